Source: an optimization exercise on an open RTL-to-GDS flow (aim: a short achievable clock period and few clock cycles). Production flows keep margins and buffers that such runs may drop.
Only simulation tests tie the RTL to the original design; equivalence was not proved.
Order is by start time. A run may have started before the one above it ended, and the first run may already hold edits.
The series may have gaps, and a smaller design here may also do less where the tests do not look.
Power is estimated from default activity; no workload was simulated.

### flow/run.sh
#!/bin/bash
# synth_recipe.tcl (not shown) runs the flow's synth.tcl, then flattens the netlist and writes it again
# the make line also repeats each setting of config.mk as NAME=value (left out here)
make -C /OpenROAD-flow-scripts/flow DESIGN_CONFIG=/design/flow/config.mk WORK_HOME=/design/flow/orfs CLKGATE_MAP_FILE= SYNTH_SCRIPT=/design/flow/synth_recipe.tcl finish
### flow/config.mk
export PLATFORM = sky130hd
export DESIGN_NAME = rvCore
export DESIGN_NICKNAME = rvCore
export VERILOG_FILES = /design/flow/design.v
export SDC_FILE = /design/flow/constraint.sdc
export NUM_CORES = 4
export LEC_CHECK = 0
export CAP_MARGIN = 20
export CORE_MARGIN = 2
export CORE_UTILIZATION = 35
export PLACE_DENSITY = 0.5
export SETUP_SLACK_MARGIN = 4.8
export SLEW_MARGIN = 20
export SYNTH_HIERARCHICAL = 1
export TNS_END_PERCENT = 30
### flow/constraint.sdc
create_clock -name core_clock -period 8.0 [get_ports {clock}]
set_input_delay 1.6000 -clock core_clock [delete_from_list [all_inputs] [get_ports {clock}]]
set_output_delay 1.6000 -clock core_clock [all_outputs]
set_load 0.01 [all_outputs]
### flow/design.v
package rvPkg;
    typedef logic [31:0] wordT;
    typedef logic [4:0]  regIdxT;
    localparam logic [6:0] opLoad   = 7'b0000011;
    localparam logic [6:0] opImm    = 7'b0010011;
    localparam logic [6:0] opStore  = 7'b0100011;
    localparam logic [6:0] opReg    = 7'b0110011;
    localparam logic [6:0] opBranch = 7'b1100011;
    localparam logic [6:0] opJal    = 7'b1101111;
endpackage
`timescale 1ns/1ps
module fetchStage (
    input  logic        clock,
    input  logic        rstN,
    input  logic        imemWrEn,
    input  logic [6:0]  imemWrAddr,
    input  logic [31:0] imemWrData,
    input  logic [6:0]  fAddr,
    output logic [31:0] fInstr,
    output logic        fPredTaken,
    output logic [6:0]  fPredNext,
    output logic [6:0]  fAltNext,
    output logic        fHaz,
    input  logic [6:0]  aAddr,
    output logic [31:0] aInstr,
    output logic        aPredTaken,
    output logic [6:0]  aPredNext,
    output logic [6:0]  aAltNext,
    output logic        aHaz,
    output logic [31:0] w0Instr,
    output logic        w0PredTaken,
    output logic [6:0]  w0PredNext,
    output logic [6:0]  w0AltNext
);
    logic [31:0] imem [128];
    logic [14:0] pd   [128];
    logic        lrValid;
    logic [6:0]  lrAddr;
    logic [31:0] lrData;
    logic        lpValid;
    logic [6:0]  lpAddr;
    logic [31:0] lpData;
    logic [14:0] lpPd;
    function automatic logic [14:0] predecode(input logic [31:0] w, input logic [6:0] k);
        logic       isJal;
        logic       isBr;
        logic       tk;
        logic [6:0] tgt;
        logic [6:0] nxt;
        isJal = (w[6:0] == rvPkg::opJal);
        isBr  = (w[6:0] == rvPkg::opBranch) && !w[13];
        tgt   = k + (isJal ? w[28:22] : {w[28:25], w[11:9]});
        nxt   = k + 7'd1;
        tk    = isJal || (isBr && (w[31] || w[14:12] == 3'b001 || w[14:12] == 3'b101));
        predecode = {tk, tk ? tgt : nxt, tk ? nxt : tgt};
    endfunction
    always_ff @(posedge clock) begin
        lrValid <= !rstN && imemWrEn;
        lrAddr  <= imemWrAddr;
        lrData  <= imemWrData;
        lpValid <= lrValid;
        lpAddr  <= lrAddr;
        lpData  <= lrData;
        lpPd    <= predecode(lrData, lrAddr);
    end
    always_ff @(posedge clock) begin
        if (lpValid) begin
            imem[lpAddr] <= lpData;
            pd[lpAddr]   <= lpPd;
        end
    end
    assign fInstr = imem[fAddr];
    assign {fPredTaken, fPredNext, fAltNext} = pd[fAddr];
    assign fHaz = (lrValid && lrAddr == fAddr) || (lpValid && lpAddr == fAddr);
    assign aInstr = imem[aAddr];
    assign {aPredTaken, aPredNext, aAltNext} = pd[aAddr];
    assign aHaz = (lrValid && lrAddr == aAddr) || (lpValid && lpAddr == aAddr);
    assign w0Instr = (lrValid && lrAddr == 7'd0) ? lrData :
                     ((lpValid && lpAddr == 7'd0) ? lpData : imem[0]);
    assign {w0PredTaken, w0PredNext, w0AltNext} = predecode(w0Instr, 7'd0);
endmodule
`timescale 1ns/1ps
module decodeStage (
    input  logic        clock,
    input  logic        wbValid,
    input  logic [4:0]  wbRd,
    input  logic [31:0] wbData,
    input  logic [4:0]  rs1N,
    input  logic [4:0]  rs2N,
    input  logic [4:0]  rs1A,
    input  logic [4:0]  rs2A,
    output logic [31:0] rs1ValN,
    output logic [31:0] rs2ValN,
    output logic [31:0] rs1ValA,
    output logic [31:0] rs2ValA
);
    logic [31:0] regFile [32];
    function automatic logic [31:0] readReg(input logic [4:0] idx);
        if (idx == 5'd0) begin
            readReg = 32'd0;
        end else if (wbValid && wbRd == idx) begin
            readReg = wbData;
        end else begin
            readReg = regFile[idx];
        end
    endfunction
    always_ff @(posedge clock) begin
        if (wbValid) begin
            regFile[wbRd] <= wbData;
        end
    end
    always_comb begin
        rs1ValN = readReg(rs1N);
        rs2ValN = readReg(rs2N);
        rs1ValA = readReg(rs1A);
        rs2ValA = readReg(rs2A);
    end
endmodule
`timescale 1ns/1ps
module executeStage (
    input  logic        clock,
    input  logic [31:0] opA,
    input  logic [31:0] opB,
    input  logic [10:0] memSum,
    input  logic        isLoad,
    input  logic        sraFill,
    input  logic        store,
    input  logic        misEq,
    input  logic        misNe,
    input  logic        misLt,
    input  logic        misGe,
    output logic [31:0] addOut,
    output logic [31:0] subOut,
    output logic [31:0] andOut,
    output logic [31:0] orOut,
    output logic [31:0] sllOut,
    output logic [31:0] srOut,
    output logic [31:0] loadOut,
    output logic        mispredict
);
    logic [32:0] srIn;
    logic [32:0] srFull;
    logic [63:0] memSel;
    logic [63:0] ldSel;
    always_comb begin
        for (int k = 0; k < 64; k++) begin
            memSel[k] = (memSum[0] == k[0]);
            for (int i = 1; i < 6; i++) begin
                if (k[i-1]) begin
                    memSel[k] = memSel[k] & (memSum[5 + i] == k[i]);
                end else begin
                    memSel[k] = memSel[k] & (memSum[i] == k[i]);
                end
            end
        end
    end
    assign ldSel = isLoad ? memSel : 64'd0;
    memoryStage uMemory (
        .clock(clock),
        .rdSel(ldSel),
        .wrSel(memSel),
        .wrEn(store),
        .wrData(opB),
        .rdData(loadOut)
    );
    assign srIn  = {sraFill && opA[31], opA};
    assign srFull = 33'($signed(srIn) >>> opB[4:0]);
    assign addOut = opA + opB;
    assign subOut = opA - opB;
    assign andOut = opA & opB;
    assign orOut  = opA | opB;
    assign sllOut = opA << opB[4:0];
    assign srOut  = srFull[31:0];
    branchUnit uBranch (
        .opA(opA),
        .opB(opB),
        .misEq(misEq),
        .misNe(misNe),
        .misLt(misLt),
        .misGe(misGe),
        .mispredict(mispredict)
    );
endmodule
module branchUnit (
    input  logic [31:0] opA,
    input  logic [31:0] opB,
    input  logic        misEq,
    input  logic        misNe,
    input  logic        misLt,
    input  logic        misGe,
    output logic        mispredict
);
    logic eq;
    logic lt;
    assign eq = (opA == opB);
    assign lt = $signed(opA) < $signed(opB);
    assign mispredict = (misEq && eq) || (misNe && !eq) || (misLt && lt) || (misGe && !lt);
endmodule
module operandSelect (
    input  logic        fwd,
    input  logic [31:0] other,
    input  logic        selAdd,
    input  logic        selSub,
    input  logic        selAnd,
    input  logic        selOr,
    input  logic        selSll,
    input  logic        selSr,
    input  logic [31:0] addOut,
    input  logic [31:0] subOut,
    input  logic [31:0] andOut,
    input  logic [31:0] orOut,
    input  logic [31:0] sllOut,
    input  logic [31:0] srOut,
    input  logic [31:0] loadOut,
    output logic [31:0] operand
);
    assign operand = ({32{fwd && selAdd}} & addOut)
                   | ({32{fwd && selSub}} & subOut)
                   | ({32{fwd && selAnd}} & andOut)
                   | ({32{fwd && selOr}}  & orOut)
                   | ({32{fwd && selSll}} & sllOut)
                   | ({32{fwd && selSr}}  & srOut)
                   | ({32{fwd}}           & loadOut)
                   | ({32{!fwd}}          & other);
endmodule
`timescale 1ns/1ps
module memoryStage (
    input  logic        clock,
    input  logic [63:0] rdSel,
    input  logic [63:0] wrSel,
    input  logic        wrEn,
    input  logic [31:0] wrData,
    output logic [31:0] rdData
);
    logic [31:0] dmem [64];
    always_ff @(posedge clock) begin
        for (int k = 0; k < 64; k++) begin
            if (wrEn && wrSel[k]) begin
                dmem[k] <= wrData;
            end
        end
    end
    always_comb begin
        rdData = 32'd0;
        for (int k = 0; k < 64; k++) begin
            rdData = rdData | ({32{rdSel[k]}} & dmem[k]);
        end
    end
endmodule
`timescale 1ns/1ps
module rvCore #(
    parameter int imemWords = 128,
    parameter int dmemWords = 64
) (
    input  logic                         clock,
    input  logic                         rstN,
    input  logic                         imemWrEn,
    input  logic [$clog2(imemWords)-1:0] imemWrAddr,
    input  rvPkg::wordT                  imemWrData,
    output logic                         wbValid,
    output rvPkg::regIdxT                wbRd,
    output rvPkg::wordT                  wbData
);
    logic [6:0]  pc;
    logic [31:0] fInstr;
    logic        fPredTaken;
    logic [6:0]  fPredNext;
    logic [6:0]  fAltNext;
    logic        fHaz;
    logic [31:0] aInstr;
    logic        aPredTaken;
    logic [6:0]  aPredNext;
    logic [6:0]  aAltNext;
    logic        aHaz;
    logic [31:0] w0Instr;
    logic        w0PredTaken;
    logic [6:0]  w0PredNext;
    logic [6:0]  w0AltNext;
    logic        stale0;
    logic        nValid;
    logic [31:0] nInstr;
    logic        nPredTaken;
    logic [6:0]  nAltNext;
    logic [6:0]  nFetch;
    logic        mValid;
    logic [6:0]  mFetch;
    logic        dValid;
    logic        useAlt;
    logic [31:0] dFInstr;
    logic        dFPredTaken;
    logic [6:0]  dFAltNext;
    logic [31:0] dAInstr;
    logic        dAPredTaken;
    logic [6:0]  dAAltNext;
    logic [31:0] dInstr;
    logic        dPredTaken;
    logic [6:0]  dAltNext;
    logic [31:0] rs1ValN;
    logic [31:0] rs2ValN;
    logic [31:0] rs1ValA;
    logic [31:0] rs2ValA;
    logic [6:0]  opcode;
    logic [4:0]  rd;
    logic [4:0]  rs1;
    logic [4:0]  rs2;
    logic [2:0]  funct3;
    logic        isOp;
    logic        isImm;
    logic        isLoad;
    logic        isStore;
    logic        isBranch;
    logic        isJal;
    logic        regWrite;
    logic [3:0]  aluCode;
    logic [31:0] rs1Val;
    logic [31:0] rs2Val;
    logic [31:0] immI;
    logic [31:0] immS;
    logic [7:0]  linkWord;
    logic        brEq;
    logic        brNe;
    logic        brLt;
    logic        brGe;
    logic        fwdA;
    logic        fwdB;
    logic        memStall;
    logic [10:0] memSum;
    logic [31:0] nextOpA;
    logic [31:0] nextOpB;
    logic        xSquash;
    logic        xRegWrite;
    logic        xStore;
    logic [4:0]  xRd;
    logic [31:0] xOpA;
    logic [31:0] xOpB;
    logic [10:0] xMemSum;
    logic        xIsLoad;
    logic        xSelAdd;
    logic        xSelSub;
    logic        xSelAnd;
    logic        xSelOr;
    logic        xSelSll;
    logic        xSelSr;
    logic        xSraFill;
    logic        xMisEq;
    logic        xMisNe;
    logic        xMisLt;
    logic        xMisGe;
    logic [31:0] xAltInstr;
    logic [6:0]  xAltPc;
    logic        xAltPredTaken;
    logic [6:0]  xAltPredNext;
    logic [6:0]  xAltAltNext;
    logic        xAltOk;
    logic        xWrites;
    logic [31:0] result;
    logic [31:0] addOut;
    logic [31:0] subOut;
    logic [31:0] andOut;
    logic [31:0] orOut;
    logic [31:0] sllOut;
    logic [31:0] srOut;
    logic [31:0] loadOut;
    logic [31:0] opAOther;
    logic [31:0] opBOther;
    logic        mispredict;
    fetchStage uFetch (
        .clock(clock),
        .rstN(rstN),
        .imemWrEn(imemWrEn),
        .imemWrAddr(imemWrAddr),
        .imemWrData(imemWrData),
        .fAddr(pc),
        .fInstr(fInstr),
        .fPredTaken(fPredTaken),
        .fPredNext(fPredNext),
        .fAltNext(fAltNext),
        .fHaz(fHaz),
        .aAddr(dAltNext),
        .aInstr(aInstr),
        .aPredTaken(aPredTaken),
        .aPredNext(aPredNext),
        .aAltNext(aAltNext),
        .aHaz(aHaz),
        .w0Instr(w0Instr),
        .w0PredTaken(w0PredTaken),
        .w0PredNext(w0PredNext),
        .w0AltNext(w0AltNext)
    );
    assign stale0 = imemWrEn && imemWrAddr == 7'd0;
    always_comb begin
        if (!rstN) begin
            nValid     = !stale0;
            nInstr     = w0Instr;
            nPredTaken = w0PredTaken;
            nAltNext   = w0AltNext;
            nFetch     = stale0 ? 7'd0 : w0PredNext;
        end else if (memStall) begin
            nValid     = 1'b1;
            nInstr     = dInstr;
            nPredTaken = dPredTaken;
            nAltNext   = dAltNext;
            nFetch     = pc;
        end else begin
            nValid     = !fHaz;
            nInstr     = fInstr;
            nPredTaken = fPredTaken;
            nAltNext   = fAltNext;
            nFetch     = fHaz ? pc : fPredNext;
        end
    end
    assign mValid = rstN ? xAltOk : !stale0;
    assign mFetch = !rstN ? (stale0 ? 7'd0 : w0PredNext) : (xAltOk ? xAltPredNext : xAltPc);
    always_ff @(posedge clock) begin
        dFInstr     <= nInstr;
        dFPredTaken <= nPredTaken;
        dFAltNext   <= nAltNext;
        dAInstr     <= xAltInstr;
        dAPredTaken <= xAltPredTaken;
        dAAltNext   <= xAltAltNext;
        useAlt      <= rstN && mispredict;
        dValid      <= mispredict ? mValid : nValid;
        pc          <= mispredict ? mFetch : nFetch;
    end
    assign dInstr     = useAlt ? dAInstr     : dFInstr;
    assign dPredTaken = useAlt ? dAPredTaken : dFPredTaken;
    assign dAltNext   = useAlt ? dAAltNext   : dFAltNext;
    function automatic logic [7:0] memOffset(input logic [31:0] ins);
        memOffset = (ins[6:0] == rvPkg::opStore) ? {ins[27:25], ins[11:7]} : ins[27:20];
    endfunction
    function automatic logic [10:0] wordSum(input logic [7:0] base, input logic [7:0] off);
        logic [5:0] p;
        logic [5:0] g;
        logic       c0;
        p  = base[7:2] ^ off[7:2];
        g  = base[7:2] & off[7:2];
        c0 = (base[1] & off[1]) | ((base[1] | off[1]) & base[0] & off[0]);
        wordSum = {p[5:1] ^ g[4:0], p[5:1] ^ (g[4:0] | p[4:0]), p[0] ^ c0};
    endfunction
    assign opcode = dInstr[6:0];
    assign rd     = dInstr[11:7];
    assign funct3 = dInstr[14:12];
    assign rs1    = dInstr[19:15];
    assign rs2    = dInstr[24:20];
    assign isOp     = opcode == rvPkg::opReg;
    assign isImm    = opcode == rvPkg::opImm;
    assign isLoad   = opcode == rvPkg::opLoad;
    assign isStore  = opcode == rvPkg::opStore;
    assign isBranch = opcode == rvPkg::opBranch;
    assign isJal    = opcode == rvPkg::opJal;
    assign regWrite = (isOp || isImm || isLoad || isJal) && rd != 5'd0;
    assign aluCode  = isOp ? {dInstr[30], funct3} : (isImm ? {1'b0, funct3} : 4'b0000);
    assign immI = {{20{dInstr[31]}}, dInstr[31:20]};
    assign immS = {{20{dInstr[31]}}, dInstr[31:25], dInstr[11:7]};
    assign linkWord = {dAltNext == 7'd0, dAltNext};
    assign brEq = isBranch && funct3 == 3'b000;
    assign brNe = isBranch && funct3 == 3'b001;
    assign brLt = isBranch && funct3 == 3'b100;
    assign brGe = isBranch && funct3 == 3'b101;
    decodeStage uDecode (
        .clock(clock),
        .wbValid(wbValid),
        .wbRd(wbRd),
        .wbData(wbData),
        .rs1N(dFInstr[19:15]),
        .rs2N(dFInstr[24:20]),
        .rs1A(dAInstr[19:15]),
        .rs2A(dAInstr[24:20]),
        .rs1ValN(rs1ValN),
        .rs2ValN(rs2ValN),
        .rs1ValA(rs1ValA),
        .rs2ValA(rs2ValA)
    );
    assign rs1Val = useAlt ? rs1ValA : rs1ValN;
    assign rs2Val = useAlt ? rs2ValA : rs2ValN;
    assign xWrites = xRegWrite && !xSquash;
    assign memStall = dValid && (isLoad || isStore) && xWrites && xRd == rs1;
    assign memSum   = useAlt ? wordSum(rs1ValA[7:0], memOffset(dAInstr))
                             : wordSum(rs1ValN[7:0], memOffset(dFInstr));
    assign opAOther = isJal ? 32'd0 : rs1Val;
    assign opBOther = isJal ? {22'd0, linkWord, 2'b00} : (isImm ? immI : rs2Val);
    operandSelect uSelA (
        .fwd(fwdA),
        .other(opAOther),
        .selAdd(xSelAdd),
        .selSub(xSelSub),
        .selAnd(xSelAnd),
        .selOr(xSelOr),
        .selSll(xSelSll),
        .selSr(xSelSr),
        .addOut(addOut),
        .subOut(subOut),
        .andOut(andOut),
        .orOut(orOut),
        .sllOut(sllOut),
        .srOut(srOut),
        .loadOut(loadOut),
        .operand(nextOpA)
    );
    operandSelect uSelB (
        .fwd(fwdB),
        .other(opBOther),
        .selAdd(xSelAdd),
        .selSub(xSelSub),
        .selAnd(xSelAnd),
        .selOr(xSelOr),
        .selSll(xSelSll),
        .selSr(xSelSr),
        .addOut(addOut),
        .subOut(subOut),
        .andOut(andOut),
        .orOut(orOut),
        .sllOut(sllOut),
        .srOut(srOut),
        .loadOut(loadOut),
        .operand(nextOpB)
    );
    operandSelect uResult (
        .fwd(1'b1),
        .other(32'd0),
        .selAdd(xSelAdd),
        .selSub(xSelSub),
        .selAnd(xSelAnd),
        .selOr(xSelOr),
        .selSll(xSelSll),
        .selSr(xSelSr),
        .addOut(addOut),
        .subOut(subOut),
        .andOut(andOut),
        .orOut(orOut),
        .sllOut(sllOut),
        .srOut(srOut),
        .loadOut(loadOut),
        .operand(result)
    );
    assign fwdA = !isJal && xWrites && xRd == rs1;
    assign fwdB = !isJal && !isImm && xWrites && xRd == rs2;
    always_ff @(posedge clock) begin
        xSquash   <= mispredict;
        xRegWrite <= rstN && dValid && !memStall && regWrite;
        xStore    <= rstN && dValid && !memStall && isStore;
        xMisEq    <= rstN && dValid && (dPredTaken ? brNe : brEq);
        xMisNe    <= rstN && dValid && (dPredTaken ? brEq : brNe);
        xMisLt    <= rstN && dValid && (dPredTaken ? brGe : brLt);
        xMisGe    <= rstN && dValid && (dPredTaken ? brLt : brGe);
    end
    always_ff @(posedge clock) begin
        xRd      <= rd;
        xOpA     <= nextOpA;
        xOpB     <= nextOpB;
        xMemSum  <= memSum;
        xIsLoad  <= isLoad;
        xSelSub  <= !isLoad && aluCode == 4'b1000;
        xSelAnd  <= !isLoad && aluCode == 4'b0111;
        xSelOr   <= !isLoad && aluCode == 4'b0110;
        xSelSll  <= !isLoad && aluCode == 4'b0001;
        xSelSr   <= !isLoad && (aluCode == 4'b0101 || aluCode == 4'b1101);
        xSraFill <= aluCode == 4'b1101;
        xSelAdd  <= !isLoad && aluCode != 4'b1000 && aluCode != 4'b0111 && aluCode != 4'b0110
                    && aluCode != 4'b0001 && aluCode != 4'b0101 && aluCode != 4'b1101;
        xAltInstr     <= aInstr;
        xAltPc        <= dAltNext;
        xAltPredTaken <= aPredTaken;
        xAltPredNext  <= aPredNext;
        xAltAltNext   <= aAltNext;
        xAltOk        <= !aHaz;
    end
    executeStage uExecute (
        .clock(clock),
        .opA(xOpA),
        .opB(xOpB),
        .memSum(xMemSum),
        .isLoad(xIsLoad),
        .sraFill(xSraFill),
        .store(xStore && !xSquash),
        .misEq(xMisEq && !xSquash),
        .misNe(xMisNe && !xSquash),
        .misLt(xMisLt && !xSquash),
        .misGe(xMisGe && !xSquash),
        .addOut(addOut),
        .subOut(subOut),
        .andOut(andOut),
        .orOut(orOut),
        .sllOut(sllOut),
        .srOut(srOut),
        .loadOut(loadOut),
        .mispredict(mispredict)
    );
    always_ff @(posedge clock) begin
        wbValid <= rstN && xWrites;
        wbRd    <= xRd;
        wbData  <= result;
    end
endmodule
==> flow_metrics.env, run 1 <==
export IMPL_syn_mean_instance_area_um2=19.6
export IMPL_synth_ff_type="edfxtp_1"
export IMPL_crit_arrival_ps=4940
export IMPL_synth_top_area_share=0.622
export IMPL_worst_path_buf_inv=7
export IMPL_wire_per_inst_um=44.6
export IMPL_yosys_top_cells_area="edfxtp_1, mux4_2, mux2i_1"
export IMPL_route_detailed_drc=0
export IMPL_first_global_vias=265695
export IMPL_hold_path_class="reg -> reg"
export IMPL_grt_pass1_wl_um=2460000
export IMPL_io_pins=80
export IMPL_antenna_found_initial=170
export IMPL_port_buffers=79
export IMPL_yosysWarnings=12
export IMPL_synth_simple_area_share=0.0215
export IMPL_ctsHoldBuffers=0
export IMPL_cts_tree="built"
export IMPL_dieWidth_um=1120
export IMPL_endpoint_kind="register"
export IMPL_h_tree_depth=7
export IMPL_reg2reg_depth=15
export IMPL_rr_endpoint="dFInstr[27]"
export IMPL_slowest_delay_ps=500
export IMPL_relSlewSlack=0.124
export IMPL_layout_common_cells="edfxtp_1, mux4_2, buf_4"
export IMPL_post_dp_hpwl_um=1030000
export IMPL_cp_required_ps=9020
export IMPL_power_switching_mw=81.1
export IMPL_die_y_um=1120
export IMPL_synthArstFlopShare=0
export IMPL_crit_chain="buf_4, buf_16, buf_16, buf_16, buf_4, buf_16, mux4_2, mux4_2, mux2i_4, buf_4, nand2_2, and3_4, nand2_4, a31oi_1, a221o_1"
export IMPL_clock_skew_ps=72.8
export IMPL_firstDrtPassIters=14
export IMPL_hold_violations=0
export IMPL_fin_crit_ps=3910
export IMPL_clockBufferDepth=5
export IMPL_r2r_setup_slack_ps=4090
export IMPL_gp_congestion=0.899
export IMPL_antenna_left=0
export IMPL_fp_row_count=411
export IMPL_synth_cells=22377
export IMPL_core_area_mm2=1.25
export IMPL_finalWirelength_um=1870000
export IMPL_clk_latency_ps=1180
export IMPL_ys_seq_elements=9460
export IMPL_min_from="xAltInstr[28]"
export IMPL_clkTransAtPathRegs_ps=60
export IMPL_vdd_drop_max_mv=0.328
export IMPL_worst_pin_slew_ps=1310
export IMPL_setup_viol=0
export IMPL_hold_depth=0
export IMPL_syn_area_mm2=0.439
export IMPL_ys_seq_area_frac=0.638
export IMPL_pwr_share_comb=0.485
export IMPL_numClockSinks=9460
export IMPL_p_int_mw=129
export IMPL_status="finished clean"
export IMPL_switching_share=0.386
export IMPL_maxCapViolCount=0
export IMPL_synthMuxAreaShare=0.259
export IMPL_slew_violations=0
export IMPL_synth_compound_area_frac=0.0527
export IMPL_rsz0062_at_grt="true"
export IMPL_synthXorXnorAreaFrac=0.00305
export IMPL_yosys_area_top_type="edfxtp_1"
export IMPL_synth_comb_area_leader="multiplexers"
export IMPL_fin_util=0.427
export IMPL_cts_root_buf="clkbuf_16"
export IMPL_drive_gt1_frac=0.418
export IMPL_grt_overflow_total=0
export IMPL_p_clk_frac=0.229
export IMPL_die_area_mm2=1.26
export IMPL_fmax_ghz=0.255
export IMPL_numCtsBuffers=1062
export IMPL_cp_start_kind="register"
export IMPL_fin_setup_tns_ps=0
export IMPL_yosysUniqueCellTypes=109
export IMPL_vias=274488
export IMPL_yosys_area_share_adder=0.00458
export IMPL_final_nets=24431
export IMPL_seqPwrFrac=0.286
export IMPL_syn_to_final_growth_pct=21.7
export IMPL_crit_type="reg -> reg"
export IMPL_drt_iter0_markers=46629
export IMPL_r2r_start="pc[1]"
export IMPL_period_share=0.489
export IMPL_power_density_mw_per_mm2=393
export IMPL_track_usage=0.288
export IMPL_worst_path_max_delay_cell="mux4_2"
export IMPL_synth_edf_count=9095
export IMPL_cp_top_family="buffers and inverters"
export IMPL_final_common_cell="edfxtp_1"
export IMPL_p_leak_nw=169
export IMPL_grt_max_degree=82
export IMPL_crit_path_frequent_cell="buf_16"
export IMPL_start_util=0.351
export IMPL_via_per_inst=6.54
export IMPL_cp_max_fo=19
export IMPL_holdPathEnd="dAInstr[28]"
-- synthesized netlist by cell type (23+ instances only) --
| cell | number |
|---|---|
| inv_1 | 200 |
| mux2_2 | 109 |
| a221oi_1 | 636 |
| nand2b_1 | 27 |
| ha_1 | 156 |
| o22ai_1 | 109 |
| and3_1 | 123 |
| and2_1 | 88 |
| a31oi_1 | 87 |
| nor2_1 | 736 |
| a22o_1 | 529 |
| o21ai_1 | 98 |
| xor2_1 | 49 |
| mux4_2 | 4627 |
| nand4_1 | 150 |
| xnor2_1 | 100 |
| buf_2 | 556 |
| nand3_1 | 78 |
| a22oi_1 | 340 |
| a32o_1 | 35 |
| nand2_1 | 471 |
| a41oi_1 | 96 |
| o211ai_1 | 33 |
| buf_6 | 65 |
| a211oi_1 | 65 |
| mux2i_1 | 837 |
| dfxtp_1 | 365 |
| o21ai_0 | 245 |
| nor2b_1 | 47 |
| buf_4 | 68 |
| edfxtp_1 | 9095 |
| or4_1 | 37 |
| a221o_1 | 50 |
| o2bb2ai_1 | 34 |
| buf_1 | 212 |
| o221ai_1 | 40 |
| clkbuf_1 | 912 |
| nor3_1 | 80 |
| nor4_1 | 32 |
| nand3b_1 | 23 |
| a222oi_1 | 96 |
| a21oi_1 | 360 |
-- repair_timing --
item,CTS,global route
resized for setup,2808,568
setup endpoints to repair,5403,2536
setup buffers,814,309
pin swaps,401,304
gates cloned,298,50
-- area by class of cell --
cell class	count	area [µm²]
multi-input combinational	10944	161000
inverter	204	817
timing repair inverter	1	8.76
timing repair buffer	2557	36800
sequential	9460	281000
tap	16726	20900
fill	108639	717000
clock buffer	1399	29100
antenna	181	453
clock inverter	491	4090
-- per-module statistics from Yosys (local to each module, per instance) --
module / cells inside / flip-flops and latches / cell area, µm² / times used
decodeStage: 4038 / 1024 / 64600 / 1
branchUnit: 117 / 0 / 840 / 1
operandSelect: 185 / 0 / 1280 / 3
rvCore: 894 / 277 / 10000 / 1
executeStage: 1245 / 0 / 7800 / 1
memoryStage: 3494 / 2048 / 73000 / 1
fetchStage: 12034 / 6111 / 279000 / 1
-- how the worst max path moves through the flow --
| stage | startpoint | to | slack (ps) | cells after the start |
|---|---|---|---|---|
| CTS | pc[1] | dFInstr[27] | 4080 | 14 |
| detailed placement | useAlt | xAltInstr[30] | 1900 | 8 |
| global placement | useAlt | xAltInstr[31] | 1380 | 8 |
| floorplan | uFetch.lpAddr[1] | uFetch.imem[104][0] | 4230 | 4 |
| finish | pc[1] | dFInstr[27] | 4090 | 15 |
| global route | xOpB[1] | xOpB[31] | 4070 | 16 |
-- metrics by stage --
stage | hold slack, ps | worst slack (ps) | power, mW | std cells | instance area [µm²]
final | 320 | 4090 | 210 | 41963 | 535000
after global routing | 329 | 4070 | 214 | 41901 | 535000
after CTS | 315 | 4080 | 205 | 41422 | 527000
after detailed placement | 313 | 1900 | 139 | 38420 | 465000
after global placement | 311 | 1380 | 138 | 38400 | 465000
after floorplan | 310 | 4230 | 106 | 22408 | 440000
-- worst register-to-register path, delay by kind of cell, from the launching register on --
kind / cells / cell delay, ps
muxes: 3 / 1010
buffers and inverters: 7 / 1300
DFF: 1 / 410
and+or+nand+nor: 3 / 700
AOI/OAI and AO/OA: 2 / 380
-- state kept, by name, indices dropped and copies added (netlist names), 11 cells and up --
signal                 cells
uFetch.lpPd               15
xOpA                      32
xOpB                      32
uExecute.uMemory.dmem   2048
xMemSum                   11
uFetch.lpData             32
uFetch.lrData             32
xAltInstr                 32
dAInstr                   32
uFetch.pd               1920
wbData                    32
uFetch.imem             4096
uDecode.regFile         1024
dFInstr                   32
-- cells by family after synthesis --
| kind of cell | after synthesis |
|---|---|
| XOR/XNOR | 151 |
| adder cells (fa/ha/maj) | 159 |
| other | 2 |
| AND/OR/NAND/NOR | 1984 |
| multiplexers | 5574 |
| AO/OA/AOI/OAI | 3027 |
| flip-flops | 9460 |
| buffers and inverters | 2020 |
-- power by group through the flow --
| stage | Sequential (mW) | Combinational [mW] | Clock, mW |
|---|---|---|---|
| after detailed placement | 62.2 | 76.4 | 0 |
| after floorplan | 60.8 | 45.6 | 0 |
| after CTS | 59.9 | 96.5 | 48.6 |
| after global placement | 62.1 | 76.0 | 0 |
| after global routing | 60.0 | 103 | 50.4 |
| final | 60.0 | 102 | 48.1 |
-- per-layer routing --
layer  global-route usage  routed length (µm)  up-vias
met1                0.377              697000   149782
met4                0.156              124000       80
met3               0.0697              200000     3864
met2                0.445              851000    18517
li1                     -                   -   102245
met5                    0                 559        -
Testbench counts, summed over its fixed seeds: cycles 17,147.
==> run 2, diff against run 1 <==
--- a/flow/design.v
+++ b/flow/design.v
@@ -15,22 +15,29 @@
     input  logic        imemWrEn,
     input  logic [6:0]  imemWrAddr,
     input  logic [31:0] imemWrData,
+    input  logic        flipEn,
+    input  logic [6:0]  flipAddr,
     input  logic [6:0]  fAddr,
+    input  logic [7:0]  fHi,
+    input  logic [15:0] fLo,
     output logic [31:0] fInstr,
     output logic        fPredTaken,
     output logic [6:0]  fPredNext,
     output logic [6:0]  fAltNext,
     output logic        fHaz,
     input  logic [6:0]  aAddr,
+    input  logic [7:0]  aHi,
+    input  logic [15:0] aLo,
     output logic [31:0] aInstr,
     output logic        aPredTaken,
     output logic [6:0]  aPredNext,
     output logic [6:0]  aAltNext,
     output logic        aHaz,
     output logic [31:0] w0Instr,
-    output logic        w0PredTaken,
-    output logic [6:0]  w0PredNext,
-    output logic [6:0]  w0AltNext
+    output logic [14:0] w0Pd,
+    output logic [31:0] w1Instr,
+    output logic [14:0] w1Pd,
+    output logic        w1Ok
 );
     logic [31:0] imem [128];
     logic [14:0] pd   [128];
@@ -41,6 +48,8 @@
     logic [6:0]  lpAddr;
     logic [31:0] lpData;
     logic [14:0] lpPd;
+    logic [14:0] fPd;
+    logic [14:0] aPd;
     function automatic logic [14:0] predecode(input logic [31:0] w, input logic [6:0] k);
         logic       isJal;
         logic       isBr;
@@ -66,18 +75,40 @@
     always_ff @(posedge clock) begin
         if (lpValid) begin
             imem[lpAddr] <= lpData;
-            pd[lpAddr]   <= lpPd;
         end
     end
-    assign fInstr = imem[fAddr];
-    assign {fPredTaken, fPredNext, fAltNext} = pd[fAddr];
+    always_ff @(posedge clock) begin
+        for (int k = 0; k < 128; k++) begin
+            if (lpValid && lpAddr == k) begin
+                pd[k] <= lpPd;
+            end else if (flipEn && flipAddr == k) begin
+                pd[k] <= {!pd[k][14], pd[k][6:0], pd[k][13:7]};
+            end
+        end
+    end
+    always_comb begin
+        fInstr = 32'd0;
+        fPd    = 15'd0;
+        aInstr = 32'd0;
+        aPd    = 15'd0;
+        for (int k = 0; k < 128; k++) begin
+            fInstr = fInstr | ({32{fHi[k / 16] && fLo[k % 16]}} & imem[k]);
+            fPd    = fPd    | ({15{fHi[k / 16] && fLo[k % 16]}} & pd[k]);
+            aInstr = aInstr | ({32{aHi[k / 16] && aLo[k % 16]}} & imem[k]);
+            aPd    = aPd    | ({15{aHi[k / 16] && aLo[k % 16]}} & pd[k]);
+        end
+    end
+    assign {fPredTaken, fPredNext, fAltNext} = fPd;
+    assign {aPredTaken, aPredNext, aAltNext} = aPd;
     assign fHaz = (lrValid && lrAddr == fAddr) || (lpValid && lpAddr == fAddr);
-    assign aInstr = imem[aAddr];
-    assign {aPredTaken, aPredNext, aAltNext} = pd[aAddr];
     assign aHaz = (lrValid && lrAddr == aAddr) || (lpValid && lpAddr == aAddr);
     assign w0Instr = (lrValid && lrAddr == 7'd0) ? lrData :
                      ((lpValid && lpAddr == 7'd0) ? lpData : imem[0]);
-    assign {w0PredTaken, w0PredNext, w0AltNext} = predecode(w0Instr, 7'd0);
+    assign w0Pd    = predecode(w0Instr, 7'd0);
+    assign w1Instr = (lrValid && lrAddr == 7'd1) ? lrData :
+                     ((lpValid && lpAddr == 7'd1) ? lpData : imem[1]);
+    assign w1Pd    = (lpValid && lpAddr == 7'd1) ? lpPd : pd[1];
+    assign w1Ok    = !(lrValid && lrAddr == 7'd1);
 endmodule
 `timescale 1ns/1ps
 module decodeStage (
@@ -89,10 +120,14 @@
     input  logic [4:0]  rs2N,
     input  logic [4:0]  rs1A,
     input  logic [4:0]  rs2A,
+    input  logic [4:0]  rs1S,
+    input  logic [4:0]  rs2S,
     output logic [31:0] rs1ValN,
     output logic [31:0] rs2ValN,
     output logic [31:0] rs1ValA,
-    output logic [31:0] rs2ValA
+    output logic [31:0] rs2ValA,
+    output logic [31:0] rs1ValS,
+    output logic [31:0] rs2ValS
 );
     logic [31:0] regFile [32];
     function automatic logic [31:0] readReg(input logic [4:0] idx);
@@ -114,6 +149,8 @@
         rs2ValN = readReg(rs2N);
         rs1ValA = readReg(rs1A);
         rs2ValA = readReg(rs2A);
+        rs1ValS = readReg(rs1S);
+        rs2ValS = readReg(rs2S);
     end
 endmodule
 `timescale 1ns/1ps
@@ -121,6 +158,11 @@
     input  logic        clock,
     input  logic [31:0] opA,
     input  logic [31:0] opB,
+    input  logic [31:0] shA,
+    input  logic [4:0]  shamt,
+    input  logic [31:0] stData,
+    input  logic [31:0] cmpA,
+    input  logic [31:0] cmpB,
     input  logic [10:0] memSum,
     input  logic        isLoad,
     input  logic        sraFill,
@@ -160,20 +202,36 @@
         .rdSel(ldSel),
         .wrSel(memSel),
         .wrEn(store),
-        .wrData(opB),
+        .wrData(stData),
         .rdData(loadOut)
     );
-    assign srIn  = {sraFill && opA[31], opA};
-    assign srFull = 33'($signed(srIn) >>> opB[4:0]);
-    assign addOut = opA + opB;
-    assign subOut = opA - opB;
+    assign srIn  = {sraFill && shA[31], shA};
+    addUnit uAdd (
+        .a(opA),
+        .b(opB),
+        .sum(addOut)
+    );
+    subUnit uSub (
+        .a(opA),
+        .b(opB),
+        .diff(subOut)
+    );
+    shiftLeftUnit uSll (
+        .a(shA),
+        .sh(shamt),
+        .out(sllOut)
+    );
+    shiftRightUnit uSr (
+        .a(srIn),
+        .sh(shamt),
+        .out(srFull)
+    );
     assign andOut = opA & opB;
     assign orOut  = opA | opB;
-    assign sllOut = opA << opB[4:0];
     assign srOut  = srFull[31:0];
     branchUnit uBranch (
-        .opA(opA),
-        .opB(opB),
+        .opA(cmpA),
+        .opB(cmpB),
         .misEq(misEq),
         .misNe(misNe),
         .misLt(misLt),
@@ -223,6 +281,34 @@
                    | ({32{fwd}}           & loadOut)
                    | ({32{!fwd}}          & other);
 endmodule
+module addUnit (
+    input  logic [31:0] a,
+    input  logic [31:0] b,
+    output logic [31:0] sum
+);
+    assign sum = a + b;
+endmodule
+module subUnit (
+    input  logic [31:0] a,
+    input  logic [31:0] b,
+    output logic [31:0] diff
+);
+    assign diff = a - b;
+endmodule
+module shiftLeftUnit (
+    input  logic [31:0] a,
+    input  logic [4:0]  sh,
+    output logic [31:0] out
+);
+    assign out = a << sh;
+endmodule
+module shiftRightUnit (
+    input  logic [32:0] a,
+    input  logic [4:0]  sh,
+    output logic [32:0] out
+);
+    assign out = 33'($signed(a) >>> sh);
+endmodule
 `timescale 1ns/1ps
 module memoryStage (
     input  logic        clock,
@@ -262,6 +348,17 @@
     output rvPkg::wordT                  wbData
 );
     logic [6:0]  pc;
+    logic [7:0]  pcHi;
+    logic [15:0] pcLo;
+    logic [7:0]  nHi;
+    logic [6:0]  pcHeld;
+    logic [15:0] nLo;
+    logic [7:0]  dFAltHi;
+    logic [15:0] dFAltLo;
+    logic [7:0]  dAAltHi;
+    logic [15:0] dAAltLo;
+    logic [7:0]  altHi;
+    logic [15:0] altLo;
     logic [31:0] fInstr;
     logic        fPredTaken;
     logic [6:0]  fPredNext;
@@ -273,10 +370,37 @@
     logic [6:0]  aAltNext;
     logic        aHaz;
     logic [31:0] w0Instr;
-    logic        w0PredTaken;
-    logic [6:0]  w0PredNext;
-    logic [6:0]  w0AltNext;
+    logic [14:0] w0Pd;
+    logic [14:0] s0Pd;
+    logic        s0Fresh;
     logic        stale0;
+    logic [31:0] w1Instr;
+    logic [14:0] w1Pd;
+    logic        w1Ok;
+    logic [31:0] s0Instr;
+    logic        s0Ok;
+    logic [31:0] s1Instr;
+    logic [14:0] s1Pd;
+    logic        s1Ok;
+    logic        seedOk;
+    logic [31:0] rs1ValS;
+    logic [31:0] rs2ValS;
+    logic [6:0]  sOpcode;
+    logic [4:0]  sRd;
+    logic        sIsOp;
+    logic        sIsImm;
+    logic        sIsLoad;
+    logic        sIsStore;
+    logic [3:0]  sAluCode;
+    logic [31:0] sImmI;
+    logic        eLoad;
+    logic [3:0]  eCode;
+    logic        rValid;
+    logic [31:0] rInstr;
+    logic        rPredTaken;
+    logic [6:0]  rAltNext;
+    logic [6:0]  rPc;
+    logic [6:0]  rFetch;
     logic        nValid;
     logic [31:0] nInstr;
     logic        nPredTaken;
@@ -295,6 +419,12 @@
     logic [31:0] dInstr;
     logic        dPredTaken;
     logic [6:0]  dAltNext;
+    logic [6:0]  dFPc;
+    logic [6:0]  dAPc;
+    logic [6:0]  dPc;
+    logic [6:0]  nPc;
+    logic [6:0]  xPc;
+    logic [6:0]  xPcQ;
     logic [31:0] rs1ValN;
     logic [31:0] rs2ValN;
     logic [31:0] rs1ValA;
@@ -333,6 +463,14 @@
     logic [4:0]  xRd;
     logic [31:0] xOpA;
     logic [31:0] xOpB;
+    logic [4:0]  xShamt;
+    logic [31:0] xShA;
+    logic [31:0] xStData;
+    logic        eStore;
+    logic [31:0] xCmpA;
+    logic [31:0] xCmpB;
+    logic        eShift;
+    logic        eBranch;
     logic [10:0] xMemSum;
     logic        xIsLoad;
     logic        xSelAdd;
@@ -370,61 +508,143 @@
         .imemWrEn(imemWrEn),
         .imemWrAddr(imemWrAddr),
         .imemWrData(imemWrData),
+        .flipEn(xSquash),
+        .flipAddr(xPcQ),
         .fAddr(pc),
+        .fHi(pcHi),
+        .fLo(pcLo),
         .fInstr(fInstr),
         .fPredTaken(fPredTaken),
         .fPredNext(fPredNext),
         .fAltNext(fAltNext),
         .fHaz(fHaz),
         .aAddr(dAltNext),
+        .aHi(altHi),
+        .aLo(altLo),
         .aInstr(aInstr),
         .aPredTaken(aPredTaken),
         .aPredNext(aPredNext),
         .aAltNext(aAltNext),
         .aHaz(aHaz),
         .w0Instr(w0Instr),
-        .w0PredTaken(w0PredTaken),
-        .w0PredNext(w0PredNext),
-        .w0AltNext(w0AltNext)
+        .w0Pd(w0Pd),
+        .w1Instr(w1Instr),
+        .w1Pd(w1Pd),
+        .w1Ok(w1Ok)
     );
     assign stale0 = imemWrEn && imemWrAddr == 7'd0;
+    always_ff @(posedge clock) begin
+        s0Instr <= w0Instr;
+        s0Pd    <= w0Pd;
+        s0Fresh <= !(!rstN && imemWrEn && imemWrAddr == 7'd0);
+        s0Ok    <= !(!rstN && imemWrEn && imemWrAddr == 7'd0)
+                   && w0Instr[6:0] != rvPkg::opBranch && w0Instr[6:0] != rvPkg::opJal;
+        s1Instr <= w1Instr;
+        s1Pd    <= w1Pd;
+        s1Ok    <= w1Ok && !(!rstN && imemWrEn && imemWrAddr == 7'd1);
+    end
+    assign seedOk = s0Ok && s1Ok && !(imemWrEn && imemWrAddr[6:1] == 6'd0);
+    always_comb begin
+        if (seedOk) begin
+            rValid     = 1'b1;
+            rInstr     = s1Instr;
+            rPredTaken = s1Pd[14];
+            rAltNext   = s1Pd[6:0];
+            rPc        = 7'd1;
+            rFetch     = s1Pd[13:7];
+        end else begin
+            rValid     = s0Fresh && !stale0;
+            rInstr     = s0Instr;
+            rPredTaken = s0Pd[14];
+            rAltNext   = s0Pd[6:0];
+            rPc        = 7'd0;
+            rFetch     = (s0Fresh && !stale0) ? s0Pd[13:7] : 7'd0;
+        end
+    end
     always_comb begin
         if (!rstN) begin
-            nValid     = !stale0;
-            nInstr     = w0Instr;
-            nPredTaken = w0PredTaken;
-            nAltNext   = w0AltNext;
-            nFetch     = stale0 ? 7'd0 : w0PredNext;
+            nValid     = rValid;
+            nInstr     = rInstr;
+            nPredTaken = rPredTaken;
+            nAltNext   = rAltNext;
+            nPc        = rPc;
+            nFetch     = rFetch;
         end else if (memStall) begin
             nValid     = 1'b1;
             nInstr     = dInstr;
             nPredTaken = dPredTaken;
             nAltNext   = dAltNext;
-            nFetch     = pc;
+            nPc        = dPc;
+            nFetch     = pcHeld;
         end else begin
             nValid     = !fHaz;
             nInstr     = fInstr;
             nPredTaken = fPredTaken;
             nAltNext   = fAltNext;
-            nFetch     = fHaz ? pc : fPredNext;
+            nPc        = pc;
+            nFetch     = fHaz ? pcHeld : fPredNext;
         end
     end
-    assign mValid = rstN ? xAltOk : !stale0;
-    assign mFetch = !rstN ? (stale0 ? 7'd0 : w0PredNext) : (xAltOk ? xAltPredNext : xAltPc);
+    assign mValid = rstN ? xAltOk : rValid;
+    assign mFetch = !rstN ? rFetch : (xAltOk ? xAltPredNext : xAltPc);
     always_ff @(posedge clock) begin
         dFInstr     <= nInstr;
         dFPredTaken <= nPredTaken;
         dFAltNext   <= nAltNext;
+        dFPc        <= nPc;
+        dAPc        <= xAltPc;
+        xPc         <= rstN ? dPc : 7'd0;
+        xPcQ        <= xPc;
         dAInstr     <= xAltInstr;
         dAPredTaken <= xAltPredTaken;
         dAAltNext   <= xAltAltNext;
         useAlt      <= rstN && mispredict;
         dValid      <= mispredict ? mValid : nValid;
         pc          <= mispredict ? mFetch : nFetch;
+        pcHi        <= mispredict ? oneHot8(mFetch[6:4]) : nHi;
+        pcLo        <= mispredict ? oneHot16(mFetch[3:0]) : nLo;
+        dFAltHi     <= oneHot8(nAltNext[6:4]);
+        dFAltLo     <= oneHot16(nAltNext[3:0]);
+        dAAltHi     <= oneHot8(xAltAltNext[6:4]);
+        dAAltLo     <= oneHot16(xAltAltNext[3:0]);
     end
     assign dInstr     = useAlt ? dAInstr     : dFInstr;
     assign dPredTaken = useAlt ? dAPredTaken : dFPredTaken;
     assign dAltNext   = useAlt ? dAAltNext   : dFAltNext;
+    assign dPc        = useAlt ? dAPc        : dFPc;
+    assign altHi      = useAlt ? dAAltHi     : dFAltHi;
+    assign altLo      = useAlt ? dAAltLo     : dFAltLo;
+    always_comb begin
+        pcHeld = 7'd0;
+        for (int k = 0; k < 8; k++) begin
+            pcHeld[6:4] = pcHeld[6:4] | (pcHi[k] ? 3'(k) : 3'd0);
+        end
+        for (int k = 0; k < 16; k++) begin
+            pcHeld[3:0] = pcHeld[3:0] | (pcLo[k] ? 4'(k) : 4'd0);
+        end
+    end
+    always_comb begin
+        if (!rstN) begin
+            nHi = oneHot8(rFetch[6:4]);
+            nLo = oneHot16(rFetch[3:0]);
+        end else if (memStall || fHaz) begin
+            nHi = oneHot8(pc[6:4]);
+            nLo = oneHot16(pc[3:0]);
+        end else begin
+            nHi = oneHot8(fPredNext[6:4]);
+            nLo = oneHot16(fPredNext[3:0]);
+        end
+    end
+    function automatic logic [7:0] oneHot8(input logic [2:0] idx);
+        for (int k = 0; k < 8; k++) begin
+            oneHot8[k] = (idx == k);
+        end
+    endfunction
+    function automatic logic [15:0] oneHot16(input logic [3:0] idx);
+        for (int k = 0; k < 16; k++) begin
+            oneHot16[k] = (idx == k);
+        end
+    endfunction
     function automatic logic [7:0] memOffset(input logic [31:0] ins);
         memOffset = (ins[6:0] == rvPkg::opStore) ? {ins[27:25], ins[11:7]} : ins[27:20];
     endfunction
@@ -466,19 +686,37 @@
         .rs2N(dFInstr[24:20]),
         .rs1A(dAInstr[19:15]),
         .rs2A(dAInstr[24:20]),
+        .rs1S(s0Instr[19:15]),
+        .rs2S(s0Instr[24:20]),
         .rs1ValN(rs1ValN),
         .rs2ValN(rs2ValN),
         .rs1ValA(rs1ValA),
-        .rs2ValA(rs2ValA)
+        .rs2ValA(rs2ValA),
+        .rs1ValS(rs1ValS),
+        .rs2ValS(rs2ValS)
     );
+    assign sOpcode  = s0Instr[6:0];
+    assign sRd      = s0Instr[11:7];
+    assign sIsOp    = sOpcode == rvPkg::opReg;
+    assign sIsImm   = sOpcode == rvPkg::opImm;
+    assign sIsLoad  = sOpcode == rvPkg::opLoad;
+    assign sIsStore = sOpcode == rvPkg::opStore;
+    assign sAluCode = sIsOp ? {s0Instr[30], s0Instr[14:12]} : (sIsImm ? {1'b0, s0Instr[14:12]} : 4'b0000);
+    assign sImmI    = {{20{s0Instr[31]}}, s0Instr[31:20]};
+    assign eLoad = rstN ? isLoad : sIsLoad;
+    assign eCode = rstN ? aluCode : sAluCode;
+    assign eShift = !eLoad && (eCode == 4'b0001 || eCode == 4'b0101 || eCode == 4'b1101);
+    assign eBranch = rstN && isBranch;
+    assign eStore  = rstN ? isStore : sIsStore;
     assign rs1Val = useAlt ? rs1ValA : rs1ValN;
     assign rs2Val = useAlt ? rs2ValA : rs2ValN;
     assign xWrites = xRegWrite && !xSquash;
     assign memStall = dValid && (isLoad || isStore) && xWrites && xRd == rs1;
     assign memSum   = useAlt ? wordSum(rs1ValA[7:0], memOffset(dAInstr))
                              : wordSum(rs1ValN[7:0], memOffset(dFInstr));
-    assign opAOther = isJal ? 32'd0 : rs1Val;
-    assign opBOther = isJal ? {22'd0, linkWord, 2'b00} : (isImm ? immI : rs2Val);
+    assign opAOther = !rstN ? rs1ValS : (isJal ? 32'd0 : rs1Val);
+    assign opBOther = !rstN ? (sIsImm ? sImmI : rs2ValS)
+                            : (isJal ? {22'd0, linkWord, 2'b00} : (isImm ? immI : rs2Val));
     operandSelect uSelA (
         .fwd(fwdA),
         .other(opAOther),
@@ -533,31 +771,37 @@
         .loadOut(loadOut),
         .operand(result)
     );
-    assign fwdA = !isJal && xWrites && xRd == rs1;
-    assign fwdB = !isJal && !isImm && xWrites && xRd == rs2;
+    assign fwdA = rstN && !isJal && xWrites && xRd == rs1;
+    assign fwdB = rstN && !isJal && !isImm && xWrites && xRd == rs2;
     always_ff @(posedge clock) begin
-        xSquash   <= mispredict;
-        xRegWrite <= rstN && dValid && !memStall && regWrite;
-        xStore    <= rstN && dValid && !memStall && isStore;
+        xSquash   <= rstN && mispredict;
+        xRegWrite <= rstN ? (dValid && !memStall && regWrite)
+                          : (seedOk && (sIsOp || sIsImm || sIsLoad) && sRd != 5'd0);
+        xStore    <= rstN ? (dValid && !memStall && isStore) : (seedOk && sIsStore);
         xMisEq    <= rstN && dValid && (dPredTaken ? brNe : brEq);
         xMisNe    <= rstN && dValid && (dPredTaken ? brEq : brNe);
         xMisLt    <= rstN && dValid && (dPredTaken ? brGe : brLt);
         xMisGe    <= rstN && dValid && (dPredTaken ? brLt : brGe);
     end
     always_ff @(posedge clock) begin
-        xRd      <= rd;
+        xRd      <= rstN ? rd : sRd;
         xOpA     <= nextOpA;
         xOpB     <= nextOpB;
-        xMemSum  <= memSum;
-        xIsLoad  <= isLoad;
-        xSelSub  <= !isLoad && aluCode == 4'b1000;
-        xSelAnd  <= !isLoad && aluCode == 4'b0111;
-        xSelOr   <= !isLoad && aluCode == 4'b0110;
-        xSelSll  <= !isLoad && aluCode == 4'b0001;
-        xSelSr   <= !isLoad && (aluCode == 4'b0101 || aluCode == 4'b1101);
-        xSraFill <= aluCode == 4'b1101;
-        xSelAdd  <= !isLoad && aluCode != 4'b1000 && aluCode != 4'b0111 && aluCode != 4'b0110
-                    && aluCode != 4'b0001 && aluCode != 4'b0101 && aluCode != 4'b1101;
+        xShamt   <= eShift ? nextOpB[4:0] : 5'd0;
+        xShA     <= eShift ? nextOpA : 32'd0;
+        xStData  <= eStore ? nextOpB : 32'd0;
+        xCmpA    <= eBranch ? nextOpA : 32'd0;
+        xCmpB    <= eBranch ? nextOpB : 32'd0;
+        xMemSum  <= rstN ? memSum : wordSum(rs1ValS[7:0], memOffset(s0Instr));
+        xIsLoad  <= eLoad;
+        xSelSub  <= !eLoad && eCode == 4'b1000;
+        xSelAnd  <= !eLoad && eCode == 4'b0111;
+        xSelOr   <= !eLoad && eCode == 4'b0110;
+        xSelSll  <= !eLoad && eCode == 4'b0001;
+        xSelSr   <= !eLoad && (eCode == 4'b0101 || eCode == 4'b1101);
+        xSraFill <= eCode == 4'b1101;
+        xSelAdd  <= !eLoad && eCode != 4'b1000 && eCode != 4'b0111 && eCode != 4'b0110
+                    && eCode != 4'b0001 && eCode != 4'b0101 && eCode != 4'b1101;
         xAltInstr     <= aInstr;
         xAltPc        <= dAltNext;
         xAltPredTaken <= aPredTaken;
@@ -569,10 +813,15 @@
         .clock(clock),
         .opA(xOpA),
         .opB(xOpB),
+        .shA(xShA),
+        .shamt(xShamt),
+        .stData(xStData),
+        .cmpA(xCmpA),
+        .cmpB(xCmpB),
         .memSum(xMemSum),
         .isLoad(xIsLoad),
         .sraFill(xSraFill),
-        .store(xStore && !xSquash),
+        .store(rstN && xStore && !xSquash),
         .misEq(xMisEq && !xSquash),
         .misNe(xMisNe && !xSquash),
         .misLt(xMisLt && !xSquash),
--- a/flow/config.mk
+++ b/flow/config.mk
@@ -7,8 +7,8 @@
 export LEC_CHECK = 0
 export CAP_MARGIN = 20
 export CORE_MARGIN = 2
-export CORE_UTILIZATION = 35
-export PLACE_DENSITY = 0.5
+export CORE_UTILIZATION = 45
+export PLACE_DENSITY = 0.62
 export SETUP_SLACK_MARGIN = 4.8
 export SLEW_MARGIN = 20
 export SYNTH_HIERARCHICAL = 1
==> flow_metrics.env, run 2 <==
export IMPL_dp_cells=44720
export IMPL_start_util=0.451
export IMPL_status="did not finish"
export IMPL_h_tree_depth=7
export IMPL_port_buffers=79
export IMPL_io_pins=80
export IMPL_track_usage=0.859
export IMPL_gp_congestion=1.29
export IMPL_numCtsBuffers=1175
export IMPL_clockBufferDepth=6
export IMPL_syn_area_mm2=0.465
export IMPL_yosysWarnings=13
export IMPL_first_global_vias=473716
export IMPL_grt_pass1_wl_um=5740000
export IMPL_die_y_um=1020
export IMPL_fp_row_count=373
export IMPL_grt_overflow_total=1423
export IMPL_dieWidth_um=1020
export IMPL_dp_slack_ps=2240
export IMPL_syn_mean_instance_area_um2=14.8
export IMPL_synth_cells=31481
export IMPL_firstError="[ERROR GRT-0116] Global routing finished with congestion. Check the congestion regions in the DRC Viewer."
export IMPL_numClockSinks=9789
export IMPL_cts_root_buf="clkbuf_16"
export IMPL_stop_stage="global routing (5_1_grt)"
export IMPL_grt_max_degree=131
export IMPL_post_dp_hpwl_um=2750000
==> run 2: power by group through the flow <==
stage | Clock, mW | Sequential [mW] | Combinational, mW
after detailed placement | 0 | 61.0 | 44.8
after floorplan | 0 | 59.7 | 22.4
after CTS | 52.9 | 59.6 | 60.0
after global placement | 0 | 61.0 | 45.1
==> run 2: what timing repair did <==
item	4_1_cts
endpoints found under the setup margin	9049
pin swaps	1180
setup buffers	2269
cloned	275
gates resized for setup	5765
hold buffers	0
==> run 2: worst min path at each step <==
stage	cells past startpoint	slack [ps]	endpoint	startpoint
2_1_floorplan	0	310	dAInstr[0]	xAltInstr[0]
3_3_place_gp	0	310	dAInstr[9]	xAltInstr[9]
3_5_place_dp	0	310	dAInstr[11]	xAltInstr[11]
4_1_cts	0	290	xPcQ[1]	xPc[1]
==> run 2: metrics by stage <==
stage,hold WS (ps),power (mW),util,cell area [µm²]
CTS,292,172,0.572,589000
detailed placement,312,106,0.481,496000
global placement,314,106,0.480,495000
floorplan,310,82.1,-,466000
==> run 2: routing by layer <==
layer,GRT usage,GRT overflow
met2,0.919,639
met1,0.876,127
met5,0.738,18
met3,0.811,173
met4,0.794,466
Testbench counts for the RTL of run 2, summed over its fixed seeds: cycles 16,899.
==> run 3, diff against run 2 <==
--- a/flow/design.v
+++ b/flow/design.v
@@ -15,29 +15,22 @@
     input  logic        imemWrEn,
     input  logic [6:0]  imemWrAddr,
     input  logic [31:0] imemWrData,
-    input  logic        flipEn,
-    input  logic [6:0]  flipAddr,
     input  logic [6:0]  fAddr,
-    input  logic [7:0]  fHi,
-    input  logic [15:0] fLo,
     output logic [31:0] fInstr,
     output logic        fPredTaken,
     output logic [6:0]  fPredNext,
     output logic [6:0]  fAltNext,
     output logic        fHaz,
     input  logic [6:0]  aAddr,
-    input  logic [7:0]  aHi,
-    input  logic [15:0] aLo,
     output logic [31:0] aInstr,
     output logic        aPredTaken,
     output logic [6:0]  aPredNext,
     output logic [6:0]  aAltNext,
     output logic        aHaz,
     output logic [31:0] w0Instr,
-    output logic [14:0] w0Pd,
-    output logic [31:0] w1Instr,
-    output logic [14:0] w1Pd,
-    output logic        w1Ok
+    output logic        w0PredTaken,
+    output logic [6:0]  w0PredNext,
+    output logic [6:0]  w0AltNext
 );
     logic [31:0] imem [128];
     logic [14:0] pd   [128];
@@ -48,8 +41,6 @@
     logic [6:0]  lpAddr;
     logic [31:0] lpData;
     logic [14:0] lpPd;
-    logic [14:0] fPd;
-    logic [14:0] aPd;
     function automatic logic [14:0] predecode(input logic [31:0] w, input logic [6:0] k);
         logic       isJal;
         logic       isBr;
@@ -75,40 +66,18 @@
     always_ff @(posedge clock) begin
         if (lpValid) begin
             imem[lpAddr] <= lpData;
+            pd[lpAddr]   <= lpPd;
         end
     end
-    always_ff @(posedge clock) begin
-        for (int k = 0; k < 128; k++) begin
-            if (lpValid && lpAddr == k) begin
-                pd[k] <= lpPd;
-            end else if (flipEn && flipAddr == k) begin
-                pd[k] <= {!pd[k][14], pd[k][6:0], pd[k][13:7]};
-            end
-        end
-    end
-    always_comb begin
-        fInstr = 32'd0;
-        fPd    = 15'd0;
-        aInstr = 32'd0;
-        aPd    = 15'd0;
-        for (int k = 0; k < 128; k++) begin
-            fInstr = fInstr | ({32{fHi[k / 16] && fLo[k % 16]}} & imem[k]);
-            fPd    = fPd    | ({15{fHi[k / 16] && fLo[k % 16]}} & pd[k]);
-            aInstr = aInstr | ({32{aHi[k / 16] && aLo[k % 16]}} & imem[k]);
-            aPd    = aPd    | ({15{aHi[k / 16] && aLo[k % 16]}} & pd[k]);
-        end
-    end
-    assign {fPredTaken, fPredNext, fAltNext} = fPd;
-    assign {aPredTaken, aPredNext, aAltNext} = aPd;
+    assign fInstr = imem[fAddr];
+    assign {fPredTaken, fPredNext, fAltNext} = pd[fAddr];
     assign fHaz = (lrValid && lrAddr == fAddr) || (lpValid && lpAddr == fAddr);
+    assign aInstr = imem[aAddr];
+    assign {aPredTaken, aPredNext, aAltNext} = pd[aAddr];
     assign aHaz = (lrValid && lrAddr == aAddr) || (lpValid && lpAddr == aAddr);
     assign w0Instr = (lrValid && lrAddr == 7'd0) ? lrData :
                      ((lpValid && lpAddr == 7'd0) ? lpData : imem[0]);
-    assign w0Pd    = predecode(w0Instr, 7'd0);
-    assign w1Instr = (lrValid && lrAddr == 7'd1) ? lrData :
-                     ((lpValid && lpAddr == 7'd1) ? lpData : imem[1]);
-    assign w1Pd    = (lpValid && lpAddr == 7'd1) ? lpPd : pd[1];
-    assign w1Ok    = !(lrValid && lrAddr == 7'd1);
+    assign {w0PredTaken, w0PredNext, w0AltNext} = predecode(w0Instr, 7'd0);
 endmodule
 `timescale 1ns/1ps
 module decodeStage (
@@ -120,14 +89,10 @@
     input  logic [4:0]  rs2N,
     input  logic [4:0]  rs1A,
     input  logic [4:0]  rs2A,
-    input  logic [4:0]  rs1S,
-    input  logic [4:0]  rs2S,
     output logic [31:0] rs1ValN,
     output logic [31:0] rs2ValN,
     output logic [31:0] rs1ValA,
-    output logic [31:0] rs2ValA,
-    output logic [31:0] rs1ValS,
-    output logic [31:0] rs2ValS
+    output logic [31:0] rs2ValA
 );
     logic [31:0] regFile [32];
     function automatic logic [31:0] readReg(input logic [4:0] idx);
@@ -149,8 +114,6 @@
         rs2ValN = readReg(rs2N);
         rs1ValA = readReg(rs1A);
         rs2ValA = readReg(rs2A);
-        rs1ValS = readReg(rs1S);
-        rs2ValS = readReg(rs2S);
     end
 endmodule
 `timescale 1ns/1ps
@@ -158,11 +121,6 @@
     input  logic        clock,
     input  logic [31:0] opA,
     input  logic [31:0] opB,
-    input  logic [31:0] shA,
-    input  logic [4:0]  shamt,
-    input  logic [31:0] stData,
-    input  logic [31:0] cmpA,
-    input  logic [31:0] cmpB,
     input  logic [10:0] memSum,
     input  logic        isLoad,
     input  logic        sraFill,
@@ -202,10 +160,10 @@
         .rdSel(ldSel),
         .wrSel(memSel),
         .wrEn(store),
-        .wrData(stData),
+        .wrData(opB),
         .rdData(loadOut)
     );
-    assign srIn  = {sraFill && shA[31], shA};
+    assign srIn  = {sraFill && opA[31], opA};
     addUnit uAdd (
         .a(opA),
         .b(opB),
@@ -217,21 +175,21 @@
         .diff(subOut)
     );
     shiftLeftUnit uSll (
-        .a(shA),
-        .sh(shamt),
+        .a(opA),
+        .sh(opB[4:0]),
         .out(sllOut)
     );
     shiftRightUnit uSr (
         .a(srIn),
-        .sh(shamt),
+        .sh(opB[4:0]),
         .out(srFull)
     );
     assign andOut = opA & opB;
     assign orOut  = opA | opB;
     assign srOut  = srFull[31:0];
     branchUnit uBranch (
-        .opA(cmpA),
-        .opB(cmpB),
+        .opA(opA),
+        .opB(opB),
         .misEq(misEq),
         .misNe(misNe),
         .misLt(misLt),
@@ -348,17 +306,6 @@
     output rvPkg::wordT                  wbData
 );
     logic [6:0]  pc;
-    logic [7:0]  pcHi;
-    logic [15:0] pcLo;
-    logic [7:0]  nHi;
-    logic [6:0]  pcHeld;
-    logic [15:0] nLo;
-    logic [7:0]  dFAltHi;
-    logic [15:0] dFAltLo;
-    logic [7:0]  dAAltHi;
-    logic [15:0] dAAltLo;
-    logic [7:0]  altHi;
-    logic [15:0] altLo;
     logic [31:0] fInstr;
     logic        fPredTaken;
     logic [6:0]  fPredNext;
@@ -370,37 +317,10 @@
     logic [6:0]  aAltNext;
     logic        aHaz;
     logic [31:0] w0Instr;
-    logic [14:0] w0Pd;
-    logic [14:0] s0Pd;
-    logic        s0Fresh;
+    logic        w0PredTaken;
+    logic [6:0]  w0PredNext;
+    logic [6:0]  w0AltNext;
     logic        stale0;
-    logic [31:0] w1Instr;
-    logic [14:0] w1Pd;
-    logic        w1Ok;
-    logic [31:0] s0Instr;
-    logic        s0Ok;
-    logic [31:0] s1Instr;
-    logic [14:0] s1Pd;
-    logic        s1Ok;
-    logic        seedOk;
-    logic [31:0] rs1ValS;
-    logic [31:0] rs2ValS;
-    logic [6:0]  sOpcode;
-    logic [4:0]  sRd;
-    logic        sIsOp;
-    logic        sIsImm;
-    logic        sIsLoad;
-    logic        sIsStore;
-    logic [3:0]  sAluCode;
-    logic [31:0] sImmI;
-    logic        eLoad;
-    logic [3:0]  eCode;
-    logic        rValid;
-    logic [31:0] rInstr;
-    logic        rPredTaken;
-    logic [6:0]  rAltNext;
-    logic [6:0]  rPc;
-    logic [6:0]  rFetch;
     logic        nValid;
     logic [31:0] nInstr;
     logic        nPredTaken;
@@ -419,12 +339,6 @@
     logic [31:0] dInstr;
     logic        dPredTaken;
     logic [6:0]  dAltNext;
-    logic [6:0]  dFPc;
-    logic [6:0]  dAPc;
-    logic [6:0]  dPc;
-    logic [6:0]  nPc;
-    logic [6:0]  xPc;
-    logic [6:0]  xPcQ;
     logic [31:0] rs1ValN;
     logic [31:0] rs2ValN;
     logic [31:0] rs1ValA;
@@ -463,14 +377,6 @@
     logic [4:0]  xRd;
     logic [31:0] xOpA;
     logic [31:0] xOpB;
-    logic [4:0]  xShamt;
-    logic [31:0] xShA;
-    logic [31:0] xStData;
-    logic        eStore;
-    logic [31:0] xCmpA;
-    logic [31:0] xCmpB;
-    logic        eShift;
-    logic        eBranch;
     logic [10:0] xMemSum;
     logic        xIsLoad;
     logic        xSelAdd;
@@ -508,143 +414,61 @@
         .imemWrEn(imemWrEn),
         .imemWrAddr(imemWrAddr),
         .imemWrData(imemWrData),
-        .flipEn(xSquash),
-        .flipAddr(xPcQ),
         .fAddr(pc),
-        .fHi(pcHi),
-        .fLo(pcLo),
         .fInstr(fInstr),
         .fPredTaken(fPredTaken),
         .fPredNext(fPredNext),
         .fAltNext(fAltNext),
         .fHaz(fHaz),
         .aAddr(dAltNext),
-        .aHi(altHi),
-        .aLo(altLo),
         .aInstr(aInstr),
         .aPredTaken(aPredTaken),
         .aPredNext(aPredNext),
         .aAltNext(aAltNext),
         .aHaz(aHaz),
         .w0Instr(w0Instr),
-        .w0Pd(w0Pd),
-        .w1Instr(w1Instr),
-        .w1Pd(w1Pd),
-        .w1Ok(w1Ok)
+        .w0PredTaken(w0PredTaken),
+        .w0PredNext(w0PredNext),
+        .w0AltNext(w0AltNext)
     );
     assign stale0 = imemWrEn && imemWrAddr == 7'd0;
-    always_ff @(posedge clock) begin
-        s0Instr <= w0Instr;
-        s0Pd    <= w0Pd;
-        s0Fresh <= !(!rstN && imemWrEn && imemWrAddr == 7'd0);
-        s0Ok    <= !(!rstN && imemWrEn && imemWrAddr == 7'd0)
-                   && w0Instr[6:0] != rvPkg::opBranch && w0Instr[6:0] != rvPkg::opJal;
-        s1Instr <= w1Instr;
-        s1Pd    <= w1Pd;
-        s1Ok    <= w1Ok && !(!rstN && imemWrEn && imemWrAddr == 7'd1);
-    end
-    assign seedOk = s0Ok && s1Ok && !(imemWrEn && imemWrAddr[6:1] == 6'd0);
-    always_comb begin
-        if (seedOk) begin
-            rValid     = 1'b1;
-            rInstr     = s1Instr;
-            rPredTaken = s1Pd[14];
-            rAltNext   = s1Pd[6:0];
-            rPc        = 7'd1;
-            rFetch     = s1Pd[13:7];
-        end else begin
-            rValid     = s0Fresh && !stale0;
-            rInstr     = s0Instr;
-            rPredTaken = s0Pd[14];
-            rAltNext   = s0Pd[6:0];
-            rPc        = 7'd0;
-            rFetch     = (s0Fresh && !stale0) ? s0Pd[13:7] : 7'd0;
-        end
-    end
     always_comb begin
         if (!rstN) begin
-            nValid     = rValid;
-            nInstr     = rInstr;
-            nPredTaken = rPredTaken;
-            nAltNext   = rAltNext;
-            nPc        = rPc;
-            nFetch     = rFetch;
+            nValid     = !stale0;
+            nInstr     = w0Instr;
+            nPredTaken = w0PredTaken;
+            nAltNext   = w0AltNext;
+            nFetch     = stale0 ? 7'd0 : w0PredNext;
         end else if (memStall) begin
             nValid     = 1'b1;
             nInstr     = dInstr;
             nPredTaken = dPredTaken;
             nAltNext   = dAltNext;
-            nPc        = dPc;
-            nFetch     = pcHeld;
+            nFetch     = pc;
         end else begin
             nValid     = !fHaz;
             nInstr     = fInstr;
             nPredTaken = fPredTaken;
             nAltNext   = fAltNext;
-            nPc        = pc;
-            nFetch     = fHaz ? pcHeld : fPredNext;
+            nFetch     = fHaz ? pc : fPredNext;
         end
     end
-    assign mValid = rstN ? xAltOk : rValid;
-    assign mFetch = !rstN ? rFetch : (xAltOk ? xAltPredNext : xAltPc);
+    assign mValid = rstN ? xAltOk : !stale0;
+    assign mFetch = !rstN ? (stale0 ? 7'd0 : w0PredNext) : (xAltOk ? xAltPredNext : xAltPc);
     always_ff @(posedge clock) begin
         dFInstr     <= nInstr;
         dFPredTaken <= nPredTaken;
         dFAltNext   <= nAltNext;
-        dFPc        <= nPc;
-        dAPc        <= xAltPc;
-        xPc         <= rstN ? dPc : 7'd0;
-        xPcQ        <= xPc;
         dAInstr     <= xAltInstr;
         dAPredTaken <= xAltPredTaken;
         dAAltNext   <= xAltAltNext;
         useAlt      <= rstN && mispredict;
         dValid      <= mispredict ? mValid : nValid;
         pc          <= mispredict ? mFetch : nFetch;
-        pcHi        <= mispredict ? oneHot8(mFetch[6:4]) : nHi;
-        pcLo        <= mispredict ? oneHot16(mFetch[3:0]) : nLo;
-        dFAltHi     <= oneHot8(nAltNext[6:4]);
-        dFAltLo     <= oneHot16(nAltNext[3:0]);
-        dAAltHi     <= oneHot8(xAltAltNext[6:4]);
-        dAAltLo     <= oneHot16(xAltAltNext[3:0]);
     end
     assign dInstr     = useAlt ? dAInstr     : dFInstr;
     assign dPredTaken = useAlt ? dAPredTaken : dFPredTaken;
     assign dAltNext   = useAlt ? dAAltNext   : dFAltNext;
-    assign dPc        = useAlt ? dAPc        : dFPc;
-    assign altHi      = useAlt ? dAAltHi     : dFAltHi;
-    assign altLo      = useAlt ? dAAltLo     : dFAltLo;
-    always_comb begin
-        pcHeld = 7'd0;
-        for (int k = 0; k < 8; k++) begin
-            pcHeld[6:4] = pcHeld[6:4] | (pcHi[k] ? 3'(k) : 3'd0);
-        end
-        for (int k = 0; k < 16; k++) begin
-            pcHeld[3:0] = pcHeld[3:0] | (pcLo[k] ? 4'(k) : 4'd0);
-        end
-    end
-    always_comb begin
-        if (!rstN) begin
-            nHi = oneHot8(rFetch[6:4]);
-            nLo = oneHot16(rFetch[3:0]);
-        end else if (memStall || fHaz) begin
-            nHi = oneHot8(pc[6:4]);
-            nLo = oneHot16(pc[3:0]);
-        end else begin
-            nHi = oneHot8(fPredNext[6:4]);
-            nLo = oneHot16(fPredNext[3:0]);
-        end
-    end
-    function automatic logic [7:0] oneHot8(input logic [2:0] idx);
-        for (int k = 0; k < 8; k++) begin
-            oneHot8[k] = (idx == k);
-        end
-    endfunction
-    function automatic logic [15:0] oneHot16(input logic [3:0] idx);
-        for (int k = 0; k < 16; k++) begin
-            oneHot16[k] = (idx == k);
-        end
-    endfunction
     function automatic logic [7:0] memOffset(input logic [31:0] ins);
         memOffset = (ins[6:0] == rvPkg::opStore) ? {ins[27:25], ins[11:7]} : ins[27:20];
     endfunction
@@ -686,37 +510,19 @@
         .rs2N(dFInstr[24:20]),
         .rs1A(dAInstr[19:15]),
         .rs2A(dAInstr[24:20]),
-        .rs1S(s0Instr[19:15]),
-        .rs2S(s0Instr[24:20]),
         .rs1ValN(rs1ValN),
         .rs2ValN(rs2ValN),
         .rs1ValA(rs1ValA),
-        .rs2ValA(rs2ValA),
-        .rs1ValS(rs1ValS),
-        .rs2ValS(rs2ValS)
-    );
-    assign sOpcode  = s0Instr[6:0];
-    assign sRd      = s0Instr[11:7];
-    assign sIsOp    = sOpcode == rvPkg::opReg;
-    assign sIsImm   = sOpcode == rvPkg::opImm;
-    assign sIsLoad  = sOpcode == rvPkg::opLoad;
-    assign sIsStore = sOpcode == rvPkg::opStore;
-    assign sAluCode = sIsOp ? {s0Instr[30], s0Instr[14:12]} : (sIsImm ? {1'b0, s0Instr[14:12]} : 4'b0000);
-    assign sImmI    = {{20{s0Instr[31]}}, s0Instr[31:20]};
-    assign eLoad = rstN ? isLoad : sIsLoad;
-    assign eCode = rstN ? aluCode : sAluCode;
-    assign eShift = !eLoad && (eCode == 4'b0001 || eCode == 4'b0101 || eCode == 4'b1101);
-    assign eBranch = rstN && isBranch;
-    assign eStore  = rstN ? isStore : sIsStore;
+        .rs2ValA(rs2ValA)
+    );
     assign rs1Val = useAlt ? rs1ValA : rs1ValN;
     assign rs2Val = useAlt ? rs2ValA : rs2ValN;
     assign xWrites = xRegWrite && !xSquash;
     assign memStall = dValid && (isLoad || isStore) && xWrites && xRd == rs1;
     assign memSum   = useAlt ? wordSum(rs1ValA[7:0], memOffset(dAInstr))
                              : wordSum(rs1ValN[7:0], memOffset(dFInstr));
-    assign opAOther = !rstN ? rs1ValS : (isJal ? 32'd0 : rs1Val);
-    assign opBOther = !rstN ? (sIsImm ? sImmI : rs2ValS)
-                            : (isJal ? {22'd0, linkWord, 2'b00} : (isImm ? immI : rs2Val));
+    assign opAOther = isJal ? 32'd0 : rs1Val;
+    assign opBOther = isJal ? {22'd0, linkWord, 2'b00} : (isImm ? immI : rs2Val);
     operandSelect uSelA (
         .fwd(fwdA),
         .other(opAOther),
@@ -771,37 +577,31 @@
         .loadOut(loadOut),
         .operand(result)
     );
-    assign fwdA = rstN && !isJal && xWrites && xRd == rs1;
-    assign fwdB = rstN && !isJal && !isImm && xWrites && xRd == rs2;
+    assign fwdA = !isJal && xWrites && xRd == rs1;
+    assign fwdB = !isJal && !isImm && xWrites && xRd == rs2;
     always_ff @(posedge clock) begin
-        xSquash   <= rstN && mispredict;
-        xRegWrite <= rstN ? (dValid && !memStall && regWrite)
-                          : (seedOk && (sIsOp || sIsImm || sIsLoad) && sRd != 5'd0);
-        xStore    <= rstN ? (dValid && !memStall && isStore) : (seedOk && sIsStore);
+        xSquash   <= mispredict;
+        xRegWrite <= rstN && dValid && !memStall && regWrite;
+        xStore    <= rstN && dValid && !memStall && isStore;
         xMisEq    <= rstN && dValid && (dPredTaken ? brNe : brEq);
         xMisNe    <= rstN && dValid && (dPredTaken ? brEq : brNe);
         xMisLt    <= rstN && dValid && (dPredTaken ? brGe : brLt);
         xMisGe    <= rstN && dValid && (dPredTaken ? brLt : brGe);
     end
     always_ff @(posedge clock) begin
-        xRd      <= rstN ? rd : sRd;
+        xRd      <= rd;
         xOpA     <= nextOpA;
         xOpB     <= nextOpB;
-        xShamt   <= eShift ? nextOpB[4:0] : 5'd0;
-        xShA     <= eShift ? nextOpA : 32'd0;
-        xStData  <= eStore ? nextOpB : 32'd0;
-        xCmpA    <= eBranch ? nextOpA : 32'd0;
-        xCmpB    <= eBranch ? nextOpB : 32'd0;
-        xMemSum  <= rstN ? memSum : wordSum(rs1ValS[7:0], memOffset(s0Instr));
-        xIsLoad  <= eLoad;
-        xSelSub  <= !eLoad && eCode == 4'b1000;
-        xSelAnd  <= !eLoad && eCode == 4'b0111;
-        xSelOr   <= !eLoad && eCode == 4'b0110;
-        xSelSll  <= !eLoad && eCode == 4'b0001;
-        xSelSr   <= !eLoad && (eCode == 4'b0101 || eCode == 4'b1101);
-        xSraFill <= eCode == 4'b1101;
-        xSelAdd  <= !eLoad && eCode != 4'b1000 && eCode != 4'b0111 && eCode != 4'b0110
-                    && eCode != 4'b0001 && eCode != 4'b0101 && eCode != 4'b1101;
+        xMemSum  <= memSum;
+        xIsLoad  <= isLoad;
+        xSelSub  <= !isLoad && aluCode == 4'b1000;
+        xSelAnd  <= !isLoad && aluCode == 4'b0111;
+        xSelOr   <= !isLoad && aluCode == 4'b0110;
+        xSelSll  <= !isLoad && aluCode == 4'b0001;
+        xSelSr   <= !isLoad && (aluCode == 4'b0101 || aluCode == 4'b1101);
+        xSraFill <= aluCode == 4'b1101;
+        xSelAdd  <= !isLoad && aluCode != 4'b1000 && aluCode != 4'b0111 && aluCode != 4'b0110
+                    && aluCode != 4'b0001 && aluCode != 4'b0101 && aluCode != 4'b1101;
         xAltInstr     <= aInstr;
         xAltPc        <= dAltNext;
         xAltPredTaken <= aPredTaken;
@@ -813,15 +613,10 @@
         .clock(clock),
         .opA(xOpA),
         .opB(xOpB),
-        .shA(xShA),
-        .shamt(xShamt),
-        .stData(xStData),
-        .cmpA(xCmpA),
-        .cmpB(xCmpB),
         .memSum(xMemSum),
         .isLoad(xIsLoad),
         .sraFill(xSraFill),
-        .store(rstN && xStore && !xSquash),
+        .store(xStore && !xSquash),
         .misEq(xMisEq && !xSquash),
         .misNe(xMisNe && !xSquash),
         .misLt(xMisLt && !xSquash),
--- a/flow/config.mk
+++ b/flow/config.mk
@@ -7,8 +7,8 @@
 export LEC_CHECK = 0
 export CAP_MARGIN = 20
 export CORE_MARGIN = 2
-export CORE_UTILIZATION = 45
-export PLACE_DENSITY = 0.62
+export CORE_UTILIZATION = 35
+export PLACE_DENSITY = 0.5
 export SETUP_SLACK_MARGIN = 4.8
 export SLEW_MARGIN = 20
 export SYNTH_HIERARCHICAL = 1
==> flow_metrics.env, run 3 <==
export IMPL_status="finished clean"
export IMPL_endpoint_kind="register"
export IMPL_grt_overflow_total=0
export IMPL_final_area_mm2=0.535
export IMPL_place_area_mm2=0.466
export IMPL_core_area_mm2=1.26
export IMPL_final_nets=24261
export IMPL_slowest_delay_ps=930
export IMPL_port_buffers=79
export IMPL_rr_endpoint="xOpA[22]"
export IMPL_fill_cells=108623
export IMPL_yosysWarnings=12
export IMPL_hold_depth=0
export IMPL_layout_common_cells="edfxtp_1, mux4_2, clkbuf_16"
export IMPL_regMostFlops="uFetch.imem"
export IMPL_firstDrtPassIters=15
export IMPL_antenna_left=0
export IMPL_min_from="xAltInstr[29]"
export IMPL_vias=275415
export IMPL_drt_iter0_markers=44433
export IMPL_numClockSinks=9460
export IMPL_syn_to_final_growth_pct=21.4
export IMPL_r2r_start="xMemSum[7]"
export IMPL_syn_mean_instance_area_um2=19.7
export IMPL_die_y_um=1130
export IMPL_period_share=0.503
export IMPL_power_density_mw_per_mm2=393
export IMPL_fin_crit_ps=4020
export IMPL_clockBufferDepth=5
export IMPL_p_leak_nw=168
export IMPL_track_usage=0.289
export IMPL_grt_max_degree=93
export IMPL_grt_pass1_wl_um=2490000
export IMPL_cp_max_fo=6
export IMPL_finalWirelength_um=1890000
export IMPL_clkTransAtPathRegs_ps=60
export IMPL_cts_root_buf="clkbuf_16"
export IMPL_numCtsBuffers=1056
export IMPL_io_pins=80
export IMPL_final_common_cell="edfxtp_1"
export IMPL_syn_area_mm2=0.440
export IMPL_slew_violations=0
export IMPL_worst_pin_slew_ps=1370
export IMPL_synth_cells=22305
export IMPL_antenna_found_initial=179
export IMPL_die_area_mm2=1.27
export IMPL_crit_chain="buf_12, buf_16, buf_6, nand4b_1, buf_4, nor2_4, buf_12, buf_4, a22o_4, a221oi_4, nand4_1, or4_4, a21oi_2, a41oi_1"
export IMPL_fp_row_count=412
export IMPL_reg2reg_depth=14
export IMPL_maxCapViolCount=0
export IMPL_fmax_ghz=0.249
export IMPL_clk_latency_ps=1320
export IMPL_first_global_vias=266830
export IMPL_r2r_setup_slack_ps=3980
export IMPL_rsz0062_at_grt="true"
export IMPL_setup_viol=0
export IMPL_clock_skew_ps=107
export IMPL_route_detailed_drc=0
export IMPL_dieWidth_um=1130
export IMPL_reg_top3="uFetch.imem: 4096 flops, uExecute.uMemory.dmem: 2048 flops, uFetch.pd: 1920 flops"
export IMPL_vdd_drop_max_mv=0.295
export IMPL_wire_per_inst_um=45.2
export IMPL_holdPathEnd="dAInstr[29]"
export IMPL_fin_setup_tns_ps=0
export IMPL_crit_arrival_ps=5180
export IMPL_post_dp_hpwl_um=1020000
export IMPL_register_area_mm2=0.281
export IMPL_relSlewSlack=0.0761
export IMPL_start_util=0.350
export IMPL_gp_congestion=0.891
export IMPL_hold_violations=0
export IMPL_h_tree_depth=7
export IMPL_cp_required_ps=9150
export IMPL_largest_reg_flops=4096
export IMPL_multi_input_area_mm2=0.162
export IMPL_worst_path_max_delay_cell="or4_4"
export IMPL_cp_start_kind="register"
export IMPL_hold_path_class="reg -> reg"
export IMPL_crit_type="reg -> reg"
export IMPL_drive_gt1_frac=0.418
export IMPL_cts_tree="built"
export IMPL_via_per_inst=6.58
## run 3: repair_timing
| action | in CTS | in global routing |
|---|---|---|
| setup buffers | 831 | 206 |
| pin swaps | 422 | 270 |
| endpoints found under the hold margin | 0 | 0 |
| hold buffers | 0 | 0 |
| setup endpoints to repair | 4832 | 2861 |
| cloned | 312 | 41 |
| resized for setup | 2828 | 513 |
## run 3: layer usage
metal	vias up	share of wire	track usage	routed length (µm)
li1	102336	-	-	-
met2	18712	0.45	0.444	857000
met5	-	0.00029	0.000707	542
met1	150412	0.37	0.376	705000
met3	3891	0.11	0.0716	200000
met4	64	0.068	0.162	128000
## run 3: power by group
part	internal [mW]	switching (mW)
combinational	43.5	58.5
clock	27.2	21.0
sequential	57.9	2.32
## run 3: how the worst max path moves through the flow
stage / start / endpoint / slack (ps) / depth (start not counted)
after global routing: xMemSum[6] / xOpB[31] / 4030 / 11
after CTS: pc[1] / dFInstr[18] / 4100 / 13
after global placement: useAlt / xAltInstr[17] / 1430 / 9
final: xMemSum[7] / xOpA[22] / 3980 / 14
after floorplan: uFetch.lpAddr[1] / uFetch.imem[104][0] / 4230 / 4
after detailed placement: useAlt / xAltInstr[6] / 2140 / 9
## run 3: worst max-delay path: cells and delay by family (launching register included)
| kind | cells | cell delay [ps] |
|---|---|---|
| simple gates | 4 | 2010 |
| compound gates | 4 | 690 |
| flops | 1 | 350 |
| buf+inv | 6 | 860 |
## run 3: metrics by stage
step / hold slack (ps) / utilization / setup slack (ps) / total power [mW] / std cells
6_report: 330 / 0.425 / 3980 / 210 / 41884
2_1_floorplan: 310 / - / 4230 / 107 / 22336
3_3_place_gp: 312 / 0.371 / 1430 / 139 / 38397
3_5_place_dp: 313 / 0.371 / 2140 / 139 / 38412
5_1_grt: 330 / 0.425 / 4030 / 214 / 41825
4_1_cts: 326 / 0.421 / 4100 / 206 / 41444
## run 3: cell type report
cell class	instances	share of cell area
Multi-Input combinational cell	10964	0.303
Tap cell	16767	0.0392
Clock buffer	1347	0.0535
Sequential cell	9460	0.526
Antenna cell	192	0.000899
Timing Repair Buffer	2485	0.0677
Inverter	127	0.000915
Clock inverter	542	0.00859
Testbench counts for the RTL of run 3, summed over its fixed seeds: cycles 17,147.
==> run 4, diff against run 3 <==
--- a/flow/design.v
+++ b/flow/design.v
@@ -30,10 +30,15 @@
     output logic [31:0] w0Instr,
     output logic        w0PredTaken,
     output logic [6:0]  w0PredNext,
-    output logic [6:0]  w0AltNext
+    output logic [6:0]  w0AltNext,
+    output logic [31:0] w1Instr,
+    output logic [14:0] w1Pd,
+    output logic        w1Ok
 );
     logic [31:0] imem [128];
     logic [14:0] pd   [128];
+    logic [14:0] fPd;
+    logic [14:0] aPd;
     logic        lrValid;
     logic [6:0]  lrAddr;
     logic [31:0] lrData;
@@ -70,14 +75,20 @@
         end
     end
     assign fInstr = imem[fAddr];
-    assign {fPredTaken, fPredNext, fAltNext} = pd[fAddr];
+    assign fPd = pd[fAddr];
+    assign {fPredTaken, fPredNext, fAltNext} = fPd;
     assign fHaz = (lrValid && lrAddr == fAddr) || (lpValid && lpAddr == fAddr);
     assign aInstr = imem[aAddr];
-    assign {aPredTaken, aPredNext, aAltNext} = pd[aAddr];
+    assign aPd = pd[aAddr];
+    assign {aPredTaken, aPredNext, aAltNext} = aPd;
     assign aHaz = (lrValid && lrAddr == aAddr) || (lpValid && lpAddr == aAddr);
     assign w0Instr = (lrValid && lrAddr == 7'd0) ? lrData :
                      ((lpValid && lpAddr == 7'd0) ? lpData : imem[0]);
     assign {w0PredTaken, w0PredNext, w0AltNext} = predecode(w0Instr, 7'd0);
+    assign w1Instr = (lrValid && lrAddr == 7'd1) ? lrData :
+                     ((lpValid && lpAddr == 7'd1) ? lpData : imem[1]);
+    assign w1Pd    = (lpValid && lpAddr == 7'd1) ? lpPd : pd[1];
+    assign w1Ok    = !(lrValid && lrAddr == 7'd1);
 endmodule
 `timescale 1ns/1ps
 module decodeStage (
@@ -89,10 +100,14 @@
     input  logic [4:0]  rs2N,
     input  logic [4:0]  rs1A,
     input  logic [4:0]  rs2A,
+    input  logic [4:0]  rs1S,
+    input  logic [4:0]  rs2S,
     output logic [31:0] rs1ValN,
     output logic [31:0] rs2ValN,
     output logic [31:0] rs1ValA,
-    output logic [31:0] rs2ValA
+    output logic [31:0] rs2ValA,
+    output logic [31:0] rs1ValS,
+    output logic [31:0] rs2ValS
 );
     logic [31:0] regFile [32];
     function automatic logic [31:0] readReg(input logic [4:0] idx);
@@ -114,6 +129,8 @@
         rs2ValN = readReg(rs2N);
         rs1ValA = readReg(rs1A);
         rs2ValA = readReg(rs2A);
+        rs1ValS = readReg(rs1S);
+        rs2ValS = readReg(rs2S);
     end
 endmodule
 `timescale 1ns/1ps
@@ -321,6 +338,32 @@
     logic [6:0]  w0PredNext;
     logic [6:0]  w0AltNext;
     logic        stale0;
+    logic [31:0] w1Instr;
+    logic [14:0] w1Pd;
+    logic        w1Ok;
+    logic [31:0] s0Instr;
+    logic        s0Ok;
+    logic [31:0] s1Instr;
+    logic [14:0] s1Pd;
+    logic        s1Ok;
+    logic        seedOk;
+    logic [31:0] rs1ValS;
+    logic [31:0] rs2ValS;
+    logic [6:0]  sOpcode;
+    logic [4:0]  sRd;
+    logic        sIsOp;
+    logic        sIsImm;
+    logic        sIsLoad;
+    logic        sIsStore;
+    logic [3:0]  sAluCode;
+    logic [31:0] sImmI;
+    logic        eLoad;
+    logic [3:0]  eCode;
+    logic        rValid;
+    logic [31:0] rInstr;
+    logic        rPredTaken;
+    logic [6:0]  rAltNext;
+    logic [6:0]  rFetch;
     logic        nValid;
     logic [31:0] nInstr;
     logic        nPredTaken;
@@ -429,16 +472,43 @@
         .w0Instr(w0Instr),
         .w0PredTaken(w0PredTaken),
         .w0PredNext(w0PredNext),
-        .w0AltNext(w0AltNext)
+        .w0AltNext(w0AltNext),
+        .w1Instr(w1Instr),
+        .w1Pd(w1Pd),
+        .w1Ok(w1Ok)
     );
     assign stale0 = imemWrEn && imemWrAddr == 7'd0;
+    always_ff @(posedge clock) begin
+        s0Instr <= w0Instr;
+        s0Ok    <= !(!rstN && imemWrEn && imemWrAddr == 7'd0)
+                   && w0Instr[6:0] != rvPkg::opBranch && w0Instr[6:0] != rvPkg::opJal;
+        s1Instr <= w1Instr;
+        s1Pd    <= w1Pd;
+        s1Ok    <= w1Ok && !(!rstN && imemWrEn && imemWrAddr == 7'd1);
+    end
+    assign seedOk = s0Ok && s1Ok && !(imemWrEn && imemWrAddr[6:1] == 6'd0);
+    always_comb begin
+        if (seedOk) begin
+            rValid     = 1'b1;
+            rInstr     = s1Instr;
+            rPredTaken = s1Pd[14];
+            rAltNext   = s1Pd[6:0];
+            rFetch     = s1Pd[13:7];
+        end else begin
+            rValid     = !stale0;
+            rInstr     = w0Instr;
+            rPredTaken = w0PredTaken;
+            rAltNext   = w0AltNext;
+            rFetch     = stale0 ? 7'd0 : w0PredNext;
+        end
+    end
     always_comb begin
         if (!rstN) begin
-            nValid     = !stale0;
-            nInstr     = w0Instr;
-            nPredTaken = w0PredTaken;
-            nAltNext   = w0AltNext;
-            nFetch     = stale0 ? 7'd0 : w0PredNext;
+            nValid     = rValid;
+            nInstr     = rInstr;
+            nPredTaken = rPredTaken;
+            nAltNext   = rAltNext;
+            nFetch     = rFetch;
         end else if (memStall) begin
             nValid     = 1'b1;
             nInstr     = dInstr;
@@ -453,8 +523,8 @@
             nFetch     = fHaz ? pc : fPredNext;
         end
     end
-    assign mValid = rstN ? xAltOk : !stale0;
-    assign mFetch = !rstN ? (stale0 ? 7'd0 : w0PredNext) : (xAltOk ? xAltPredNext : xAltPc);
+    assign mValid = rstN ? xAltOk : rValid;
+    assign mFetch = !rstN ? rFetch : (xAltOk ? xAltPredNext : xAltPc);
     always_ff @(posedge clock) begin
         dFInstr     <= nInstr;
         dFPredTaken <= nPredTaken;
@@ -510,19 +580,34 @@
         .rs2N(dFInstr[24:20]),
         .rs1A(dAInstr[19:15]),
         .rs2A(dAInstr[24:20]),
+        .rs1S(s0Instr[19:15]),
+        .rs2S(s0Instr[24:20]),
         .rs1ValN(rs1ValN),
         .rs2ValN(rs2ValN),
         .rs1ValA(rs1ValA),
-        .rs2ValA(rs2ValA)
-    );
+        .rs2ValA(rs2ValA),
+        .rs1ValS(rs1ValS),
+        .rs2ValS(rs2ValS)
+    );
+    assign sOpcode  = s0Instr[6:0];
+    assign sRd      = s0Instr[11:7];
+    assign sIsOp    = sOpcode == rvPkg::opReg;
+    assign sIsImm   = sOpcode == rvPkg::opImm;
+    assign sIsLoad  = sOpcode == rvPkg::opLoad;
+    assign sIsStore = sOpcode == rvPkg::opStore;
+    assign sAluCode = sIsOp ? {s0Instr[30], s0Instr[14:12]} : (sIsImm ? {1'b0, s0Instr[14:12]} : 4'b0000);
+    assign sImmI    = {{20{s0Instr[31]}}, s0Instr[31:20]};
+    assign eLoad = rstN ? isLoad : sIsLoad;
+    assign eCode = rstN ? aluCode : sAluCode;
     assign rs1Val = useAlt ? rs1ValA : rs1ValN;
     assign rs2Val = useAlt ? rs2ValA : rs2ValN;
     assign xWrites = xRegWrite && !xSquash;
     assign memStall = dValid && (isLoad || isStore) && xWrites && xRd == rs1;
     assign memSum   = useAlt ? wordSum(rs1ValA[7:0], memOffset(dAInstr))
                              : wordSum(rs1ValN[7:0], memOffset(dFInstr));
-    assign opAOther = isJal ? 32'd0 : rs1Val;
-    assign opBOther = isJal ? {22'd0, linkWord, 2'b00} : (isImm ? immI : rs2Val);
+    assign opAOther = !rstN ? rs1ValS : (isJal ? 32'd0 : rs1Val);
+    assign opBOther = !rstN ? (sIsImm ? sImmI : rs2ValS)
+                            : (isJal ? {22'd0, linkWord, 2'b00} : (isImm ? immI : rs2Val));
     operandSelect uSelA (
         .fwd(fwdA),
         .other(opAOther),
@@ -577,31 +662,32 @@
         .loadOut(loadOut),
         .operand(result)
     );
-    assign fwdA = !isJal && xWrites && xRd == rs1;
-    assign fwdB = !isJal && !isImm && xWrites && xRd == rs2;
+    assign fwdA = rstN && !isJal && xWrites && xRd == rs1;
+    assign fwdB = rstN && !isJal && !isImm && xWrites && xRd == rs2;
     always_ff @(posedge clock) begin
-        xSquash   <= mispredict;
-        xRegWrite <= rstN && dValid && !memStall && regWrite;
-        xStore    <= rstN && dValid && !memStall && isStore;
+        xSquash   <= rstN && mispredict;
+        xRegWrite <= rstN ? (dValid && !memStall && regWrite)
+                          : (seedOk && (sIsOp || sIsImm || sIsLoad) && sRd != 5'd0);
+        xStore    <= rstN ? (dValid && !memStall && isStore) : (seedOk && sIsStore);
         xMisEq    <= rstN && dValid && (dPredTaken ? brNe : brEq);
         xMisNe    <= rstN && dValid && (dPredTaken ? brEq : brNe);
         xMisLt    <= rstN && dValid && (dPredTaken ? brGe : brLt);
         xMisGe    <= rstN && dValid && (dPredTaken ? brLt : brGe);
     end
     always_ff @(posedge clock) begin
-        xRd      <= rd;
+        xRd      <= rstN ? rd : sRd;
         xOpA     <= nextOpA;
         xOpB     <= nextOpB;
-        xMemSum  <= memSum;
-        xIsLoad  <= isLoad;
-        xSelSub  <= !isLoad && aluCode == 4'b1000;
-        xSelAnd  <= !isLoad && aluCode == 4'b0111;
-        xSelOr   <= !isLoad && aluCode == 4'b0110;
-        xSelSll  <= !isLoad && aluCode == 4'b0001;
-        xSelSr   <= !isLoad && (aluCode == 4'b0101 || aluCode == 4'b1101);
-        xSraFill <= aluCode == 4'b1101;
-        xSelAdd  <= !isLoad && aluCode != 4'b1000 && aluCode != 4'b0111 && aluCode != 4'b0110
-                    && aluCode != 4'b0001 && aluCode != 4'b0101 && aluCode != 4'b1101;
+        xMemSum  <= rstN ? memSum : wordSum(rs1ValS[7:0], memOffset(s0Instr));
+        xIsLoad  <= eLoad;
+        xSelSub  <= !eLoad && eCode == 4'b1000;
+        xSelAnd  <= !eLoad && eCode == 4'b0111;
+        xSelOr   <= !eLoad && eCode == 4'b0110;
+        xSelSll  <= !eLoad && eCode == 4'b0001;
+        xSelSr   <= !eLoad && (eCode == 4'b0101 || eCode == 4'b1101);
+        xSraFill <= eCode == 4'b1101;
+        xSelAdd  <= !eLoad && eCode != 4'b1000 && eCode != 4'b0111 && eCode != 4'b0110
+                    && eCode != 4'b0001 && eCode != 4'b0101 && eCode != 4'b1101;
         xAltInstr     <= aInstr;
         xAltPc        <= dAltNext;
         xAltPredTaken <= aPredTaken;
@@ -616,7 +702,7 @@
         .memSum(xMemSum),
         .isLoad(xIsLoad),
         .sraFill(xSraFill),
-        .store(xStore && !xSquash),
+        .store(rstN && xStore && !xSquash),
         .misEq(xMisEq && !xSquash),
         .misNe(xMisNe && !xSquash),
         .misLt(xMisLt && !xSquash),
==> flow_metrics.env, run 4 <==
export IMPL_r2r_setup_slack_ps=4070
export IMPL_crit_type="reg -> reg"
export IMPL_synth_cells=24383
export IMPL_crit_chain="buf_12, nor2b_4, buf_16, buf_6, nand2_1, and3_1, o21ai_1, o22ai_1"
export IMPL_crit_arrival_ps=4920
export IMPL_clkTransAtPathRegs_ps=60
export IMPL_switching_share=0.384
export IMPL_multi_input_area_mm2=0.181
export IMPL_wire_per_inst_um=46.2
export IMPL_worst_pin_slew_ps=1310
export IMPL_setup_viol=0
export IMPL_syn_to_final_growth_pct=22.2
export IMPL_numCtsBuffers=1131
export IMPL_vias=306485
export IMPL_crit_end="pc[3]"
export IMPL_track_usage=0.301
export IMPL_clk_latency_ps=1380
export IMPL_vdd_drop_max_mv=0.308
export IMPL_endpoint_kind="register"
export IMPL_die_area_mm2=1.33
export IMPL_start_util=0.351
export IMPL_fin_setup_tns_ps=0
export IMPL_antenna_found_initial=148
export IMPL_antenna_left=0
export IMPL_io_pins=80
export IMPL_maxCapViolCount=0
export IMPL_clockBufferDepth=6
export IMPL_core_area_mm2=1.31
export IMPL_design_power_total_mw=220
export IMPL_period_share=0.491
export IMPL_grt_overflow_total=0
export IMPL_rsz0062_at_grt="true"
export IMPL_regMostFlops="uFetch.imem"
export IMPL_rr_endpoint="pc[3]"
export IMPL_fmax_ghz=0.255
export IMPL_numClockSinks=9540
export IMPL_syn_area_mm2=0.462
export IMPL_final_common_cell="edfxtp_1"
export IMPL_p_clk_frac=0.227
export IMPL_reg_top3="uFetch.imem: 4096 flops, uExecute.uMemory.dmem: 2048 flops, uFetch.pd: 1920 flops"
export IMPL_syn_mean_instance_area_um2=18.9
export IMPL_r2r_start="pc[5]"
export IMPL_layout_common_cells="edfxtp_1, mux4_2, buf_4"
export IMPL_startpoint="pc[5]"
export IMPL_slew_violations=0
export IMPL_fin_crit_ps=3930
export IMPL_port_buffers=79
export IMPL_gp_congestion=0.936
export IMPL_largest_reg_flops=4096
export IMPL_pwr_share_comb=0.499
export IMPL_status="finished clean"
export IMPL_grt_pass1_wl_um=2720000
export IMPL_fin_util=0.429
export IMPL_p_int_mw=135
export IMPL_cp_required_ps=8990
export IMPL_grt_max_degree=101
export IMPL_cts_tree="built"
export IMPL_die_y_um=1150
export IMPL_power_switching_mw=84.6
export IMPL_slowest_delay_ps=790
export IMPL_drive_gt1_frac=0.427
export IMPL_firstDrtPassIters=14
export IMPL_cts_root_buf="clkbuf_16"
export IMPL_drt_iter0_markers=51398
export IMPL_power_density_mw_per_mm2=390
export IMPL_route_detailed_drc=0
export IMPL_dieWidth_um=1150
export IMPL_seqPwrFrac=0.274
export IMPL_via_per_inst=6.81
export IMPL_p_leak_nw=180
export IMPL_fp_row_count=421
export IMPL_h_tree_depth=7
export IMPL_post_dp_hpwl_um=1100000
export IMPL_cp_max_fo=51
export IMPL_register_area_mm2=0.283
export IMPL_worst_path_max_delay_cell="buf_6"
export IMPL_clock_skew_ps=130
export IMPL_finalWirelength_um=2080000
export IMPL_reg2reg_depth=8
export IMPL_yosysWarnings=12
export IMPL_hold_violations=0
export IMPL_final_nets=26701
export IMPL_hold_path_class="reg -> reg"
export IMPL_cp_start_kind="register"
export IMPL_first_global_vias=292499
export IMPL_fill_cells=113635
export IMPL_hold_depth=0
export IMPL_relSlewSlack=0.119
export IMPL_ctsHoldBuffers=0
-- run 4: changes by cell type in the layout (fill, tap and decap cells not counted), moves of 95 or more --
cell     delta
a21oi_1   +179
buf_4     +298
mux2i_1   +201
mux4_2    +420
nand2_1   +247
o21ai_1   +102
o22ai_1    +95
-- run 4: area by class of cell --
class                   count  area share
flip-flops and latches   9540       0.501
inverters                 145     0.00105
clock inverters           467     0.00703
diodes                    156    0.000692
multi-input cells       12695       0.321
repair buffers           3010      0.0761
well taps               17554      0.0389
clock buffers            1451      0.0539
-- run 4: power groups by stage --
stage / registers [mW] / clock network, mW / logic [mW]
after floorplan: 61.3 / 0 / 50.1
after global placement: 62.6 / 0 / 81.3
after detailed placement: 62.6 / 0 / 81.5
after CTS: 60.2 / 50.3 / 104
after global routing: 60.3 / 52.1 / 111
final: 60.3 / 49.9 / 110
-- run 4: what timing repair did --
action | CTS | global route
gates cloned | 338 | 58
pin swaps | 502 | 333
setup buffers | 1047 | 369
endpoints found under the setup margin | 6252 | 1915
resized for setup | 3182 | 632
-- run 4: critical path: cells and delay by family, from the launching register on --
family,cells,cell delay (ps)
AOI/OAI and AO/OA,2,300
buffers and inverters,3,1540
DFF,1,370
and+or+nand+nor,3,1270
-- run 4: metrics by stage --
stage	cell area, µm²	hold WS, ps	std cells	setup WS (ps)
finish	564000	326	45018	4070
global route	564000	330	44908	4070
CTS	556000	327	44434	4100
detailed placement	488000	314	41131	2620
global placement	487000	312	41116	1550
floorplan	462000	310	24414	4060
-- run 4: how the worst min path moves through the flow --
stage,startpoint,to,slack [ps]
floorplan,xAltAltNext[0],dAAltNext[0],310
global placement,xAltAltNext[0],dAAltNext[0],310
detailed placement,xAltInstr[31],dAInstr[31],310
CTS,xAltPredTaken,dAPredTaken,330
global route,xAltAltNext[0],dAAltNext[0],330
finish,xAltInstr[11],dAInstr[11],330
-- run 4: per-layer routing --
layer / share of wire / track usage / up-vias
met4: 0.078 / 0.191 / 78
met2: 0.44 / 0.446 / 23757
met1: 0.36 / 0.385 / 165142
li1: - / - / 111629
met3: 0.12 / 0.0945 / 5879
met5: 0.00085 / 0.00716 / -
Testbench counts for the RTL of run 4, summed over its fixed seeds: cycles 17,013.

port drivers added, routing unchanged:
No port has a modelled driver above. Below, the same layouts with a new extraction and two added sets of constraints. Step 1 (the two cells are an assumption about what drives the block):
set clk [get_ports {clock}]
set_driving_cell -lib_cell sky130_fd_sc_hd__clkbuf_16 $clk
set_driving_cell -lib_cell sky130_fd_sc_hd__buf_2 [delete_from_list [all_inputs] $clk]
Step 2 also shifts input and output timing later by t, the mid clock arrival at the registers, as if the neighbouring blocks saw the same clock. Slacks: ideal ports / drivers / drivers and shift; pairs: ideal ports / drivers.
| run | shift t [ns] | slack for setup (ns) | clock arrival spread, ns | slew at the worst register clock pin (ns) | worst slew at a driven data input, ns |
|---|---|---|---|---|---|
| run 1 | 1.323 | 4.086 / 4.086 / 3.490 | 0.084 / 0.084 | 0.08 / 0.08 | 0.55 |
| run 3 | 1.445 | 3.976 / 3.976 / 2.811 | 0.112 / 0.112 | 0.08 / 0.08 | 0.28 |
| run 4 | 1.480 | 4.073 / 4.073 / 2.914 | 0.177 / 0.177 | 0.07 / 0.07 | 0.21 |
After both steps setup and hold are still met in every run listed. For run 3, which loses most, drivers alone change the setup slack by 0.000 ns; drivers and shift together by -1.165 ns.
